What follows belongs to an exercise in optimizing a design on an open flow for a short achievable clock period and few clock cycles per item; a production flow would make more cautious choices.
Function was checked by simulation only, so behaviour that the tests miss may differ from the original.
Runs are listed by start time; runs that overlapped did not see each other's results, and the first one shown may already differ from the original design.
Not every run is shown, and edits may drop behaviour that the tests do not exercise.
Power is estimated from default activity; no workload was simulated.

File: flow/run.sh
#!/bin/bash
# synth_recipe.tcl (not shown) runs the flow's synth.tcl, then flattens the netlist and writes it again
# the make line also repeats each setting of config.mk as NAME=value (left out here)
make -C /OpenROAD-flow-scripts/flow DESIGN_CONFIG=/design/flow/config.mk WORK_HOME=/design/flow/orfs CLKGATE_MAP_FILE= SYNTH_SCRIPT=/design/flow/synth_recipe.tcl finish
File: flow/config.mk
export PLATFORM = sky130hd
export DESIGN_NAME = cabac_binary_arithmetic_encoder_core
export DESIGN_NICKNAME = cabac_binary_arithmetic_encoder_core
export VERILOG_FILES = /design/flow/design.v
export SDC_FILE = /design/flow/constraint.sdc
export NUM_CORES = 4
export LEC_CHECK = 0
export ABC_CLOCK_PERIOD_IN_PS = 10000
export CAP_MARGIN = 20
export CORE_MARGIN = 2
export CORE_UTILIZATION = 40
export SLEW_MARGIN = 20
File: flow/constraint.sdc
create_clock -name core_clock -period 20.0 [get_ports {clk}]
set_input_delay 4.0000 -clock core_clock [delete_from_list [all_inputs] [get_ports {clk}]]
set_output_delay 4.0000 -clock core_clock [all_outputs]
set_load 0.01 [all_outputs]
File: flow/design.v
`default_nettype none
module cabac_binary_arithmetic_encoder_core (
	input  wire         clk,
	input  wire         arst_n,
	input  wire         s_tvalid,
	output wire         s_tready,
	input  wire  [23:0] s_tdata,    
	input  wire  [2:0]  s_tuser,    
	output wire         m_tvalid,
	input  wire         m_tready,
	output wire  [31:0] m_tdata,    
	output wire  [0:0]  m_tuser,    
	output wire         m_tlast,
	input  wire         cfg_valid,
	output wire         cfg_ready,
	input  wire  [5:0]  cfg_data
);
	localparam [2:0] CMD_INIT  = 3'd0;
	localparam [2:0] CMD_REG   = 3'd1;
	localparam [2:0] CMD_TERM  = 3'd2;
	localparam [2:0] CMD_FLUSH = 3'd3;
	localparam [2:0] CMD_START = 3'd4;
	localparam [8:0] RANGE_RST = 9'd510;
	localparam [4:0] BL_RST    = 5'b10100;    
	localparam [5:0] QP_MAX    = 6'd51;
	localparam [5:0] QP_RST    = 6'd26;
	function automatic [32:0] byte_rec(input [7:0] b);
		byte_rec = {1'b0, 16'd1, 4'd8, 4'd0, b};
	endfunction
	function automatic [32:0] run_rec(input [7:0] b, input [15:0] c, input s);
		run_rec = {s, c - 16'd1, 4'd8, 4'd0, b};
	endfunction
	function automatic [31:0] lps_row(input [5:0] st);
		case (st)
			6'd0:  lps_row = {8'd128, 8'd176, 8'd208, 8'd240};
			6'd1:  lps_row = {8'd128, 8'd167, 8'd197, 8'd227};
			6'd2:  lps_row = {8'd128, 8'd158, 8'd187, 8'd216};
			6'd3:  lps_row = {8'd123, 8'd150, 8'd178, 8'd205};
			6'd4:  lps_row = {8'd116, 8'd142, 8'd169, 8'd195};
			6'd5:  lps_row = {8'd111, 8'd135, 8'd160, 8'd185};
			6'd6:  lps_row = {8'd105, 8'd128, 8'd152, 8'd175};
			6'd7:  lps_row = {8'd100, 8'd122, 8'd144, 8'd166};
			6'd8:  lps_row = {8'd95, 8'd116, 8'd137, 8'd158};
			6'd9:  lps_row = {8'd90, 8'd110, 8'd130, 8'd150};
			6'd10: lps_row = {8'd85, 8'd104, 8'd123, 8'd142};
			6'd11: lps_row = {8'd81, 8'd99, 8'd117, 8'd135};
			6'd12: lps_row = {8'd77, 8'd94, 8'd111, 8'd128};
			6'd13: lps_row = {8'd73, 8'd89, 8'd105, 8'd122};
			6'd14: lps_row = {8'd69, 8'd85, 8'd100, 8'd116};
			6'd15: lps_row = {8'd66, 8'd80, 8'd95, 8'd110};
			6'd16: lps_row = {8'd62, 8'd76, 8'd90, 8'd104};
			6'd17: lps_row = {8'd59, 8'd72, 8'd86, 8'd99};
			6'd18: lps_row = {8'd56, 8'd69, 8'd81, 8'd94};
			6'd19: lps_row = {8'd53, 8'd65, 8'd77, 8'd89};
			6'd20: lps_row = {8'd51, 8'd62, 8'd73, 8'd85};
			6'd21: lps_row = {8'd48, 8'd59, 8'd69, 8'd80};
			6'd22: lps_row = {8'd46, 8'd56, 8'd66, 8'd76};
			6'd23: lps_row = {8'd43, 8'd53, 8'd63, 8'd72};
			6'd24: lps_row = {8'd41, 8'd50, 8'd59, 8'd69};
			6'd25: lps_row = {8'd39, 8'd48, 8'd56, 8'd65};
			6'd26: lps_row = {8'd37, 8'd45, 8'd54, 8'd62};
			6'd27: lps_row = {8'd35, 8'd43, 8'd51, 8'd59};
			6'd28: lps_row = {8'd33, 8'd41, 8'd48, 8'd56};
			6'd29: lps_row = {8'd32, 8'd39, 8'd46, 8'd53};
			6'd30: lps_row = {8'd30, 8'd37, 8'd43, 8'd50};
			6'd31: lps_row = {8'd29, 8'd35, 8'd41, 8'd48};
			6'd32: lps_row = {8'd27, 8'd33, 8'd39, 8'd45};
			6'd33: lps_row = {8'd26, 8'd31, 8'd37, 8'd43};
			6'd34: lps_row = {8'd24, 8'd30, 8'd35, 8'd41};
			6'd35: lps_row = {8'd23, 8'd28, 8'd33, 8'd39};
			6'd36: lps_row = {8'd22, 8'd27, 8'd32, 8'd37};
			6'd37: lps_row = {8'd21, 8'd26, 8'd30, 8'd35};
			6'd38: lps_row = {8'd20, 8'd24, 8'd29, 8'd33};
			6'd39: lps_row = {8'd19, 8'd23, 8'd27, 8'd31};
			6'd40: lps_row = {8'd18, 8'd22, 8'd26, 8'd30};
			6'd41: lps_row = {8'd17, 8'd21, 8'd25, 8'd28};
			6'd42: lps_row = {8'd16, 8'd20, 8'd23, 8'd27};
			6'd43: lps_row = {8'd15, 8'd19, 8'd22, 8'd25};
			6'd44: lps_row = {8'd14, 8'd18, 8'd21, 8'd24};
			6'd45: lps_row = {8'd14, 8'd17, 8'd20, 8'd23};
			6'd46: lps_row = {8'd13, 8'd16, 8'd19, 8'd22};
			6'd47: lps_row = {8'd12, 8'd15, 8'd18, 8'd21};
			6'd48: lps_row = {8'd12, 8'd14, 8'd17, 8'd20};
			6'd49: lps_row = {8'd11, 8'd14, 8'd16, 8'd19};
			6'd50: lps_row = {8'd11, 8'd13, 8'd15, 8'd18};
			6'd51: lps_row = {8'd10, 8'd12, 8'd15, 8'd17};
			6'd52: lps_row = {8'd10, 8'd12, 8'd14, 8'd16};
			6'd53: lps_row = {8'd9, 8'd11, 8'd13, 8'd15};
			6'd54: lps_row = {8'd9, 8'd11, 8'd12, 8'd14};
			6'd55: lps_row = {8'd8, 8'd10, 8'd12, 8'd14};
			6'd56: lps_row = {8'd8, 8'd9, 8'd11, 8'd13};
			6'd57: lps_row = {8'd7, 8'd9, 8'd11, 8'd12};
			6'd58: lps_row = {8'd7, 8'd9, 8'd10, 8'd12};
			6'd59: lps_row = {8'd7, 8'd8, 8'd10, 8'd11};
			6'd60: lps_row = {8'd6, 8'd8, 8'd9, 8'd11};
			6'd61: lps_row = {8'd6, 8'd7, 8'd9, 8'd10};
			6'd62: lps_row = {8'd6, 8'd7, 8'd8, 8'd9};
			default: lps_row = {8'd2, 8'd2, 8'd2, 8'd2};
		endcase
	endfunction
	function automatic [5:0] lps_next(input [5:0] st);
		case (st)
			6'd0:  lps_next = 6'd0;   6'd1:  lps_next = 6'd0;
			6'd2:  lps_next = 6'd1;   6'd3:  lps_next = 6'd2;
			6'd4:  lps_next = 6'd2;   6'd5:  lps_next = 6'd4;
			6'd6:  lps_next = 6'd4;   6'd7:  lps_next = 6'd5;
			6'd8:  lps_next = 6'd6;   6'd9:  lps_next = 6'd7;
			6'd10: lps_next = 6'd8;   6'd11: lps_next = 6'd9;
			6'd12: lps_next = 6'd9;   6'd13: lps_next = 6'd11;
			6'd14: lps_next = 6'd11;  6'd15: lps_next = 6'd12;
			6'd16: lps_next = 6'd13;  6'd17: lps_next = 6'd13;
			6'd18: lps_next = 6'd15;  6'd19: lps_next = 6'd15;
			6'd20: lps_next = 6'd16;  6'd21: lps_next = 6'd16;
			6'd22: lps_next = 6'd18;  6'd23: lps_next = 6'd18;
			6'd24: lps_next = 6'd19;  6'd25: lps_next = 6'd19;
			6'd26: lps_next = 6'd21;  6'd27: lps_next = 6'd21;
			6'd28: lps_next = 6'd22;  6'd29: lps_next = 6'd22;
			6'd30: lps_next = 6'd23;  6'd31: lps_next = 6'd24;
			6'd32: lps_next = 6'd24;  6'd33: lps_next = 6'd25;
			6'd34: lps_next = 6'd26;  6'd35: lps_next = 6'd26;
			6'd36: lps_next = 6'd27;  6'd37: lps_next = 6'd27;
			6'd38: lps_next = 6'd28;  6'd39: lps_next = 6'd29;
			6'd40: lps_next = 6'd29;  6'd41: lps_next = 6'd30;
			6'd42: lps_next = 6'd30;  6'd43: lps_next = 6'd30;
			6'd44: lps_next = 6'd31;  6'd45: lps_next = 6'd32;
			6'd46: lps_next = 6'd32;  6'd47: lps_next = 6'd33;
			6'd48: lps_next = 6'd33;  6'd49: lps_next = 6'd33;
			6'd50: lps_next = 6'd34;  6'd51: lps_next = 6'd34;
			6'd52: lps_next = 6'd35;  6'd53: lps_next = 6'd35;
			6'd54: lps_next = 6'd35;  6'd55: lps_next = 6'd36;
			6'd56: lps_next = 6'd36;  6'd57: lps_next = 6'd36;
			6'd58: lps_next = 6'd37;  6'd59: lps_next = 6'd37;
			6'd60: lps_next = 6'd37;  6'd61: lps_next = 6'd38;
			6'd62: lps_next = 6'd38;  default: lps_next = 6'd63;
		endcase
	endfunction
	function automatic [3:0] lps_shift(input [7:0] v);
		integer i;
		lps_shift = 4'd7;
		for (i = 1; i < 8; i = i + 1)
			if (v[i]) lps_shift = 4'(8 - i);
	endfunction
	function automatic [6:0] derive_state(input [5:0] qp, input [7:0] iv);
		reg        [5:0]  q;
		reg signed [7:0]  slope;
		reg signed [7:0]  offs;
		reg signed [13:0] prod;
		reg signed [13:0] s;
		reg        [6:0]  sc;
		q     = (qp > QP_MAX) ? QP_MAX : qp;
		slope = $signed({4'b0000, iv[7:4]}) * 8'sd5 - 8'sd45;
		offs  = $signed({1'b0, iv[3:0], 3'b000}) - 8'sd16;
		prod  = slope * $signed({8'b0, q});
		s     = (prod >>> 4) + offs;
		if (s < 14'sd1) sc = 7'd1;
		else if (s > 14'sd126) sc = 7'd126;
		else sc = s[6:0];
		if (sc >= 7'd64) derive_state = {sc[5:0], 1'b1};
		else derive_state = {6'(7'd63 - sc), 1'b0};
	endfunction
	reg         vld_s1;
	reg  [2:0]  cmd_s1;
	reg  [7:0]  idx_s1;
	reg         bin_s1;
	reg  [7:0]  iv_s1;
	reg  [6:0]  rd_s1;
	reg  [5:0]  qp_q;
	reg  [31:0] low_q;
	reg  [8:0]  rng_q;
	reg  [4:0]  bl_q;     
	reg  [15:0] cnt_q;    
	reg  [7:0]  bb_q;     
	reg         sat_q;    
	reg         fwd_vld;
	reg  [7:0]  fwd_addr;
	reg  [6:0]  fwd_data;
	reg  [6:0]  ctx_mem [0:255];
	reg  [32:0] res_q [0:5];
	reg  [2:0]  res_cnt_q;
	reg  [2:0]  rd_ptr_q;
	reg  [31:0] low_d;
	reg  [8:0]  rng_d;
	reg  [4:0]  bl_d;
	reg  [15:0] cnt_d;
	reg  [7:0]  bb_d;
	reg         sat_d;
	reg  [5:0][32:0] res_c;
	reg  [2:0]  n_c;
	reg         mem_we;
	reg  [6:0]  mem_wd;
	wire s_fire   = s_tvalid & s_tready;
	wire m_fire   = m_tvalid & m_tready;
	wire buf_free = (rd_ptr_q == res_cnt_q) ||
	                (m_fire && (rd_ptr_q == 3'(res_cnt_q - 3'd1)));
	wire s1_fire  = vld_s1 && ((n_c == 3'd0) || buf_free);
	assign s_tready  = !vld_s1 || s1_fire;
	assign cfg_ready = 1'b1;
	always @(*) begin : engine
		reg  [6:0]  ms;
		reg  [5:0]  st;
		reg         mps;
		reg  [7:0]  lps;
		reg  [8:0]  r;
		reg  [31:0] lo;
		reg  [3:0]  nb;
		reg  [5:0]  nst;
		reg         lps_path;
		reg         coded;
		reg  [31:0] e_low;
		reg  [8:0]  e_rng;
		reg  [4:0]  e_bl;
		reg  [4:0]  sh;
		reg  [4:0]  msh;
		reg  [31:0] lead;
		reg  [7:0]  carry;
		reg  [4:0]  fsh;
		reg  [5:0]  flen;
		reg  [3:0]  len;
		reg  [11:0] mask;
		low_d  = low_q;
		rng_d  = rng_q;
		bl_d   = bl_q;
		cnt_d  = cnt_q;
		bb_d   = bb_q;
		sat_d  = sat_q;
		n_c    = 3'd0;
		mem_we = 1'b0;
		mem_wd = derive_state(qp_q, iv_s1);
		res_c  = {6{byte_rec(8'd0)}};
		coded  = 1'b0;
		ms  = (fwd_vld && fwd_addr == idx_s1) ? fwd_data : rd_s1;
		st  = ms[6:1];
		mps = ms[0];
		lps = lps_range(st, rng_q[7:6]);
		r   = rng_q - {1'b0, lps};
		lo  = low_q;
		lps_path = (bin_s1 != mps);
		if (lps_path) begin
			nb  = (st == 6'd63) ? 4'd6 : lps_shift(lps);
			lo  = low_q + {23'd0, r};
			r   = {1'b0, lps};
			nst = lps_next(st);
		end else begin
			nb  = (r < 9'd256) ? 4'd1 : 4'd0;
			nst = (st < 6'd62) ? st + 6'd1 : st;
		end
		e_low = low_q;
		e_rng = rng_q;
		e_bl  = bl_q;
		case (cmd_s1)
			CMD_INIT: begin
				mem_we = 1'b1;
			end
			CMD_REG: begin
				coded  = 1'b1;
				e_low  = lo << nb;
				e_rng  = r << nb;
				e_bl   = bl_q + {1'b0, nb};
				mem_we = 1'b1;
				mem_wd = {nst, (lps_path && st == 6'd0) ? ~mps : mps};
			end
			CMD_TERM, CMD_FLUSH: begin
				coded = 1'b1;
				e_rng = rng_q - 9'd2;
				if (bin_s1 || cmd_s1 == CMD_FLUSH) begin
					e_low = (low_q + {23'd0, e_rng}) << 7;
					e_rng = 9'd256;
					e_bl  = bl_q + 5'd7;
				end else if (!e_rng[8]) begin
					e_low = low_q << 1;
					e_rng = e_rng << 1;
					e_bl  = bl_q + 5'd1;
				end
			end
			default: begin
			end
		endcase
		if (coded) begin
			low_d = e_low;
			rng_d = e_rng;
			bl_d  = e_bl;
			if (!e_bl[4]) begin
				sh    = 5'd13 + e_bl;
				msh   = 5'd19 - e_bl;
				lead  = e_low >> sh;
				carry = lead[15:8];
				bl_d  = e_bl - 5'd8;
				low_d = e_low & (32'hffffffff >> msh);
				if (lead == 32'h000000ff) begin
					if (cnt_q == 16'hffff) sat_d = 1'b1;
					else cnt_d = cnt_q + 16'd1;
				end else begin
					if (cnt_q != 16'd0) begin
						res_c[n_c] = byte_rec(bb_q + carry);
						n_c = n_c + 3'd1;
					end
					if (cnt_q > 16'd1) begin
						res_c[n_c] = run_rec(8'hff + carry, cnt_q, sat_q);
						n_c = n_c + 3'd1;
					end
					cnt_d = 16'd1;
					bb_d  = lead[7:0];
					sat_d = 1'b0;
				end
			end
		end
		if (cmd_s1 == CMD_FLUSH) begin
			fsh  = 5'd21 + bl_d;
			flen = 6'd13 + {bl_d[4], bl_d};
			if ((low_d >> fsh) != 32'd0) begin
				res_c[n_c] = byte_rec(bb_d + 8'd1);
				n_c = n_c + 3'd1;
				if (cnt_d > 16'd1) begin
					res_c[n_c] = run_rec(8'd0, cnt_d, sat_d);
					n_c = n_c + 3'd1;
				end
				low_d = low_d - (32'd1 << fsh);
			end else begin
				if (cnt_d != 16'd0) begin
					res_c[n_c] = byte_rec(bb_d);
					n_c = n_c + 3'd1;
				end
				if (cnt_d > 16'd1) begin
					res_c[n_c] = run_rec(8'hff, cnt_d, sat_d);
					n_c = n_c + 3'd1;
				end
			end
			if (flen[5] || flen == 6'd0) len = 4'd1;
			else if (flen > 6'd12) len = 4'd12;
			else len = flen[3:0];
			mask = 12'((13'd1 << len) - 13'd1);
			res_c[n_c] = {1'b0, 16'd1, len, low_d[19:8] & mask};
			n_c = n_c + 3'd1;
			res_c[n_c] = {1'b0, 16'd1, 4'd1, 12'd1};
			n_c = n_c + 3'd1;
		end
		if (cmd_s1 == CMD_FLUSH || cmd_s1 == CMD_START) begin
			low_d = 32'd0;
			rng_d = RANGE_RST;
			bl_d  = BL_RST;
			cnt_d = 16'd0;
			bb_d  = 8'hff;
			sat_d = 1'b0;
		end
	end
	function automatic [7:0] lps_range(input [5:0] st, input [1:0] q);
		reg [31:0] row;
		row = lps_row(st);
		case (q)
			2'd0:    lps_range = row[31:24];
			2'd1:    lps_range = row[23:16];
			2'd2:    lps_range = row[15:8];
			default: lps_range = row[7:0];
		endcase
	endfunction
	always @(posedge clk) begin
		if (s_fire) rd_s1 <= ctx_mem[s_tdata[7:0]];
		if (s1_fire && mem_we) ctx_mem[idx_s1] <= mem_wd;
	end
	integer k;
	always @(posedge clk) begin
		if (s_fire) begin
			cmd_s1 <= s_tuser;
			idx_s1 <= s_tdata[7:0];
			bin_s1 <= s_tdata[8];
			iv_s1  <= s_tdata[16:9];
		end
		if (s1_fire && n_c != 3'd0) begin
			for (k = 0; k < 6; k = k + 1) res_q[k] <= res_c[k];
		end
	end
	always @(posedge clk or negedge arst_n) begin
		if (!arst_n) begin
			vld_s1    <= 1'b0;
			qp_q      <= QP_RST;
			low_q     <= 32'd0;
			rng_q     <= RANGE_RST;
			bl_q      <= BL_RST;
			cnt_q     <= 16'd0;
			bb_q      <= 8'hff;
			sat_q     <= 1'b0;
			fwd_vld   <= 1'b0;
			fwd_addr  <= 8'd0;
			fwd_data  <= 7'd0;
			res_cnt_q <= 3'd0;
			rd_ptr_q  <= 3'd0;
		end else begin
			if (cfg_valid && cfg_ready) qp_q <= cfg_data;
			if (s_fire) vld_s1 <= 1'b1;
			else if (s1_fire) vld_s1 <= 1'b0;
			if (s1_fire) begin
				low_q <= low_d;
				rng_q <= rng_d;
				bl_q  <= bl_d;
				cnt_q <= cnt_d;
				bb_q  <= bb_d;
				sat_q <= sat_d;
				if (mem_we) begin
					fwd_vld  <= 1'b1;
					fwd_addr <= idx_s1;
					fwd_data <= mem_wd;
				end
			end
			if (s1_fire && n_c != 3'd0) begin
				res_cnt_q <= n_c;
				rd_ptr_q  <= 3'd0;
			end else if (m_fire) begin
				rd_ptr_q <= rd_ptr_q + 3'd1;
			end
		end
	end
	assign m_tvalid = (rd_ptr_q != res_cnt_q);
	assign m_tdata  = res_q[rd_ptr_q][31:0];
	assign m_tuser  = res_q[rd_ptr_q][32];
	assign m_tlast  = (rd_ptr_q == 3'(res_cnt_q - 3'd1));
endmodule
`default_nettype wire
==> results of run 1 <==
-- cell type report --
type	instances	area, sq um	share of cell area
Clock buffer	283	6000	0.0507
Timing Repair Buffer	349	2970	0.0251
Inverter	215	807	0.00682
Tap cell	3515	4400	0.0372
Clock inverter	126	963	0.00815
Sequential cell	2117	63100	0.534
Multi-Input combinational cell	4593	40000	0.338
Antenna cell	6	15.0	0.000127
-- through the flow --
step / std cells / setup TNS [ns] / hold slack, ns / cell area (sq um) / setup WS (ns)
global placement: 10800 / -0.327 / 0.471 / 111000 / -0.327
global route: 11200 / 0 / 0.495 / 118000 / 0.218
CTS: 11200 / 0 / 0.483 / 118000 / 0.00195
detailed placement: 10800 / -0.432 / 0.469 / 111000 / -0.432
finish: 11200 / 0 / 0.478 / 118000 / 0.747
floorplan: 7450 / 0 / 0.448 / 106000 / 0.0101
-- what timing repair did --
action                                  in CTS  in global routing
pin swaps                                    6                 12
setup buffers                                7                 13
cloned                                       0                  1
resized for setup                           27                 69
endpoints found under the setup margin       1                  1
-- how the worst max path moves through the flow --
stage          startpoint  depth (start not counted)       end  slack [ns]
2_1_floorplan   idx_s1[4]                         80  s_tready        0.01
3_3_place_gp    idx_s1[4]                         65  s_tready       -0.33
3_5_place_dp    idx_s1[4]                         65  s_tready       -0.43
4_1_cts         idx_s1[4]                         63  s_tready       0.002
5_1_grt         idx_s1[4]                         64  s_tready        0.22
6_report        idx_s1[4]                         60  s_tready        0.75
-- worst max-delay path: cells and delay by family, from the launching register on --
| family | cells | cell delay, ns |
|---|---|---|
| simple gates | 15 | 3.47 |
| flops | 1 | 0.42 |
| fa+ha+maj | 6 | 1.99 |
| buf+inv | 9 | 1.67 |
| compound gates | 25 | 5.70 |
| xor+xnor | 3 | 0.53 |
| mux | 2 | 0.50 |
-- flip-flops by register name (all words and copies together) (netlist names), 3 cells and up --
register / flops
bl_q: 5
cnt_q: 16
rd_ptr_q: 3
idx_s1: 8
fwd_addr: 8
qp_q: 6
rd_s1: 7
res_q: 198
fwd_data: 7
bb_q: 8
iv_s1: 8
low_q: 32
rng_q: 9
cmd_s1: 3
res_cnt_q: 3
ctx_mem: 1792
-- cells by family (layout without fill, tap and decap cells) --
| family | Yosys count | count (layout) | share of synthesized area |
|---|---|---|---|
| AOI/OAI and AO/OA | 1508 | 1508 | 0.101 |
| xor gates and xnor gates | 181 | 181 | 0.0150 |
| adders and majority gates | 208 | 208 | 0.0276 |
| buffers and inverters | 740 | 973 | 0.0285 |
| DFF | 2117 | 2117 | 0.599 |
| muxes | 738 | 738 | 0.143 |
| other | 2 | 44 | 0.0000713 |
| and+or+nand+nor | 1920 | 1920 | 0.0865 |
-- metal layers --
metal / part of all wire / global-route usage / vias to the layer above
met3: 0.078 / 0.0373 / 629
li1: - / - / 29700
met1: 0.42 / 0.328 / 35500
met5: 0 / 0 / -
met4: 0.033 / 0.0684 / 0
met2: 0.47 / 0.369 / 3177
-- synthesized netlist by cell type (all sizes together), types with 88 or more instances --
cell	number	area share
edfxtp	2017	0.57
nor2	748	0.027
mux4	602	0.13
nand2	402	0.014
clkbuf	350	0.012
o21ai	293	0.014
a21oi	243	0.012
nand3	219	0.012
inv	212	0.0076
buf	175	0.0084
ha	167	0.020
nor3	143	0.0072
xnor2	134	0.011
o211ai	99	0.0071
a211oi	88	0.0066
==> impl_metrics.tcl, run 1 <==
set metrics [dict create \
    end_kind "output port" \
    worst_ep_required_time_ns 16.00 \
    holdPathEnd "fwd_vld" \
    hold_viol 0 \
    cts_root_buf "clkbuf_16" \
    grtUsageTotal 0.232 \
    hold_path_depth 1 \
    start_util 0.402 \
    slew_headroom 0.108 \
    drt_iter0_markers 8221 \
    htreeDepth 4 \
    mostFrequentLayoutCell "edfxtp_1" \
    grt_first_pass_wirelength_um 464000 \
    cts_tree "built" \
    yosysSeqAreaShare 0.599 \
    r2r_end "ctx_mem[91][2]" \
    setup_viol_count_final 0 \
    antenna_found_initial 4 \
    post-route-min-period_ns 19.25 \
    viasPerCell 6.16 \
    avgSynthCellArea_sq_um 14.2 \
    reg2reg_depth 62 \
    finClkSkew_ns 0.148 \
    cp.arrival_ns 15.25 \
    cts_made_buffers 226 \
    grt_max_degree 176 \
    die_y_um 517 \
    hold_class "reg2reg" \
    rows 188 \
    status "no timing/DRC/antenna violations" \
    min_from "fwd_vld" \
    drc 0 \
    clock.fmax_mhz 51.9 \
    layout-drive-gt1-share 0.197 \
    rsz0062_at_grt "no" \
    nets 7748 \
    synth-seq-cells 2117 \
    slowest_stage "a2111oi_1" \
    cpPeakStageDelay_ns 0.62 \
    synth_edf_count 2017 \
    utilization 0.451 \
    core-area_sq_um 262000 \
    dr.pass1.iters 13 \
    path_class "reg2out" \
    fin_crit_sh 0.963 \
    r2r_start "idx_s1[4]" \
    netlist_instances 7414 \
    syn_area_sq_um 105000 \
    nFillCells 23100 \
    wl_per_cell_um 28.1 \
    grt-ovfl-total 0 \
    wirelength_um 315000 \
    clock-sinks 2117 \
    dpl.hpwl_um 207000 \
    mostFrequentLayoutCells "edfxtp_1 (2017), nor2_1 (740), mux4_2 (602)" \
    vias 69000 \
    maxSlewViolCount 0 \
    ys_async_sr_fraction 0.0472 \
    portBuffers 66 \
    path_clk_slew_ns 0.06 \
    grt_pass1_vias 67700 \
    die-area_sq_um 268000 \
    areaGrowthSynthToFinish_pct 12.2 \
    worstMarginPinSlew_ns 1.34 \
    postCtsHoldBufs 0 \
    routabilityCongestion 0.975 \
    yosysWarnings 2 \
    worstSkewPairLatency_ns 0.95 \
    crit_path_max_fanout 12 \
    clockBufferDepth 4 \
    synthFlopType "edfxtp_1" \
    boundaryPins 75 \
    synth_cell_type_count 121 \
    critPathLaunchType "flip-flop" \
    rrSetupSlack_ns 3.22 \
    die_x_um 517 \
    ant_nets 0 \
    max_cap_violations 0 \
]
Testbench counts, summed over its fixed seeds: cycles 24,888, items 24,844.
Power of run 1 is not shown: default switching activity piles up to over one toggle a cycle in this logic, so the estimate is an artifact.
==> inputs of run 2 (changes only) <==
==> flow/design.v (replaced) <==
`default_nettype none
module cabac_binary_arithmetic_encoder_core (
	input  wire         clk,
	input  wire         arst_n,
	input  wire         s_tvalid,
	output wire         s_tready,
	input  wire  [23:0] s_tdata,    
	input  wire  [2:0]  s_tuser,    
	output wire         m_tvalid,
	input  wire         m_tready,
	output wire  [31:0] m_tdata,    
	output wire  [0:0]  m_tuser,    
	output wire         m_tlast,
	input  wire         cfg_valid,
	output wire         cfg_ready,
	input  wire  [5:0]  cfg_data
);
	localparam [2:0] CMD_INIT  = 3'd0;
	localparam [2:0] CMD_REG   = 3'd1;
	localparam [2:0] CMD_TERM  = 3'd2;
	localparam [2:0] CMD_FLUSH = 3'd3;
	localparam [2:0] CMD_START = 3'd4;
	localparam [8:0] RANGE_RST = 9'd510;
	localparam [4:0] BL_RST    = 5'b10100;    
	localparam [5:0] QP_MAX    = 6'd51;
	localparam [5:0] QP_RST    = 6'd26;
	localparam       DEPTH     = 16;          
	localparam       FDEPTH    = 4;           
	localparam       MW        = 36;          
	localparam       FW        = 44;          
	function automatic [5:0] lps_next(input [5:0] st);
		case (st)
			6'd0:  lps_next = 6'd0;   6'd1:  lps_next = 6'd0;
			6'd2:  lps_next = 6'd1;   6'd3:  lps_next = 6'd2;
			6'd4:  lps_next = 6'd2;   6'd5:  lps_next = 6'd4;
			6'd6:  lps_next = 6'd4;   6'd7:  lps_next = 6'd5;
			6'd8:  lps_next = 6'd6;   6'd9:  lps_next = 6'd7;
			6'd10: lps_next = 6'd8;   6'd11: lps_next = 6'd9;
			6'd12: lps_next = 6'd9;   6'd13: lps_next = 6'd11;
			6'd14: lps_next = 6'd11;  6'd15: lps_next = 6'd12;
			6'd16: lps_next = 6'd13;  6'd17: lps_next = 6'd13;
			6'd18: lps_next = 6'd15;  6'd19: lps_next = 6'd15;
			6'd20: lps_next = 6'd16;  6'd21: lps_next = 6'd16;
			6'd22: lps_next = 6'd18;  6'd23: lps_next = 6'd18;
			6'd24: lps_next = 6'd19;  6'd25: lps_next = 6'd19;
			6'd26: lps_next = 6'd21;  6'd27: lps_next = 6'd21;
			6'd28: lps_next = 6'd22;  6'd29: lps_next = 6'd22;
			6'd30: lps_next = 6'd23;  6'd31: lps_next = 6'd24;
			6'd32: lps_next = 6'd24;  6'd33: lps_next = 6'd25;
			6'd34: lps_next = 6'd26;  6'd35: lps_next = 6'd26;
			6'd36: lps_next = 6'd27;  6'd37: lps_next = 6'd27;
			6'd38: lps_next = 6'd28;  6'd39: lps_next = 6'd29;
			6'd40: lps_next = 6'd29;  6'd41: lps_next = 6'd30;
			6'd42: lps_next = 6'd30;  6'd43: lps_next = 6'd30;
			6'd44: lps_next = 6'd31;  6'd45: lps_next = 6'd32;
			6'd46: lps_next = 6'd32;  6'd47: lps_next = 6'd33;
			6'd48: lps_next = 6'd33;  6'd49: lps_next = 6'd33;
			6'd50: lps_next = 6'd34;  6'd51: lps_next = 6'd34;
			6'd52: lps_next = 6'd35;  6'd53: lps_next = 6'd35;
			6'd54: lps_next = 6'd35;  6'd55: lps_next = 6'd36;
			6'd56: lps_next = 6'd36;  6'd57: lps_next = 6'd36;
			6'd58: lps_next = 6'd37;  6'd59: lps_next = 6'd37;
			6'd60: lps_next = 6'd37;  6'd61: lps_next = 6'd38;
			6'd62: lps_next = 6'd38;  default: lps_next = 6'd63;
		endcase
	endfunction
	function automatic [20:0] lps_tab(input [5:0] st, input [1:0] q);
		case ({st, q})
			8'd0: lps_tab = {4'd1, 9'd256, 8'd128};
			8'd1: lps_tab = {4'd1, 9'd352, 8'd176};
			8'd2: lps_tab = {4'd1, 9'd416, 8'd208};
			8'd3: lps_tab = {4'd1, 9'd480, 8'd240};
			8'd4: lps_tab = {4'd1, 9'd256, 8'd128};
			8'd5: lps_tab = {4'd1, 9'd334, 8'd167};
			8'd6: lps_tab = {4'd1, 9'd394, 8'd197};
			8'd7: lps_tab = {4'd1, 9'd454, 8'd227};
			8'd8: lps_tab = {4'd1, 9'd256, 8'd128};
			8'd9: lps_tab = {4'd1, 9'd316, 8'd158};
			8'd10: lps_tab = {4'd1, 9'd374, 8'd187};
			8'd11: lps_tab = {4'd1, 9'd432, 8'd216};
			8'd12: lps_tab = {4'd2, 9'd492, 8'd123};
			8'd13: lps_tab = {4'd1, 9'd300, 8'd150};
			8'd14: lps_tab = {4'd1, 9'd356, 8'd178};
			8'd15: lps_tab = {4'd1, 9'd410, 8'd205};
			8'd16: lps_tab = {4'd2, 9'd464, 8'd116};
			8'd17: lps_tab = {4'd1, 9'd284, 8'd142};
			8'd18: lps_tab = {4'd1, 9'd338, 8'd169};
			8'd19: lps_tab = {4'd1, 9'd390, 8'd195};
			8'd20: lps_tab = {4'd2, 9'd444, 8'd111};
			8'd21: lps_tab = {4'd1, 9'd270, 8'd135};
			8'd22: lps_tab = {4'd1, 9'd320, 8'd160};
			8'd23: lps_tab = {4'd1, 9'd370, 8'd185};
			8'd24: lps_tab = {4'd2, 9'd420, 8'd105};
			8'd25: lps_tab = {4'd1, 9'd256, 8'd128};
			8'd26: lps_tab = {4'd1, 9'd304, 8'd152};
			8'd27: lps_tab = {4'd1, 9'd350, 8'd175};
			8'd28: lps_tab = {4'd2, 9'd400, 8'd100};
			8'd29: lps_tab = {4'd2, 9'd488, 8'd122};
			8'd30: lps_tab = {4'd1, 9'd288, 8'd144};
			8'd31: lps_tab = {4'd1, 9'd332, 8'd166};
			8'd32: lps_tab = {4'd2, 9'd380, 8'd95};
			8'd33: lps_tab = {4'd2, 9'd464, 8'd116};
			8'd34: lps_tab = {4'd1, 9'd274, 8'd137};
			8'd35: lps_tab = {4'd1, 9'd316, 8'd158};
			8'd36: lps_tab = {4'd2, 9'd360, 8'd90};
			8'd37: lps_tab = {4'd2, 9'd440, 8'd110};
			8'd38: lps_tab = {4'd1, 9'd260, 8'd130};
			8'd39: lps_tab = {4'd1, 9'd300, 8'd150};
			8'd40: lps_tab = {4'd2, 9'd340, 8'd85};
			8'd41: lps_tab = {4'd2, 9'd416, 8'd104};
			8'd42: lps_tab = {4'd2, 9'd492, 8'd123};
			8'd43: lps_tab = {4'd1, 9'd284, 8'd142};
			8'd44: lps_tab = {4'd2, 9'd324, 8'd81};
			8'd45: lps_tab = {4'd2, 9'd396, 8'd99};
			8'd46: lps_tab = {4'd2, 9'd468, 8'd117};
			8'd47: lps_tab = {4'd1, 9'd270, 8'd135};
			8'd48: lps_tab = {4'd2, 9'd308, 8'd77};
			8'd49: lps_tab = {4'd2, 9'd376, 8'd94};
			8'd50: lps_tab = {4'd2, 9'd444, 8'd111};
			8'd51: lps_tab = {4'd1, 9'd256, 8'd128};
			8'd52: lps_tab = {4'd2, 9'd292, 8'd73};
			8'd53: lps_tab = {4'd2, 9'd356, 8'd89};
			8'd54: lps_tab = {4'd2, 9'd420, 8'd105};
			8'd55: lps_tab = {4'd2, 9'd488, 8'd122};
			8'd56: lps_tab = {4'd2, 9'd276, 8'd69};
			8'd57: lps_tab = {4'd2, 9'd340, 8'd85};
			8'd58: lps_tab = {4'd2, 9'd400, 8'd100};
			8'd59: lps_tab = {4'd2, 9'd464, 8'd116};
			8'd60: lps_tab = {4'd2, 9'd264, 8'd66};
			8'd61: lps_tab = {4'd2, 9'd320, 8'd80};
			8'd62: lps_tab = {4'd2, 9'd380, 8'd95};
			8'd63: lps_tab = {4'd2, 9'd440, 8'd110};
			8'd64: lps_tab = {4'd3, 9'd496, 8'd62};
			8'd65: lps_tab = {4'd2, 9'd304, 8'd76};
			8'd66: lps_tab = {4'd2, 9'd360, 8'd90};
			8'd67: lps_tab = {4'd2, 9'd416, 8'd104};
			8'd68: lps_tab = {4'd3, 9'd472, 8'd59};
			8'd69: lps_tab = {4'd2, 9'd288, 8'd72};
			8'd70: lps_tab = {4'd2, 9'd344, 8'd86};
			8'd71: lps_tab = {4'd2, 9'd396, 8'd99};
			8'd72: lps_tab = {4'd3, 9'd448, 8'd56};
			8'd73: lps_tab = {4'd2, 9'd276, 8'd69};
			8'd74: lps_tab = {4'd2, 9'd324, 8'd81};
			8'd75: lps_tab = {4'd2, 9'd376, 8'd94};
			8'd76: lps_tab = {4'd3, 9'd424, 8'd53};
			8'd77: lps_tab = {4'd2, 9'd260, 8'd65};
			8'd78: lps_tab = {4'd2, 9'd308, 8'd77};
			8'd79: lps_tab = {4'd2, 9'd356, 8'd89};
			8'd80: lps_tab = {4'd3, 9'd408, 8'd51};
			8'd81: lps_tab = {4'd3, 9'd496, 8'd62};
			8'd82: lps_tab = {4'd2, 9'd292, 8'd73};
			8'd83: lps_tab = {4'd2, 9'd340, 8'd85};
			8'd84: lps_tab = {4'd3, 9'd384, 8'd48};
			8'd85: lps_tab = {4'd3, 9'd472, 8'd59};
			8'd86: lps_tab = {4'd2, 9'd276, 8'd69};
			8'd87: lps_tab = {4'd2, 9'd320, 8'd80};
			8'd88: lps_tab = {4'd3, 9'd368, 8'd46};
			8'd89: lps_tab = {4'd3, 9'd448, 8'd56};
			8'd90: lps_tab = {4'd2, 9'd264, 8'd66};
			8'd91: lps_tab = {4'd2, 9'd304, 8'd76};
			8'd92: lps_tab = {4'd3, 9'd344, 8'd43};
			8'd93: lps_tab = {4'd3, 9'd424, 8'd53};
			8'd94: lps_tab = {4'd3, 9'd504, 8'd63};
			8'd95: lps_tab = {4'd2, 9'd288, 8'd72};
			8'd96: lps_tab = {4'd3, 9'd328, 8'd41};
			8'd97: lps_tab = {4'd3, 9'd400, 8'd50};
			8'd98: lps_tab = {4'd3, 9'd472, 8'd59};
			8'd99: lps_tab = {4'd2, 9'd276, 8'd69};
			8'd100: lps_tab = {4'd3, 9'd312, 8'd39};
			8'd101: lps_tab = {4'd3, 9'd384, 8'd48};
			8'd102: lps_tab = {4'd3, 9'd448, 8'd56};
			8'd103: lps_tab = {4'd2, 9'd260, 8'd65};
			8'd104: lps_tab = {4'd3, 9'd296, 8'd37};
			8'd105: lps_tab = {4'd3, 9'd360, 8'd45};
			8'd106: lps_tab = {4'd3, 9'd432, 8'd54};
			8'd107: lps_tab = {4'd3, 9'd496, 8'd62};
			8'd108: lps_tab = {4'd3, 9'd280, 8'd35};
			8'd109: lps_tab = {4'd3, 9'd344, 8'd43};
			8'd110: lps_tab = {4'd3, 9'd408, 8'd51};
			8'd111: lps_tab = {4'd3, 9'd472, 8'd59};
			8'd112: lps_tab = {4'd3, 9'd264, 8'd33};
			8'd113: lps_tab = {4'd3, 9'd328, 8'd41};
			8'd114: lps_tab = {4'd3, 9'd384, 8'd48};
			8'd115: lps_tab = {4'd3, 9'd448, 8'd56};
			8'd116: lps_tab = {4'd3, 9'd256, 8'd32};
			8'd117: lps_tab = {4'd3, 9'd312, 8'd39};
			8'd118: lps_tab = {4'd3, 9'd368, 8'd46};
			8'd119: lps_tab = {4'd3, 9'd424, 8'd53};
			8'd120: lps_tab = {4'd4, 9'd480, 8'd30};
			8'd121: lps_tab = {4'd3, 9'd296, 8'd37};
			8'd122: lps_tab = {4'd3, 9'd344, 8'd43};
			8'd123: lps_tab = {4'd3, 9'd400, 8'd50};
			8'd124: lps_tab = {4'd4, 9'd464, 8'd29};
			8'd125: lps_tab = {4'd3, 9'd280, 8'd35};
			8'd126: lps_tab = {4'd3, 9'd328, 8'd41};
			8'd127: lps_tab = {4'd3, 9'd384, 8'd48};
			8'd128: lps_tab = {4'd4, 9'd432, 8'd27};
			8'd129: lps_tab = {4'd3, 9'd264, 8'd33};
			8'd130: lps_tab = {4'd3, 9'd312, 8'd39};
			8'd131: lps_tab = {4'd3, 9'd360, 8'd45};
			8'd132: lps_tab = {4'd4, 9'd416, 8'd26};
			8'd133: lps_tab = {4'd4, 9'd496, 8'd31};
			8'd134: lps_tab = {4'd3, 9'd296, 8'd37};
			8'd135: lps_tab = {4'd3, 9'd344, 8'd43};
			8'd136: lps_tab = {4'd4, 9'd384, 8'd24};
			8'd137: lps_tab = {4'd4, 9'd480, 8'd30};
			8'd138: lps_tab = {4'd3, 9'd280, 8'd35};
			8'd139: lps_tab = {4'd3, 9'd328, 8'd41};
			8'd140: lps_tab = {4'd4, 9'd368, 8'd23};
			8'd141: lps_tab = {4'd4, 9'd448, 8'd28};
			8'd142: lps_tab = {4'd3, 9'd264, 8'd33};
			8'd143: lps_tab = {4'd3, 9'd312, 8'd39};
			8'd144: lps_tab = {4'd4, 9'd352, 8'd22};
			8'd145: lps_tab = {4'd4, 9'd432, 8'd27};
			8'd146: lps_tab = {4'd3, 9'd256, 8'd32};
			8'd147: lps_tab = {4'd3, 9'd296, 8'd37};
			8'd148: lps_tab = {4'd4, 9'd336, 8'd21};
			8'd149: lps_tab = {4'd4, 9'd416, 8'd26};
			8'd150: lps_tab = {4'd4, 9'd480, 8'd30};
			8'd151: lps_tab = {4'd3, 9'd280, 8'd35};
			8'd152: lps_tab = {4'd4, 9'd320, 8'd20};
			8'd153: lps_tab = {4'd4, 9'd384, 8'd24};
			8'd154: lps_tab = {4'd4, 9'd464, 8'd29};
			8'd155: lps_tab = {4'd3, 9'd264, 8'd33};
			8'd156: lps_tab = {4'd4, 9'd304, 8'd19};
			8'd157: lps_tab = {4'd4, 9'd368, 8'd23};
			8'd158: lps_tab = {4'd4, 9'd432, 8'd27};
			8'd159: lps_tab = {4'd4, 9'd496, 8'd31};
			8'd160: lps_tab = {4'd4, 9'd288, 8'd18};
			8'd161: lps_tab = {4'd4, 9'd352, 8'd22};
			8'd162: lps_tab = {4'd4, 9'd416, 8'd26};
			8'd163: lps_tab = {4'd4, 9'd480, 8'd30};
			8'd164: lps_tab = {4'd4, 9'd272, 8'd17};
			8'd165: lps_tab = {4'd4, 9'd336, 8'd21};
			8'd166: lps_tab = {4'd4, 9'd400, 8'd25};
			8'd167: lps_tab = {4'd4, 9'd448, 8'd28};
			8'd168: lps_tab = {4'd4, 9'd256, 8'd16};
			8'd169: lps_tab = {4'd4, 9'd320, 8'd20};
			8'd170: lps_tab = {4'd4, 9'd368, 8'd23};
			8'd171: lps_tab = {4'd4, 9'd432, 8'd27};
			8'd172: lps_tab = {4'd5, 9'd480, 8'd15};
			8'd173: lps_tab = {4'd4, 9'd304, 8'd19};
			8'd174: lps_tab = {4'd4, 9'd352, 8'd22};
			8'd175: lps_tab = {4'd4, 9'd400, 8'd25};
			8'd176: lps_tab = {4'd5, 9'd448, 8'd14};
			8'd177: lps_tab = {4'd4, 9'd288, 8'd18};
			8'd178: lps_tab = {4'd4, 9'd336, 8'd21};
			8'd179: lps_tab = {4'd4, 9'd384, 8'd24};
			8'd180: lps_tab = {4'd5, 9'd448, 8'd14};
			8'd181: lps_tab = {4'd4, 9'd272, 8'd17};
			8'd182: lps_tab = {4'd4, 9'd320, 8'd20};
			8'd183: lps_tab = {4'd4, 9'd368, 8'd23};
			8'd184: lps_tab = {4'd5, 9'd416, 8'd13};
			8'd185: lps_tab = {4'd4, 9'd256, 8'd16};
			8'd186: lps_tab = {4'd4, 9'd304, 8'd19};
			8'd187: lps_tab = {4'd4, 9'd352, 8'd22};
			8'd188: lps_tab = {4'd5, 9'd384, 8'd12};
			8'd189: lps_tab = {4'd5, 9'd480, 8'd15};
			8'd190: lps_tab = {4'd4, 9'd288, 8'd18};
			8'd191: lps_tab = {4'd4, 9'd336, 8'd21};
			8'd192: lps_tab = {4'd5, 9'd384, 8'd12};
			8'd193: lps_tab = {4'd5, 9'd448, 8'd14};
			8'd194: lps_tab = {4'd4, 9'd272, 8'd17};
			8'd195: lps_tab = {4'd4, 9'd320, 8'd20};
			8'd196: lps_tab = {4'd5, 9'd352, 8'd11};
			8'd197: lps_tab = {4'd5, 9'd448, 8'd14};
			8'd198: lps_tab = {4'd4, 9'd256, 8'd16};
			8'd199: lps_tab = {4'd4, 9'd304, 8'd19};
			8'd200: lps_tab = {4'd5, 9'd352, 8'd11};
			8'd201: lps_tab = {4'd5, 9'd416, 8'd13};
			8'd202: lps_tab = {4'd5, 9'd480, 8'd15};
			8'd203: lps_tab = {4'd4, 9'd288, 8'd18};
			8'd204: lps_tab = {4'd5, 9'd320, 8'd10};
			8'd205: lps_tab = {4'd5, 9'd384, 8'd12};
			8'd206: lps_tab = {4'd5, 9'd480, 8'd15};
			8'd207: lps_tab = {4'd4, 9'd272, 8'd17};
			8'd208: lps_tab = {4'd5, 9'd320, 8'd10};
			8'd209: lps_tab = {4'd5, 9'd384, 8'd12};
			8'd210: lps_tab = {4'd5, 9'd448, 8'd14};
			8'd211: lps_tab = {4'd4, 9'd256, 8'd16};
			8'd212: lps_tab = {4'd5, 9'd288, 8'd9};
			8'd213: lps_tab = {4'd5, 9'd352, 8'd11};
			8'd214: lps_tab = {4'd5, 9'd416, 8'd13};
			8'd215: lps_tab = {4'd5, 9'd480, 8'd15};
			8'd216: lps_tab = {4'd5, 9'd288, 8'd9};
			8'd217: lps_tab = {4'd5, 9'd352, 8'd11};
			8'd218: lps_tab = {4'd5, 9'd384, 8'd12};
			8'd219: lps_tab = {4'd5, 9'd448, 8'd14};
			8'd220: lps_tab = {4'd5, 9'd256, 8'd8};
			8'd221: lps_tab = {4'd5, 9'd320, 8'd10};
			8'd222: lps_tab = {4'd5, 9'd384, 8'd12};
			8'd223: lps_tab = {4'd5, 9'd448, 8'd14};
			8'd224: lps_tab = {4'd5, 9'd256, 8'd8};
			8'd225: lps_tab = {4'd5, 9'd288, 8'd9};
			8'd226: lps_tab = {4'd5, 9'd352, 8'd11};
			8'd227: lps_tab = {4'd5, 9'd416, 8'd13};
			8'd228: lps_tab = {4'd6, 9'd448, 8'd7};
			8'd229: lps_tab = {4'd5, 9'd288, 8'd9};
			8'd230: lps_tab = {4'd5, 9'd352, 8'd11};
			8'd231: lps_tab = {4'd5, 9'd384, 8'd12};
			8'd232: lps_tab = {4'd6, 9'd448, 8'd7};
			8'd233: lps_tab = {4'd5, 9'd288, 8'd9};
			8'd234: lps_tab = {4'd5, 9'd320, 8'd10};
			8'd235: lps_tab = {4'd5, 9'd384, 8'd12};
			8'd236: lps_tab = {4'd6, 9'd448, 8'd7};
			8'd237: lps_tab = {4'd5, 9'd256, 8'd8};
			8'd238: lps_tab = {4'd5, 9'd320, 8'd10};
			8'd239: lps_tab = {4'd5, 9'd352, 8'd11};
			8'd240: lps_tab = {4'd6, 9'd384, 8'd6};
			8'd241: lps_tab = {4'd5, 9'd256, 8'd8};
			8'd242: lps_tab = {4'd5, 9'd288, 8'd9};
			8'd243: lps_tab = {4'd5, 9'd352, 8'd11};
			8'd244: lps_tab = {4'd6, 9'd384, 8'd6};
			8'd245: lps_tab = {4'd6, 9'd448, 8'd7};
			8'd246: lps_tab = {4'd5, 9'd288, 8'd9};
			8'd247: lps_tab = {4'd5, 9'd320, 8'd10};
			8'd248: lps_tab = {4'd6, 9'd384, 8'd6};
			8'd249: lps_tab = {4'd6, 9'd448, 8'd7};
			8'd250: lps_tab = {4'd5, 9'd256, 8'd8};
			8'd251: lps_tab = {4'd5, 9'd288, 8'd9};
			8'd252: lps_tab = {4'd6, 9'd128, 8'd2};
			8'd253: lps_tab = {4'd6, 9'd128, 8'd2};
			8'd254: lps_tab = {4'd6, 9'd128, 8'd2};
			8'd255: lps_tab = {4'd6, 9'd128, 8'd2};
			default: lps_tab = 21'd0;
		endcase
	endfunction
	reg  [5:0]  qc_q;     
	reg  [8:0]  q5_q;     
	reg  [13:0] cn_q;     
	reg         s_rdy_q;
	reg  [4:0]  alloc_q;
	assign s_tready  = s_rdy_q;
	assign cfg_ready = 1'b1;
	reg         v0;
	reg  [2:0]  cmd0;
	reg  [7:0]  idx0;
	reg         bin0;
	reg  [7:0]  iv0;
	always @(posedge clk) begin
		cmd0 <= s_tuser;
		idx0 <= s_tdata[7:0];
		bin0 <= s_tdata[8];
		iv0  <= s_tdata[16:9];
	end
	wire coded0 = (cmd0 == CMD_REG) || (cmd0 == CMD_TERM) || (cmd0 == CMD_FLUSH);
	reg  [6:0]  ctx_mem [0:255];
	reg         v1;
	reg  [2:0]  cmd1;
	reg  [7:0]  idx1;
	reg         bin1;
	reg  [6:0]  bk1 [0:15];
	reg  [13:0] s16_1;
	integer b;
	always @(posedge clk) begin
		cmd1 <= cmd0;
		idx1 <= idx0;
		bin1 <= bin0;
		for (b = 0; b < 16; b = b + 1)
			bk1[b] <= ctx_mem[{4'(b), idx0[3:0]}];
		s16_1 <= (iv0[4] ? {5'd0, q5_q}       : 14'd0)
		       + (iv0[5] ? {4'd0, q5_q, 1'b0} : 14'd0)
		       + (iv0[6] ? {3'd0, q5_q, 2'b0} : 14'd0)
		       + (iv0[7] ? {2'd0, q5_q, 3'b0} : 14'd0)
		       + {3'd0, iv0[3:0], 7'd0} + cn_q;
	end
	function automatic [6:0] state_from(input [13:0] s16);
		reg signed [13:0] s;
		reg        [6:0]  sc;
		s = $signed(s16) >>> 4;
		if (s < 14'sd1) sc = 7'd1;
		else if (s > 14'sd126) sc = 7'd126;
		else sc = s[6:0];
		if (sc >= 7'd64) state_from = {sc[5:0], 1'b1};
		else state_from = {6'(7'd63 - sc), 1'b0};
	endfunction
	wire [6:0] rd1 = bk1[idx1[7:4]];
	reg         v2;
	reg  [2:0]  cmd2;
	reg  [7:0]  idx2;
	reg         bin2;
	reg  [6:0]  ms2;
	reg  [6:0]  ds2;
	reg         wv_q;
	reg  [7:0]  widx_q;
	reg  [6:0]  wd_q;
	reg         lv_q;
	reg  [7:0]  lidx_q;
	reg  [6:0]  ld_q;
	wire [5:0] st2   = ms2[6:1];
	wire       mps2  = ms2[0];
	wire       lpsp2 = (bin2 != mps2);
	wire       we2   = v2 && ((cmd2 == CMD_INIT) || (cmd2 == CMD_REG));
	reg  [5:0] nst2;
	reg  [6:0] wd2;
	always @(*) begin
		if (lpsp2) nst2 = lps_next(st2);
		else       nst2 = (st2 < 6'd62) ? st2 + 6'd1 : st2;
		if (cmd2 == CMD_INIT) wd2 = ds2;
		else                  wd2 = {nst2, (lpsp2 && st2 == 6'd0) ? ~mps2 : mps2};
	end
	always @(posedge clk) begin
		cmd2 <= cmd1;
		idx2 <= idx1;
		bin2 <= bin1;
		ds2  <= state_from(s16_1);
		if (we2 && idx2 == idx1)         ms2 <= wd2;
		else if (wv_q && widx_q == idx1) ms2 <= wd_q;
		else if (lv_q && lidx_q == idx1) ms2 <= ld_q;
		else                             ms2 <= rd1;
		widx_q <= idx2;
		wd_q   <= wd2;
		lidx_q <= widx_q;
		ld_q   <= wd_q;
		if (wv_q) ctx_mem[widx_q] <= wd_q;
	end
	reg         v3;
	reg  [2:0]  cmd3;
	reg         bin3;
	reg         lpsp3;
	reg  [20:0] tab3 [0:3];    
	reg  [8:0]  rng_q;
	integer i;
	always @(posedge clk) begin
		cmd3  <= cmd2;
		bin3  <= bin2;
		lpsp3 <= lpsp2;
		for (i = 0; i < 4; i = i + 1)
			tab3[i] <= lps_tab(st2, 2'(i));
	end
	reg  [8:0]  rng_n;
	reg  [8:0]  a3;
	reg  [2:0]  nb3;
	always @(*) begin : range_eng
		reg [7:0] lps;
		reg [8:0] r;
		reg [8:0] e;
		reg [20:0] ln;
		ln    = tab3[rng_q[7:6]];
		lps   = ln[7:0];
		r     = rng_q - {1'b0, lps};
		e     = rng_q - 9'd2;
		rng_n = rng_q;
		a3    = 9'd0;
		nb3   = 3'd0;
		case (cmd3)
			CMD_REG: begin
				if (lpsp3) begin
					a3    = r;
					nb3   = ln[19:17];
					rng_n = ln[16:8];
				end else begin
					nb3   = r[8] ? 3'd0 : 3'd1;
					rng_n = r[8] ? r : {r[7:0], 1'b0};
				end
			end
			CMD_TERM, CMD_FLUSH: begin
				rng_n = e;
				if (bin3 || cmd3 == CMD_FLUSH) begin
					a3    = e;
					nb3   = 3'd7;
					rng_n = 9'd256;
				end else if (!e[8]) begin
					nb3   = 3'd1;
					rng_n = {e[7:0], 1'b0};
				end
			end
			default: begin
			end
		endcase
		if (cmd3 == CMD_FLUSH || cmd3 == CMD_START) rng_n = RANGE_RST;
	end
	reg         v4;
	reg  [2:0]  cmd4;
	reg  [8:0]  a4;
	reg  [2:0]  nb4;
	reg  [31:0] low_q;
	reg  [4:0]  bl_q;
	always @(posedge clk) begin
		cmd4 <= cmd3;
		a4   <= a3;
		nb4  <= nb3;
	end
	wire        coded4 = (cmd4 == CMD_REG) || (cmd4 == CMD_TERM) || (cmd4 == CMD_FLUSH);
	wire [31:0] e_low4 = (low_q + {23'd0, a4}) << nb4;
	wire [4:0]  e_bl4  = bl_q + {2'b00, nb4};
	wire        ext4   = coded4 && !e_bl4[4];
	reg  [31:0] low_n;
	reg  [4:0]  bl_n;
	always @(*) begin
		low_n = low_q;
		bl_n  = bl_q;
		if (coded4) begin
			low_n = e_low4;
			bl_n  = e_bl4;
			if (ext4) begin
				low_n = e_low4 & (32'hffffffff >> (5'd19 - e_bl4));
				bl_n  = e_bl4 - 5'd8;
			end
		end
		if (cmd4 == CMD_FLUSH || cmd4 == CMD_START) begin
			low_n = 32'd0;
			bl_n  = BL_RST;
		end
	end
	reg         v5;
	reg  [2:0]  cmd5;
	reg         ext5;
	reg  [31:0] low5;     
	reg  [31:0] lead5;
	reg  [4:0]  bl5;      
	always @(posedge clk) begin
		cmd5  <= cmd4;
		ext5  <= ext4;
		lead5 <= e_low4 >> (5'd13 + e_bl4);
		low5  <= ext4 ? (e_low4 & (32'hffffffff >> (5'd19 - e_bl4))) : e_low4;
		bl5   <= ext4 ? (e_bl4 - 5'd8) : e_bl4;
	end
	wire        isff5  = (lead5 == 32'h000000ff);
	wire [4:0]  fsh5   = 5'd21 + bl5;
	wire [5:0]  flen5  = 6'd13 + {bl5[4], bl5};
	wire        cf5    = (low5 >> fsh5) != 32'd0;
	wire [31:0] lowf5  = cf5 ? (low5 - (32'd1 << fsh5)) : low5;
	wire [3:0]  len5   = (flen5[5] || flen5 == 6'd0) ? 4'd1 :
	                     (flen5 > 6'd12) ? 4'd12 : flen5[3:0];
	wire [11:0] tail5  = lowf5[19:8] & 12'((13'd1 << len5) - 13'd1);
	reg         v6;
	reg  [2:0]  cmd6;
	reg         ext6;
	reg         isff6;
	reg  [7:0]  carry6;
	reg  [7:0]  lbyte6;
	reg         cf6;
	reg  [11:0] tail6;
	reg  [3:0]  len6;
	reg  [15:0] cnt_q;
	reg  [7:0]  bb_q;
	reg         sat_q;
	always @(posedge clk) begin
		cmd6   <= cmd5;
		ext6   <= ext5;
		isff6  <= isff5;
		carry6 <= lead5[15:8];
		lbyte6 <= lead5[7:0];
		cf6    <= cf5;
		tail6  <= tail5;
		len6   <= len5;
	end
	reg  [15:0] cnt_n;
	reg  [7:0]  bb_n;
	reg         sat_n;
	reg  [5:0]  gmask;
	reg  [7:0]  ga_byte, gb_byte, gc_byte;
	reg  [15:0] gb_rep, gd_rep;
	reg         gb_sat, gd_sat, gd_ff;
	always @(*) begin : holdback
		reg [15:0] c1;
		reg [7:0]  b1;
		reg        s1;
		c1 = cnt_q;
		b1 = bb_q;
		s1 = sat_q;
		gmask   = 6'd0;
		ga_byte = bb_q + carry6;
		gb_byte = 8'hff + carry6;
		gb_rep  = cnt_q - 16'd1;
		gb_sat  = sat_q;
		if (ext6) begin
			if (isff6) begin
				if (cnt_q == 16'hffff) s1 = 1'b1;
				else c1 = cnt_q + 16'd1;
			end else begin
				gmask[0] = (cnt_q != 16'd0);
				gmask[1] = (cnt_q > 16'd1);
				c1 = 16'd1;
				b1 = lbyte6;
				s1 = 1'b0;
			end
		end
		gc_byte = cf6 ? b1 + 8'd1 : b1;
		gd_ff   = !cf6;
		gd_rep  = c1 - 16'd1;
		gd_sat  = s1;
		if (cmd6 == CMD_FLUSH) begin
			gmask[2] = cf6 || (c1 != 16'd0);
			gmask[3] = (c1 > 16'd1);
			gmask[4] = 1'b1;
			gmask[5] = 1'b1;
		end
		cnt_n = c1;
		bb_n  = b1;
		sat_n = s1;
		if (cmd6 == CMD_FLUSH || cmd6 == CMD_START) begin
			cnt_n = 16'd0;
			bb_n  = 8'hff;
			sat_n = 1'b0;
		end
	end
	wire          coded6 = (cmd6 == CMD_REG) || (cmd6 == CMD_TERM) || (cmd6 == CMD_FLUSH);
	wire          fl6    = (cmd6 == CMD_FLUSH);
	wire [MW-1:0] gm     = {fl6, gmask[1:0], gb_sat, gb_rep, gb_byte, ga_byte};
	wire [FW-1:0] gf     = {gmask[3:2], len6, tail6, gd_sat, gd_rep, gd_ff, gc_byte};
	wire          push_m = v6 && (gmask != 6'd0);
	wire          push_f = v6 && fl6;
	reg  [MW-1:0] mfifo [0:DEPTH-1];
	reg  [FW-1:0] ffifo [0:FDEPTH-1];
	reg  [3:0]    mwp_q, mrp_q;
	reg  [1:0]    fwp_q, frp_q;
	reg  [4:0]    falloc_q;
	reg           pop_m_q, pop_f_q;
	reg  [MW-1:0] cgm_q;
	reg  [FW-1:0] cgf_q;
	reg  [5:0]    cm_q;      
	reg           ov_q;
	reg  [32:0]   od_q;
	reg           ol_q;
	always @(posedge clk) begin
		if (push_m) mfifo[mwp_q] <= gm;
		if (push_f) ffifo[fwp_q] <= gf;
	end
	wire [MW-1:0] head_m = mfifo[mrp_q];
	wire [FW-1:0] head_f = ffifo[frp_q];
	wire          mhave  = (mwp_q != mrp_q);
	wire          hf     = head_m[MW-1];
	wire [5:0]    sel    = cm_q & (~cm_q + 6'd1);
	wire          more   = (cm_q & ~sel) != 6'd0;
	wire          cur    = (cm_q != 6'd0);
	reg  [32:0]   rec;
	always @(*) begin
		rec = {1'b0, 16'd1, 4'd1, 12'd1};
		if (sel[0])      rec = {1'b0, 16'd1, 4'd8, 4'd0, cgm_q[7:0]};
		else if (sel[1]) rec = {cgm_q[32], cgm_q[31:16], 4'd8, 4'd0, cgm_q[15:8]};
		else if (sel[2]) rec = {1'b0, 16'd1, 4'd8, 4'd0, cgf_q[7:0]};
		else if (sel[3]) rec = {cgf_q[25], cgf_q[24:9], 4'd8, 4'd0, {8{cgf_q[8]}}};
		else if (sel[4]) rec = {1'b0, 16'd1, cgf_q[41:38], cgf_q[37:26]};
	end
	wire out_free = !ov_q || m_tready;
	wire load     = !cur || (out_free && !more);
	wire pop_m    = load && mhave;
	wire pop_f    = pop_m && hf;
	always @(posedge clk) begin
		if (out_free && cur) begin
			od_q <= rec;
			ol_q <= !more;
		end
		if (load) begin
			cgm_q <= head_m;
			cgf_q <= head_f;
		end
	end
	assign m_tvalid = ov_q;
	assign m_tdata  = od_q[31:0];
	assign m_tuser  = od_q[32];
	assign m_tlast  = ol_q;
	always @(posedge clk or negedge arst_n) begin
		if (!arst_n) begin
			qc_q     <= QP_RST;
			s_rdy_q  <= 1'b0;
			q5_q     <= 9'd130;
			cn_q     <= 14'h3a6e;
			alloc_q  <= 5'd0;
			falloc_q <= 5'd0;
			v0       <= 1'b0;
			v1       <= 1'b0;
			v2       <= 1'b0;
			v3       <= 1'b0;
			v4       <= 1'b0;
			v5       <= 1'b0;
			v6       <= 1'b0;
			wv_q     <= 1'b0;
			lv_q     <= 1'b0;
			rng_q    <= RANGE_RST;
			low_q    <= 32'd0;
			bl_q     <= BL_RST;
			cnt_q    <= 16'd0;
			bb_q     <= 8'hff;
			sat_q    <= 1'b0;
			mwp_q    <= 4'd0;
			mrp_q    <= 4'd0;
			fwp_q    <= 2'd0;
			frp_q    <= 2'd0;
			pop_m_q  <= 1'b0;
			pop_f_q  <= 1'b0;
			cm_q     <= 6'd0;
			ov_q     <= 1'b0;
		end else begin
			if (cfg_valid) qc_q <= (cfg_data > QP_MAX) ? QP_MAX : cfg_data;
			q5_q <= {qc_q, 2'b00} + {3'd0, qc_q};
			cn_q <= 14'h3f00 - ({qc_q, 5'd0} + {2'd0, qc_q, 3'd0} + {3'd0, qc_q, 2'd0} + {8'd0, qc_q});
			v0   <= s_tvalid && s_rdy_q;
			v1   <= v0;
			v2   <= v1;
			v3   <= v2;
			v4   <= v3;
			v5   <= v4;
			v6   <= v5;
			wv_q <= we2;
			lv_q <= wv_q;
			if (v3) rng_q <= rng_n;
			if (v4) begin
				low_q <= low_n;
				bl_q  <= bl_n;
			end
			if (v6) begin
				cnt_q <= cnt_n;
				bb_q  <= bb_n;
				sat_q <= sat_n;
			end
			alloc_q  <= alloc_q + {4'd0, v0 && coded0}
			          - {4'd0, v6 && coded6 && !push_m} - {4'd0, pop_m_q};
			falloc_q <= falloc_q + {4'd0, v0 && (cmd0 == CMD_FLUSH)} - {4'd0, pop_f_q};
			s_rdy_q  <= (alloc_q <= 5'(DEPTH - 3)) && (falloc_q <= 5'(FDEPTH - 3));
			pop_m_q  <= pop_m;
			pop_f_q  <= pop_f;
			if (push_m) mwp_q <= mwp_q + 4'd1;
			if (push_f) fwp_q <= fwp_q + 2'd1;
			if (pop_m)  mrp_q <= mrp_q + 4'd1;
			if (pop_f)  frp_q <= frp_q + 2'd1;
			if (load)
				cm_q <= mhave ? {hf, hf, head_f[FW-1:FW-2] & {2{hf}}, head_m[MW-2:MW-3]} : 6'd0;
			else if (out_free)
				cm_q <= cm_q & ~sel;
			if (out_free) ov_q <= cur;
		end
	end
endmodule
`default_nettype wire
--- a/flow/config.mk
+++ b/flow/config.mk
@@ -8,5 +8,5 @@
 export ABC_CLOCK_PERIOD_IN_PS = 10000
 export CAP_MARGIN = 20
 export CORE_MARGIN = 2
-export CORE_UTILIZATION = 40
+export CORE_UTILIZATION = 65
 export SLEW_MARGIN = 20
==> impl_metrics.tcl, run 2 <==
set metrics [dict create \
    yosysWarnings 3 \
    dpl.hpwl_um 208000 \
    htreeDepth 5 \
    grtUsageTotal 0.328 \
    syn_area_sq_um 134000 \
    synthFlopType "edfxtp_1" \
    slowest_stage "clkdlybuf4s50_1" \
    dpl_cell_area_sq_um 137000 \
    largest_register "ctx_mem" \
    yosys.area.top_type_share 0.597 \
    yosysMostFrequentCell "edfxtp_1" \
    post-route-min-period_ns 5.86 \
    cp_top_family "buffers and inverters" \
    vias 75800 \
    synth-seq-cells 3213 \
    synth_cell_type_count 113 \
    path_class "reg2out" \
    wirelength_um 341000 \
    worst_ep_required_time_ns 16.00 \
    postCtsHoldBufs 0 \
    setup_viol_count_final 0 \
    peakVddDrop_v 0.000132 \
    p_per_area_nw_per_um2 141 \
    cts_made_buffers 330 \
    fin_crit_sh 0.293 \
    ant_nets 0 \
    start_util 0.653 \
    grt-ovfl-total 0 \
    dr.pass1.iters 9 \
    clock-sinks 3213 \
    grt_max_degree 224 \
    grt_first_pass_wirelength_um 504000 \
    viasPerCell 6.78 \
    power.leakage_nw 49.6 \
    status "no timing/DRC/antenna violations" \
    avgSynthCellArea_sq_um 16.4 \
    maxSlewViolCount 0 \
    wl_per_cell_um 30.5 \
    synth_edf_count 2653 \
    drc 0 \
    max_cap_violations 0 \
    netlist_instances 8146 \
    cp.arrival_ns 1.86 \
    yosysSeqAreaShare 0.686 \
    routabilityCongestion 0.963 \
    finClkSkew_ns 0.0839 \
    nets 8461 \
    cts_resized 0 \
    clockBufferDepth 4 \
    antenna_found_initial 7 \
    crit_path_max_fanout 3 \
    synth_largest_area_cell "edfxtp_1" \
    cts_tree "built" \
    die-area_sq_um 209000 \
    post_cts_buffers 0 \
    critPathLaunchType "flip-flop" \
    rsz0062_at_grt "no" \
    synthTopCellsByCount "edfxtp_1 (2653), mux4_2 (719), nor2_1 (565)" \
    tns_ns 0 \
    instances_no_fill 11200 \
    design_area_sq_um 148000 \
    boundaryPins 75 \
    cpPeakStageDelay_ns 0.59 \
    rows 166 \
    core-area_sq_um 204000 \
    slew_headroom 0.203 \
    die_y_um 457 \
    areaGrowthSynthToFinish_pct 10.8 \
    ys_async_sr_fraction 0.0430 \
    end_kind "output port" \
    cts_root_buf "clkbuf_16" \
    hold_class "reg2reg" \
    path_clk_slew_ns 0.06 \
    dp_cells 10600 \
    die_x_um 457 \
    drt_iter0_markers 9657 \
    worst-path-buf-inv 1 \
    synth_area_leaders "edfxtp_1 (60%), mux4_2 (12%), dfxtp_1 (6.3%)" \
    worstMarginPinSlew_ns 1.19 \
    largest_reg_flops 1792 \
    worstSkewPairLatency_ns 0.95 \
    clock.fmax_mhz 171 \
    largest_registers "ctx_mem x1792, mfifo x576, ffifo x176" \
    path_cells "clkdlybuf4s50_1" \
    mostFrequentLayoutCell "edfxtp_1" \
    layout-drive-gt1-share 0.189 \
    finalPower_mw 20.9 \
    hold_viol 0 \
    grt_pass1_vias 75100 \
    portBuffers 66 \
    mostFrequentLayoutCells "edfxtp_1 (2653), mux4_2 (719), nor2_1 (555)" \
    utilization 0.724 \
]
-- run 2: routing by layer --
metal / vias to the layer above / global-route usage / wire [um]
li1: 32300 / - / -
met1: 38800 / 0.459 / 132000
met2: 3879 / 0.523 / 166000
met3: 762 / 0.0555 / 28200
met4: 2 / 0.129 / 14700
met5: - / 0 / 13
-- run 2: per-stage QoR --
| step | worst slack (ns) | hold WS, ns |
|---|---|---|
| global placement | 13.57 | 0.312 |
| CTS | 14.07 | 0.322 |
| global route | 14.06 | 0.332 |
| detailed placement | 13.54 | 0.312 |
| floorplan | 12.97 | 0.310 |
| finish | 14.14 | 0.321 |
-- run 2: where the power goes --
group | internal (mW) | switching, mW | total (mW)
sequential | 8.54 | 0.545 | 9.09
clock | 3.52 | 2.49 | 6.01
combinational | 2.11 | 3.73 | 5.84
-- run 2: cell families (layout without fill, tap and decap cells) --
group,count (synthesis),count (layout),share of synthesized area
flops,3213,3213,0.686
simple gates,1696,1696,0.0596
compound gates,1225,1225,0.0625
mux,962,962,0.140
buf+inv,687,1026,0.0201
fa+ha+maj,190,190,0.0203
xor+xnor,172,172,0.0113
other cells,1,7,0.0000281
-- run 2: layout make-up --
class / count / area, sq um
sequential: 3213 / 91700
fill: 12300 / 56400
multi-input combinational: 4246 / 39600
clock buffer: 451 / 9290
tap: 2688 / 3360
timing repair buffer: 229 / 1980
clock inverter: 132 / 1270
inverter: 214 / 803
antenna: 6 / 15.0
-- run 2: path summary, 6_finish.rpt --
check / start / endpoint / slack, ns / cells past startpoint
min reg2reg: idx0[6] / idx1[6] / 0.32 / 0
max: ov_q / m_tvalid / 14.14 / 1
max reg2reg: low_q[12] / lead5[9] / 14.93 / 11
min: idx0[6] / idx1[6] / 0.32 / 0
min in group asynchronous: arst_n / low_q[17] / 3.03 / 1
max in group asynchronous: arst_n / mrp_q[1] / 15.74 / 2
Testbench counts for the RTL of run 2, summed over its fixed seeds: cycles 24,948, items 24,844.
==> inputs of run 3 (changes only) <==
==> flow/flow/run.sh (new file) <==
#!/bin/bash
# The standard layout (standard.sh: ORFS synthesis to final layout,
# the design's SDC and clock period unchanged), with three changes to how the
# layout is optimized:
#  - port buffers are buf_4 cells (repair may resize them) instead of the
#    smallest buffer buffer_ports would pick;
#  - the ORFS repair_timing steps aim for 15 ns of setup slack on the 20 ns
#    clock, so they size and buffer the design's real critical paths;
#  - CTS clusters up to 25 sinks within 100 um per leaf buffer.
set -euo pipefail
export BUFFER_PORTS_ARGS="-buffer_cell sky130_fd_sc_hd__buf_4"
export SETUP_SLACK_MARGIN=15
export SKIP_GATE_CLONING=1
export CTS_ARGS="-sink_clustering_enable -repair_clock_nets -sink_clustering_size 25 -sink_clustering_max_diameter 100"
bash standard.sh > standard.log 2>&1
==> flow/standard.sh (new file) <==
#!/bin/bash
# synth_recipe.tcl (not shown) runs the flow's synth.tcl, then flattens the netlist and writes it again
# the make line also repeats each setting of config.mk as NAME=value (left out here)
make -C /OpenROAD-flow-scripts/flow DESIGN_CONFIG=/design/flow/config.mk WORK_HOME=/design/flow/orfs CLKGATE_MAP_FILE= SYNTH_SCRIPT=/design/flow/synth_recipe.tcl "${@:-finish}"
removed: flow/run.sh
==> impl_metrics.tcl, run 3 <==
set metrics [dict create \
    wl_per_cell_um 30.3 \
    dp_slack_ns 13.98 \
    grt_first_pass_wirelength_um 483000 \
    finalPower_mw 18.4 \
    die-area_sq_um 209000 \
    maxSlewViolCount 0 \
    status "no timing/DRC/antenna violations" \
    rsz0062_at_grt "yes" \
    multi_input_area_sq_um 39700 \
    synth_comb_area_leader "multiplexers" \
    grt_max_degree 143 \
    cts_tree "built" \
    crit_path_max_fanout 1 \
    drt_iter0_markers 9249 \
    die_x_um 457 \
    cts_root_buf "clkbuf_16" \
    grt-ovfl-total 0 \
    cts_made_buffers 148 \
    end_kind "output port" \
    peakVddDrop_v 0.000150 \
    largest_registers "ctx_mem x1792, mfifo x576, ffifo x176" \
    nFillCells 13100 \
    grtUsageTotal 0.314 \
    htreeDepth 4 \
    syn_area_sq_um 134000 \
    synth_area_leaders "edfxtp_1 (60%), mux4_2 (12%), dfxtp_1 (6.3%)" \
    yosysMostFrequentCell "edfxtp_1" \
    path_cells "buf_6" \
    yosys.area.top_type_share 0.597 \
    worstMarginPinSlew_ns 1.20 \
    synth_edf_count 2653 \
    clock.fmax_mhz 185 \
    synthTopCellsByCount "edfxtp_1 (2653), mux4_2 (719), nor2_1 (565)" \
    p_per_area_nw_per_um2 130 \
    path_clk_slew_ns 0.10 \
    postCtsHoldBufs 0 \
    seq_area_sq_um 91700 \
    viasPerCell 6.80 \
    slowest_stage "edfxtp_1" \
    fin_crit_sh 0.270 \
    mostFrequentLayoutCells "edfxtp_1 (2653), mux4_2 (719), nor2_1 (554)" \
    largest_reg_flops 1792 \
    power.leakage_nw 46.6 \
    max_cap_violations 0 \
    path_class "reg2out" \
    yosysWarnings 3 \
    yosysSeqAreaShare 0.686 \
    synthAdderAreaFrac 0.0203 \
    critPathLaunchType "flip-flop" \
    rows 166 \
    start_util 0.653 \
    synth_xor_xnor_area_share 0.0113 \
    design_area_sq_um 142000 \
    clockBufferDepth 3 \
    cp.arrival_ns 1.41 \
    yosys.area_share.simple 0.0596 \
    worst_ep_required_time_ns 16.00 \
    tns_ns 0 \
    nets 8273 \
    synth_mux_area_frac 0.140 \
    die_y_um 457 \
    worst-path-buf-inv 1 \
    boundaryPins 75 \
    antenna_found_initial 7 \
    finClkSkew_ns 0.0425 \
    dpl_cell_area_sq_um 137000 \
    wirelength_um 329000 \
    areaGrowthSynthToFinish_pct 6.24 \
    grt_pass1_vias 72200 \
    layout-drive-gt1-share 0.168 \
    synthFlopType "edfxtp_1" \
    synth-seq-cells 3213 \
    drc 0 \
    largest_register "ctx_mem" \
    dr.pass1.iters 6 \
    setup_viol_count_final 0 \
    finalWorstSetupSlack_ns 14.59 \
    hold_viol 0 \
    clock-sinks 3213 \
    ant_nets 0 \
    portBuffers 66 \
    rrSetupSlack_ns 15.12 \
    whs_ns 0.329 \
    core-area_sq_um 204000 \
    mostFrequentLayoutCell "edfxtp_1" \
    cpPeakStageDelay_ns 0.44 \
    vias 73800 \
    synth_largest_area_cell "edfxtp_1" \
    dpl.hpwl_um 209000 \
    netlist_instances 8146 \
    ys_async_sr_fraction 0.0430 \
    hold_class "reg2reg" \
    synth_compound_area_frac 0.0625 \
    worstSkewPairLatency_ns 0.85 \
    post-route-min-period_ns 5.41 \
    avgSynthCellArea_sq_um 16.4 \
    routabilityCongestion 0.973 \
    synth_cell_type_count 113 \
    cp_top_family "flip-flops" \
    slew_headroom 0.192 \
]
[run 3: report_power, final]
group          switching, mW  total (mW)  internal, mW
Clock                   2.02        3.47          1.45
Combinational           3.71        5.83          2.12
Sequential             0.562        9.09          8.53
[run 3: cell type report]
cell class | count | area share
tap | 2688 | 0.0237
clock inverter | 18 | 0.00217
clock buffer | 248 | 0.0289
antenna | 3 | 0.0000529
multi-input combinational | 4246 | 0.280
timing repair buffer | 223 | 0.0137
inverter | 214 | 0.00569
sequential | 3213 | 0.646
[run 3: kinds of logic (layout without fill, tap and decap cells)]
| family | Yosys count | count (layout) |
|---|---|---|
| buffers and inverters | 687 | 703 |
| AO/OA/AOI/OAI | 1225 | 1225 |
| multiplexers | 962 | 962 |
| flip-flops | 3213 | 3213 |
| adder cells (fa/ha/maj) | 190 | 190 |
| XOR/XNOR | 172 | 172 |
| other | 1 | 4 |
| AND/OR/NAND/NOR | 1696 | 1696 |
[run 3: worst paths after layout]
| path | to | startpoint | cells past startpoint |
|---|---|---|---|
| worst max register to register | lead5[7] | low_q[0] | 13 |
| max in group asynchronous | v1 | arst_n | 2 |
| worst min register to register | cmd6[1] | cmd5[1] | 0 |
| worst max-delay path | m_tdata[18] | od_q[18] | 1 |
| worst min-delay path | cmd6[1] | cmd5[1] | 0 |
| min in group asynchronous | alloc_q[1] | arst_n | 1 |
[run 3: what timing repair did]
action | CTS | global route
pin swaps | 2 | 1
resized for setup | 32 | 15
setup buffers | 4 | 3
setup endpoints to repair | 55 | 360
[run 3: metrics by stage]
step	cells	utilization
finish	10900	0.694
detailed placement	10600	0.671
CTS	10800	0.693
floorplan	8146	-
global placement	10600	0.670
global route	10900	0.694
[run 3: per-layer routing]
layer	wire length [um]	global-route usage
met1	129000	0.444
met2	161000	0.507
met3	25200	0.0473
met4	13000	0.110
met5	27	0
==> inputs of run 4 (changes only) <==
--- a/flow/design.v
+++ b/flow/design.v
@@ -350,7 +350,7 @@
 	reg  [7:0]  idx1;
 	reg         bin1;
 	reg  [6:0]  bk1 [0:15];
-	reg  [13:0] s16_1;
+	reg  [7:0]  iv1;
 	integer b;
 	always @(posedge clk) begin
 		cmd1 <= cmd0;
@@ -358,11 +358,7 @@
 		bin1 <= bin0;
 		for (b = 0; b < 16; b = b + 1)
 			bk1[b] <= ctx_mem[{4'(b), idx0[3:0]}];
-		s16_1 <= (iv0[4] ? {5'd0, q5_q}       : 14'd0)
-		       + (iv0[5] ? {4'd0, q5_q, 1'b0} : 14'd0)
-		       + (iv0[6] ? {3'd0, q5_q, 2'b0} : 14'd0)
-		       + (iv0[7] ? {2'd0, q5_q, 3'b0} : 14'd0)
-		       + {3'd0, iv0[3:0], 7'd0} + cn_q;
+		iv1  <= iv0;
 	end
 	function automatic [6:0] state_from(input [13:0] s16);
 		reg signed [13:0] s;
@@ -380,7 +376,8 @@
 	reg  [7:0]  idx2;
 	reg         bin2;
 	reg  [6:0]  ms2;
-	reg  [6:0]  ds2;
+	reg  [13:0] s16_2;
+	wire [6:0]  ds2 = state_from(s16_2);
 	reg         wv_q;
 	reg  [7:0]  widx_q;
 	reg  [6:0]  wd_q;
@@ -403,7 +400,11 @@
 		cmd2 <= cmd1;
 		idx2 <= idx1;
 		bin2 <= bin1;
-		ds2  <= state_from(s16_1);
+		s16_2 <= (iv1[4] ? {5'd0, q5_q}       : 14'd0)
+		       + (iv1[5] ? {4'd0, q5_q, 1'b0} : 14'd0)
+		       + (iv1[6] ? {3'd0, q5_q, 2'b0} : 14'd0)
+		       + (iv1[7] ? {2'd0, q5_q, 3'b0} : 14'd0)
+		       + {3'd0, iv1[3:0], 7'd0} + cn_q;
 		if (we2 && idx2 == idx1)         ms2 <= wd2;
 		else if (wv_q && widx_q == idx1) ms2 <= wd_q;
 		else if (lv_q && lidx_q == idx1) ms2 <= ld_q;
@@ -507,15 +508,18 @@
 	reg  [2:0]  cmd5;
 	reg         ext5;
 	reg  [31:0] low5;     
-	reg  [31:0] lead5;
+	reg  [31:0] elow5;    
+	reg  [4:0]  ebl5;     
 	reg  [4:0]  bl5;      
 	always @(posedge clk) begin
 		cmd5  <= cmd4;
 		ext5  <= ext4;
-		lead5 <= e_low4 >> (5'd13 + e_bl4);
+		elow5 <= e_low4;
+		ebl5  <= e_bl4;
 		low5  <= ext4 ? (e_low4 & (32'hffffffff >> (5'd19 - e_bl4))) : e_low4;
 		bl5   <= ext4 ? (e_bl4 - 5'd8) : e_bl4;
 	end
+	wire [31:0] lead5  = elow5 >> (5'd13 + ebl5);
 	wire        isff5  = (lead5 == 32'h000000ff);
 	wire [4:0]  fsh5   = 5'd21 + bl5;
 	wire [5:0]  flen5  = 6'd13 + {bl5[4], bl5};
==> impl_metrics.tcl, run 4 <==
set metrics [dict create \
    mostFrequentLayoutCell "edfxtp_1" \
    tns_ns 0 \
    grt-ovfl-total 0 \
    rsz0062_at_grt "yes" \
    setup_viol_count_final 0 \
    areaGrowthSynthToFinish_pct 6.17 \
    drt_iter0_markers 8780 \
    cpPeakStageDelay_ns 0.47 \
    grt_first_pass_wirelength_um 456000 \
    postCtsHoldBufs 0 \
    end_kind "output port" \
    vias 68900 \
    ys_async_sr_fraction 0.0429 \
    reg2reg_depth 11 \
    status "no timing/DRC/antenna violations" \
    synth-seq-cells 3215 \
    ant_nets 0 \
    synth_largest_area_cell "edfxtp_1" \
    drc 0 \
    utilization 0.692 \
    design_area_sq_um 140000 \
    worstSkewPairLatency_ns 0.86 \
    clockBufferDepth 3 \
    syn_area_sq_um 131000 \
    p_per_area_nw_per_um2 125 \
    path_cells "buf_6" \
    synth_edf_count 2653 \
    routabilityCongestion 0.966 \
    dr.pass1.iters 8 \
    whs_ns 0.329 \
    grt_max_degree 198 \
    core-area_sq_um 201000 \
    boundaryPins 75 \
    hold_viol 0 \
    dpl.hpwl_um 193000 \
    synth_cell_type_count 112 \
    netlist_instances 7541 \
    wirelength_um 308000 \
    crit_path_max_fanout 2 \
    worstMarginPinSlew_ns 1.20 \
    maxSlewViolCount 0 \
    die_y_um 454 \
    cp.arrival_ns 1.45 \
    r2r_start "idx1[5]" \
    holdPathEnd "cmd6[2]" \
    clock-sinks 3215 \
    nets 7688 \
    start_util 0.652 \
    max_cap_violations 0 \
    synthFlopType "edfxtp_1" \
    viasPerCell 6.72 \
    yosys.area.top_type_share 0.606 \
    grt_pass1_vias 68100 \
    cp_top_family "flip-flops" \
    grtUsageTotal 0.303 \
    antenna_found_initial 5 \
    critPathLaunchType "flip-flop" \
    rows 165 \
    yosysMostFrequentCell "edfxtp_1" \
    cts_root_buf "clkbuf_16" \
    mostFrequentLayoutCells "edfxtp_1 (2653), mux4_2 (821), nor2_1 (500)" \
    finClkSkew_ns 0.0357 \
    min_from "cmd5[2]" \
    finalPower_mw 17.4 \
    path_class "reg2out" \
    largest_register "ctx_mem" \
    synthTopCellsByCount "edfxtp_1 (2653), mux4_2 (821), nor2_1 (502)" \
    rrSetupSlack_ns 15.31 \
    die-area_sq_um 206000 \
    wl_per_cell_um 30.0 \
    synth_area_leaders "edfxtp_1 (61%), mux4_2 (14%), dfxtp_1 (6.5%)" \
    hold_path_depth 0 \
    slew_headroom 0.197 \
    avgSynthCellArea_sq_um 17.4 \
    yosysWarnings 3 \
    portBuffers 66 \
    power.leakage_nw 45.5 \
    path_clk_slew_ns 0.10 \
    fin_crit_sh 0.272 \
    slowest_stage "dfrtp_2" \
    die_x_um 454 \
    cts_made_buffers 147 \
    cts_tree "built" \
    peakVddDrop_v 0.000147 \
    dpl_cell_area_sq_um 135000 \
    worst_ep_required_time_ns 16.00 \
    largest_reg_flops 1792 \
    clock.fmax_mhz 184 \
    htreeDepth 4 \
    worst-path-buf-inv 1 \
    hold_class "reg2reg" \
    layout-drive-gt1-share 0.187 \
    largest_registers "ctx_mem x1792, mfifo x576, ffifo x176" \
    post-route-min-period_ns 5.45 \
    yosysSeqAreaShare 0.697 \
]
run 4: routing by layer:
layer / GRT usage / wire (um)
met3: 0.0438 / 22600
met1: 0.432 / 122000
met4: 0.0955 / 10400
met5: 0 / 34
met2: 0.494 / 153000
run 4: cell type report:
cell class | count | area, sq um
multi-input cells | 3701 | 37600
fillers | 12900 | 62000
repair buffers | 207 | 1780
diodes | 3 | 7.51
inverters | 192 | 724
flip-flops and latches | 3215 | 91700
clock inverters | 12 | 193
clock buffers | 246 | 4150
well taps | 2672 | 3340
run 4: worst max path at each step:
stage / start / to / slack [ns] / cells past startpoint
after floorplan: m_tready / frp_q[1] / 14.39 / 7
after global placement: m_tready / frp_q[1] / 14.00 / 7
after detailed placement: m_tready / frp_q[1] / 13.92 / 7
after CTS: s_rdy_q / s_tready / 14.49 / 1
after global routing: od_q[17] / m_tdata[17] / 14.51 / 1
final: s_rdy_q / s_tready / 14.55 / 1
run 4: where the power goes:
part	switching, mW	leakage (nW)	internal (mW)	total [mW]
Sequential	0.518	29.1	8.50	9.02
Combinational	3.05	14.3	1.90	4.94
Clock	1.98	2.07	1.46	3.44
run 4: what timing repair did:
action	CTS	global route
gates resized for setup	25	23
setup buffers	0	5
setup endpoints to repair	46	94
pin swaps	0	1
run 4: logic make-up (layout without fill, tap and decap cells):
group | after synthesis | count (layout) | share of synthesized area
and+or+nand+nor | 1475 | 1475 | 0.0531
adders and majority gates | 188 | 188 | 0.0204
AOI/OAI and AO/OA | 885 | 885 | 0.0459
other | 1 | 4 | 0.0000285
DFF | 3215 | 3215 | 0.697
muxes | 974 | 974 | 0.153
xor gates and xnor gates | 178 | 178 | 0.0119
buffers and inverters | 625 | 657 | 0.0186
run 4: through the flow:
stage          worst slack [ns]  std cells
2_1_floorplan             14.39       7541
3_3_place_gp              14.00       9980
3_5_place_dp              13.92       9980
4_1_cts                   14.49      10200
5_1_grt                   14.51      10200
6_report                  14.55      10200
Testbench counts for the RTL of run 4, summed over its fixed seeds: cycles 24,948, items 24,844.
==> inputs of run 5 (changes only) <==
--- a/flow/config.mk
+++ b/flow/config.mk
@@ -8,5 +8,5 @@
 export ABC_CLOCK_PERIOD_IN_PS = 10000
 export CAP_MARGIN = 20
 export CORE_MARGIN = 2
-export CORE_UTILIZATION = 65
+export CORE_UTILIZATION = 55
 export SLEW_MARGIN = 20
==> impl_metrics.tcl, run 5 <==
set metrics [dict create \
    switching_share 0.323 \
    crit_path_max_fanout 1 \
    yosys.area.top_type_share 0.606 \
    wl_per_cell_um 30.2 \
    worst_ep_required_time_ns 16.00 \
    finClkSkew_ns 0.0519 \
    drc 0 \
    viasPerCell 6.34 \
    grt_max_degree 222 \
    p_switching_mw 5.68 \
    setup_viol_count_final 0 \
    synthFlopType "edfxtp_1" \
    path_clk_slew_ns 0.10 \
    die_x_um 493 \
    status "no timing/DRC/antenna violations" \
    vias 68200 \
    rows 179 \
    intPower_mw 11.9 \
    synth_largest_area_cell "edfxtp_1" \
    cp.arrival_ns 1.39 \
    rsz0062_at_grt "yes" \
    worstSkewPairLatency_ns 0.84 \
    maxSlewViolCount 0 \
    ant_nets 0 \
    boundaryPins 75 \
    clockBufferDepth 3 \
    yosys.area_share.simple 0.0531 \
    dr.pass1.iters 17 \
    postCtsHoldBufs 0 \
    drt_iter0_markers 6653 \
    mostFrequentLayoutCells "edfxtp_1 (2653), mux4_2 (821), nor2_1 (500)" \
    worst-path-buf-inv 1 \
    nFillCells 17900 \
    largest_register "ctx_mem" \
    worstMarginPinSlew_ns 1.19 \
    die-area_sq_um 243000 \
    synth_compound_area_frac 0.0459 \
    post-route-min-period_ns 5.39 \
    end_kind "output port" \
    mostFrequentLayoutCell "edfxtp_1" \
    synth_comb_area_leader "multiplexers" \
    p_comb_frac 0.285 \
    grtUsageTotal 0.267 \
    yosysSeqAreaShare 0.697 \
    syn_area_sq_um 131000 \
    grt_first_pass_wirelength_um 474000 \
    use_met1 0.383 \
    hold_class "reg2reg" \
    grt_pass1_vias 68000 \
    cts_root_buf "clkbuf_16" \
    power.leakage_nw 45.6 \
    synth_edf_count 2653 \
    clock.fmax_mhz 186 \
    cts_tree "built" \
    cp_top_family "flip-flops" \
    largest_registers "ctx_mem x1792, mfifo x576, ffifo x176" \
    layout-drive-gt1-share 0.188 \
    synthAdderAreaFrac 0.0204 \
    fin_crit_sh 0.269 \
    grt_busiest_layer "met2" \
    clock-sinks 3215 \
    die_y_um 493 \
    slew_headroom 0.203 \
    avgSynthCellArea_sq_um 17.4 \
    grt-ovfl-total 0 \
    p_per_area_nw_per_um2 125 \
    dp_slack_ns 14.00 \
    max_cap_violations 0 \
    areaGrowthSynthToFinish_pct 6.80 \
    start_util 0.553 \
    slowest_stage "edfxtp_1" \
    wirelength_um 325000 \
    finalWorstSetupSlack_ns 14.61 \
    ys_async_sr_fraction 0.0429 \
    pwr-share-seq 0.514 \
    critPathLaunchType "flip-flop" \
    tns_ns 0 \
    met3_usage 0.0303 \
    path_cells "buf_6" \
    synth_area_leaders "edfxtp_1 (61%), mux4_2 (14%), dfxtp_1 (6.5%)" \
    met2_usage 0.444 \
    nets 7701 \
    antenna_found_initial 8 \
    synth_mux_area_frac 0.153 \
    synth_xor_xnor_area_share 0.0119 \
    cpPeakStageDelay_ns 0.43 \
    htreeDepth 4 \
    routabilityCongestion 0.921 \
    cts_made_buffers 150 \
    synth_cell_type_count 112 \
    seq_area_sq_um 91700 \
    multi_input_area_sq_um 37600 \
    core-area_sq_um 238000 \
    yosysWarnings 3 \
    netlist_instances 7541 \
    peakVddDrop_v 0.000121 \
    largest_reg_flops 1792 \
    portBuffers 66 \
    yosysMostFrequentCell "edfxtp_1" \
    synthTopCellsByCount "edfxtp_1 (2653), mux4_2 (821), nor2_1 (502)" \
    synth-seq-cells 3215 \
    hold_viol 0 \
    utilization 0.590 \
    path_class "reg2out" \
    pwr-share-clk 0.201 \
    dpl.hpwl_um 204000 \
]
-- run 5: logic make-up after synthesis --
kind of cell / after synthesis
adder cells (fa/ha/maj): 188
AND/OR/NAND/NOR: 1475
AO/OA/AOI/OAI: 885
multiplexers: 974
buffers and inverters: 625
flip-flops: 3215
XOR/XNOR: 178
other: 1
-- run 5: what timing repair did --
action,4_1_cts,5_1_grt
endpoints found under the setup margin,67,116
setup buffers,0,5
gates resized for setup,21,28
pin swaps,0,1
-- run 5: area by class of cell --
class	instances	share of cell area
inverter	192	0.00516
tap	3167	0.0282
clock inverter	25	0.00273
sequential	3215	0.653
timing repair buffer	217	0.0133
clock buffer	238	0.0292
antenna	3	0.0000535
multi-input combinational	3701	0.268
-- run 5: path summary, 6_finish.rpt --
path	start	endpoint	slack, ns	cells after the start
hold reg to reg	idx0[7]	idx1[7]	0.33	0
min in group asynchronous	arst_n	low_q[27]	3.08	1
setup reg to reg	ms2[3]	tab3[2][17]	15.19	10
setup / recovery	od_q[7]	m_tdata[7]	14.61	1
hold / removal	idx0[7]	idx1[7]	0.33	0
max in group asynchronous	arst_n	cn_q[11]	15.42	3
-- run 5: metrics by stage --
stage / power [mW] / hold slack (ns) / instance area (sq um) / cells
final: 17.6 / 0.332 / 140000 / 10800
after global routing: 18.4 / 0.337 / 140000 / 10800
after CTS: 17.7 / 0.332 / 140000 / 10700
after detailed placement: 14.2 / 0.312 / 136000 / 10500
after global placement: 14.1 / 0.311 / 135000 / 10500
after floorplan: 12.4 / 0.310 / 131000 / 7541
-- run 5: power by group through the flow --
stage / registers, mW / clock network [mW] / logic [mW]
after floorplan: 9.04 / 0 / 3.37
after global placement: 9.19 / 0 / 4.88
after detailed placement: 9.21 / 0 / 4.95
after CTS: 9.06 / 3.62 / 4.98
after global routing: 9.10 / 3.83 / 5.45
final: 9.03 / 3.53 / 5.01
-- run 5: metal layers --
layer / wire length [um] / part of all wire / vias up
met5: 32 / 0.000099 / -
met2: 163000 / 0.50 / 2098
met3: 16500 / 0.051 / 415
met1: 137000 / 0.42 / 36100
met4: 8690 / 0.027 / 4
li1: - / - / 29600
==> inputs of run 6 (changes only) <==
==> flow/flow/run.sh (replaced) <==
#!/bin/bash
# The standard layout (standard.sh: ORFS synthesis to final layout,
# the design's SDC and clock period unchanged), with three changes to how the
# layout is optimized:
#  - port buffers are buf_4 cells (repair may resize them) instead of the
#    smallest buffer buffer_ports would pick;
#  - the ORFS repair_timing steps aim for 15 ns of setup slack on the 20 ns
#    clock, so they size and buffer the design's real critical paths;
#  - CTS clusters up to 20 sinks within 60 um per leaf buffer.
set -euo pipefail
export BUFFER_PORTS_ARGS="-buffer_cell sky130_fd_sc_hd__buf_4"
export SETUP_SLACK_MARGIN=15
export SKIP_GATE_CLONING=1
export CTS_ARGS="-sink_clustering_enable -repair_clock_nets -sink_clustering_size 20 -sink_clustering_max_diameter 60"
bash standard.sh > standard.log 2>&1
--- a/flow/config.mk
+++ b/flow/config.mk
@@ -8,5 +8,5 @@
 export ABC_CLOCK_PERIOD_IN_PS = 10000
 export CAP_MARGIN = 20
 export CORE_MARGIN = 2
-export CORE_UTILIZATION = 55
+export CORE_UTILIZATION = 65
 export SLEW_MARGIN = 20
==> impl_metrics.tcl, run 6 <==
set metrics [dict create \
    slew_headroom 0.206 \
    htreeDepth 4 \
    cts_tree "built" \
    mostFrequentLayoutCell "edfxtp_1" \
    viasPerCell 6.70 \
    worstSkewPairLatency_ns 0.87 \
    end_kind "output port" \
    clockBufferDepth 3 \
    rows 165 \
    synth_cell_type_count 112 \
    grt-ovfl-total 0 \
    finClkSkew_ns 0.0369 \
    finalWorstSetupSlack_ns 14.57 \
    grt_first_pass_wirelength_um 459000 \
    postCtsHoldBufs 0 \
    drc 0 \
    synth_largest_area_cell "edfxtp_1" \
    antenna_found_initial 3 \
    netlist_instances 7541 \
    synth_area_leaders "edfxtp_1 (61%), mux4_2 (14%), dfxtp_1 (6.5%)" \
    areaGrowthSynthToFinish_pct 7.65 \
    nets 7740 \
    core-area_sq_um 201000 \
    grt_pass1_vias 68700 \
    status "no timing/DRC/antenna violations" \
    grt_max_degree 198 \
    utilization 0.702 \
    cp.arrival_ns 1.43 \
    worstMarginPinSlew_ns 1.19 \
    die_x_um 454 \
    drt_iter0_markers 8539 \
    largest_register "ctx_mem" \
    yosysWarnings 3 \
    synth_edf_count 2653 \
    r2r_start "idx1[5]" \
    startpoint "od_q[0]" \
    rsz0062_at_grt "yes" \
    setup_viol_count_final 0 \
    path_class "reg2out" \
    critPathLaunchType "flip-flop" \
    die-area_sq_um 206000 \
    clock.fmax_mhz 184 \
    yosysMostFrequentCell "edfxtp_1" \
    peakVddDrop_v 0.000147 \
    syn_area_sq_um 131000 \
    start_util 0.652 \
    hold_class "reg2reg" \
    min_from "iv0[7]" \
    p_per_area_nw_per_um2 128 \
    cp_top_family "flip-flops" \
    vias 69400 \
    largest_reg_flops 1792 \
    ant_nets 0 \
    dp_slack_ns 13.92 \
    worst_ep_required_time_ns 16.00 \
    wl_per_cell_um 29.9 \
    dpl.hpwl_um 193000 \
    grtUsageTotal 0.305 \
    ys_async_sr_fraction 0.0429 \
    nFillCells 12700 \
    design_area_sq_um 141000 \
    portBuffers 66 \
    yosys.area.top_type_share 0.606 \
    hold_viol 0 \
    synthTopCellsByCount "edfxtp_1 (2653), mux4_2 (821), nor2_1 (502)" \
    wirelength_um 310000 \
    layout-drive-gt1-share 0.199 \
    clock-sinks 3215 \
    dpl_cell_area_sq_um 135000 \
    cts_root_buf "clkbuf_16" \
    dr.pass1.iters 8 \
    max_cap_violations 0 \
    power.leakage_nw 46.5 \
    die_y_um 454 \
    avgSynthCellArea_sq_um 17.4 \
    post-route-min-period_ns 5.43 \
    crit_path_max_fanout 1 \
    mostFrequentLayoutCells "edfxtp_1 (2653), mux4_2 (821), nor2_1 (500)" \
    tns_ns 0 \
    cpPeakStageDelay_ns 0.42 \
    routabilityCongestion 0.966 \
    largest_registers "ctx_mem x1792, mfifo x576, ffifo x176" \
    boundaryPins 75 \
    cts_made_buffers 198 \
    fin_crit_sh 0.272 \
    slowest_stage "edfxtp_1" \
    yosysSeqAreaShare 0.697 \
    path_cells "buf_6" \
    synth-seq-cells 3215 \
    path_clk_slew_ns 0.08 \
    maxSlewViolCount 0 \
    synthFlopType "edfxtp_1" \
    worst-path-buf-inv 1 \
]
-- run 6: through the flow --
| stage | instances | hold WS (ns) | power (mW) |
|---|---|---|---|
| after floorplan | 7541 | 0.310 | 12.4 |
| after global placement | 9980 | 0.311 | 13.9 |
| after detailed placement | 9980 | 0.312 | 14.0 |
| after CTS | 10300 | 0.329 | 18.2 |
| after global routing | 10400 | 0.334 | 19.0 |
| final | 10400 | 0.328 | 18.2 |
-- run 6: final timing paths --
path / endpoint / slack [ns] / cells past startpoint
max in group asynchronous: mrp_q[0] / 15.69 / 2
hold reg to reg: iv1[7] / 0.33 / 0
setup reg to reg: flip-flop / 15.31 / 13
hold / removal: iv1[7] / 0.33 / 0
min in group asynchronous: ov_q / 3.02 / 1
setup / recovery: m_tdata[0] / 14.57 / 1
-- run 6: cell families (layout without fill, tap and decap cells) --
family,count (synthesis),after routing,share of synthesized area
flip-flops,3215,3215,0.697
AND/OR/NAND/NOR,1475,1475,0.0531
multiplexers,974,974,0.153
AO/OA/AOI/OAI,885,885,0.0459
buffers and inverters,625,762,0.0186
adder cells (fa/ha/maj),188,188,0.0204
XOR/XNOR,178,178,0.0119
other,1,4,0.0000285
-- run 6: cell type report --
class | count | area (sq um) | share of cell area
sequential | 3215 | 91700 | 0.648
multi-input combinational | 3701 | 37600 | 0.266
clock buffer | 295 | 5580 | 0.0395
tap | 2672 | 3340 | 0.0236
timing repair buffer | 208 | 1800 | 0.0128
inverter | 192 | 724 | 0.00512
clock inverter | 67 | 706 | 0.00499
antenna | 3 | 7.51 | 0.0000531
-- run 6: report_power, final --
part | internal, mW | total (mW) | leakage, nW | switching, mW
clock | 2.03 | 4.21 | 3.04 | 2.18
combinational | 1.90 | 4.95 | 14.3 | 3.05
sequential | 8.50 | 9.02 | 29.1 | 0.521
total | 12.4 | 18.2 | 46.5 | 5.74
-- run 6: routing by layer --
layer  GRT usage  share of wire
met1       0.436           0.40
met2       0.495           0.49
met3      0.0459          0.075
met4      0.0981          0.035
met5           0       0.000058
-- run 6: repair_timing --
| action | 4_1_cts | 5_1_grt |
|---|---|---|
| setup buffers | 0 | 5 |
| setup endpoints to repair | 44 | 91 |
| gates cloned | 0 | 0 |
| gates resized for setup | 24 | 23 |
| hold endpoints to repair | 0 | 0 |
| pin swaps | 0 | 1 |
==> inputs of run 7 (changes only) <==
==> flow/flow/run.sh (replaced) <==
#!/bin/bash
# The standard layout (standard.sh: ORFS synthesis to final layout,
# the design's SDC and clock period unchanged), with three changes to how the
# layout is optimized:
#  - port buffers are buf_4 cells (repair may resize them) instead of the
#    smallest buffer buffer_ports would pick;
#  - the ORFS repair_timing steps aim for 15 ns of setup slack on the 20 ns
#    clock, so they size and buffer the design's real critical paths;
#  - CTS clusters up to 25 sinks within 100 um per leaf buffer.
set -euo pipefail
export BUFFER_PORTS_ARGS="-buffer_cell sky130_fd_sc_hd__buf_4"
export SETUP_SLACK_MARGIN=15
export SKIP_GATE_CLONING=1
export CTS_ARGS="-sink_clustering_enable -repair_clock_nets -sink_clustering_size 25 -sink_clustering_max_diameter 100"
bash standard.sh > standard.log 2>&1
--- a/flow/config.mk
+++ b/flow/config.mk
@@ -8,5 +8,5 @@
 export ABC_CLOCK_PERIOD_IN_PS = 10000
 export CAP_MARGIN = 20
 export CORE_MARGIN = 2
-export CORE_UTILIZATION = 65
+export CORE_UTILIZATION = 45
 export SLEW_MARGIN = 20
==> impl_metrics.tcl, run 7 <==
set metrics [dict create \
    status "no timing/DRC/antenna violations" \
    nets 7718 \
    wirelength_um 327000 \
    synth_edf_count 2653 \
    mostFrequentLayoutCells "edfxtp_1 (2653), mux4_2 (821), nor2_1 (499)" \
    htreeDepth 4 \
    crit_path_max_fanout 2 \
    cp.arrival_ns 1.48 \
    path_clk_slew_ns 0.09 \
    rows 198 \
    cts_root_buf "clkbuf_16" \
    core-area_sq_um 291000 \
    yosysWarnings 3 \
    die_y_um 544 \
    grt_pass1_vias 68500 \
    cts_tree "built" \
    antenna_found_initial 7 \
    ys_async_sr_fraction 0.0429 \
    areaGrowthSynthToFinish_pct 7.81 \
    dr.pass1.iters 7 \
    drt_iter0_markers 7038 \
    largest_register "ctx_mem" \
    synth_comb_area_leader "multiplexers" \
    grtUsageTotal 0.219 \
    tns_ns 0 \
    path_cells "buf_6" \
    start_util 0.452 \
    p_per_area_nw_per_um2 125 \
    worst_ep_required_time_ns 16.00 \
    max_cap_violations 0 \
    end_kind "output port" \
    yosysSeqAreaShare 0.697 \
    synth_compound_area_frac 0.0459 \
    clock-sinks 3215 \
    synth_mux_area_frac 0.153 \
    routabilityCongestion 0.916 \
    finClkSkew_ns 0.0649 \
    clock.fmax_mhz 183 \
    yosys.area.top_type_share 0.606 \
    viasPerCell 5.95 \
    cts_made_buffers 157 \
    boundaryPins 75 \
    cp_top_family "flip-flops" \
    fin_crit_sh 0.274 \
    mostFrequentLayoutCell "edfxtp_1" \
    die_x_um 544 \
    critPathLaunchType "flip-flop" \
    grt-ovfl-total 0 \
    synth_largest_area_cell "edfxtp_1" \
    synthFlopType "edfxtp_1" \
    die-area_sq_um 296000 \
    hold_viol 0 \
    synth_area_leaders "edfxtp_1 (61%), mux4_2 (14%), dfxtp_1 (6.5%)" \
    slew_headroom 0.219 \
    yosysMostFrequentCell "edfxtp_1" \
    yosys.area_share.simple 0.0531 \
    largest_registers "ctx_mem x1792, mfifo x576, ffifo x176" \
    clockBufferDepth 4 \
    layout-drive-gt1-share 0.191 \
    hold_class "reg2reg" \
    grt_first_pass_wirelength_um 478000 \
    cpPeakStageDelay_ns 0.47 \
    largest_reg_flops 1792 \
    synth_cell_type_count 112 \
    synth_xor_xnor_area_share 0.0119 \
    synthAdderAreaFrac 0.0204 \
    worstSkewPairLatency_ns 0.89 \
    syn_area_sq_um 131000 \
    worstMarginPinSlew_ns 1.17 \
    avgSynthCellArea_sq_um 17.4 \
    post-route-min-period_ns 5.48 \
    worst-path-buf-inv 1 \
    ant_nets 0 \
    drc 0 \
    peakVddDrop_v 0.0000973 \
    portBuffers 66 \
    setup_viol_count_final 0 \
    dpl.hpwl_um 206000 \
    maxSlewViolCount 0 \
    finalPower_mw 17.7 \
    wl_per_cell_um 28.4 \
    power.leakage_nw 45.8 \
    rsz0062_at_grt "yes" \
    path_class "reg2out" \
    slowest_stage "dfrtp_2" \
    vias 68500 \
    synth-seq-cells 3215 \
    synthTopCellsByCount "edfxtp_1 (2653), mux4_2 (821), nor2_1 (502)" \
    grt_max_degree 104 \
    netlist_instances 7541 \
]
-- run 7: repair_timing --
| action | in CTS | in global routing |
|---|---|---|
| hold buffers | 0 | 0 |
| setup endpoints to repair | 59 | 84 |
| setup buffers | 2 | 2 |
| gates resized for setup | 27 | 20 |
| pin swaps | 0 | 1 |
| cloned | 0 | 0 |
-- run 7: area by class of cell --
cell class / count / area [sq um]
inverter: 192 / 721
clock buffer: 256 / 4430
antenna: 4 / 10.0
timing repair buffer: 227 / 1940
clock inverter: 20 / 370
fill: 24300 / 149000
multi-input combinational: 3701 / 37600
sequential: 3215 / 91700
tap: 3900 / 4880
-- run 7: final timing paths --
check | cells after the start | startpoint | to | slack [ns]
worst max-delay path | 1 | s_rdy_q | s_tready | 14.52
worst min-delay path | 0 | idx0[7] | idx1[7] | 0.33
worst max register to register | 13 | idx1[7] | flip-flop | 15.31
worst min register to register | 0 | idx0[7] | idx1[7] | 0.33
max in group asynchronous | 3 | arst_n | mwp_q[0] | 15.31
min in group asynchronous | 1 | arst_n | falloc_q[3] | 3.09
-- run 7: through the flow --
stage                     hold WS (ns)  std cells  utilization  area [sq um]  setup slack [ns]
final                            0.333      11500        0.487        142000             14.52
after global routing             0.340      11500        0.487        142000             14.44
after CTS                        0.333      11500        0.486        141000             14.44
after detailed placement         0.312      11200        0.469        137000             13.69
after global placement           0.314      11200        0.469        136000             13.72
after floorplan                  0.310       7541            -        131000             14.39
-- run 7: layer usage --
layer | wire length, um | share of wire | global-route usage | vias up
met4 | 8920 | 0.027 | 0.0545 | 2
met3 | 17000 | 0.052 | 0.0248 | 398
met5 | 7 | 0.000021 | 0 | -
met1 | 140000 | 0.43 | 0.309 | 36400
li1 | - | - | - | 29600
met2 | 162000 | 0.49 | 0.365 | 2086
-- run 7: cell families (layout without fill, tap and decap cells) --
kind of cell    count (synthesis)  count (layout)
simple gates                 1475            1475
flops                        3215            3215
mux                           974             974
compound gates                885             885
fa+ha+maj                     188             188
other cells                     1               5
buf+inv                       625             695
xor+xnor                      178             178
-- run 7: report_power, final --
| part | switching, mW | internal, mW |
|---|---|---|
| clock network | 2.10 | 1.58 |
| logic | 3.12 | 1.92 |
| registers | 0.494 | 8.50 |

[re-timing with driven ports]
In the flow no input, the clock included, has a driving cell. The finished layouts below were timed again as built, in two steps.
Step 1 assumes that a clkbuf_16 drives the clock port and a buf_2 every other input.
Step 2 moves the port delays by t, midway between the first and last clock arrival at a register: inputs arrive t later, outputs are due t later. That takes back most of the time a late clock gives input paths.
a / b / c = ideal ports / drivers / drivers and shift; a / b = the first two.
| run | t, ns | setup slack, ns | latest minus earliest clock arrival (ns) | pins driven straight from the clock port |
|---|---|---|---|---|
| run 1 | 0.971 | 0.747 / 0.649 / 1.620 | 0.147 / 0.148 | 1 |
| run 2 | 1.018 | 14.140 / 14.035 / 13.499 | 0.088 / 0.089 | 1 |
| run 3 | 0.920 | 14.591 / 14.500 / 14.322 | 0.051 / 0.052 | 1 |
| run 4 | 0.928 | 14.552 / 14.461 / 14.325 | 0.053 / 0.053 | 1 |
| run 5 | 0.910 | 14.610 / 14.517 / 14.287 | 0.052 / 0.052 | 1 |
| run 6 | 0.941 | 14.568 / 14.476 / 14.155 | 0.059 / 0.058 | 1 |
| run 7 | 0.953 | 14.525 / 14.429 / 14.153 | 0.074 / 0.074 | 1 |
After both steps setup and hold are still met in every run listed. The setup slack of run 2, which loses most, moves by -0.105 ns with the drivers and by -0.641 ns with both steps.
